This design comes from an exercise in tuning for small area, a short achievable clock period and few clock cycles per item on the open sky130 flow, not from production work. At most, simulation tests tie the RTL to the original design; equivalence was not proved. Runs are listed by start time; runs that overlapped did not see each other's results, and the first one shown may already differ from the original design. Not every run is shown, and edits may drop behaviour that the tests do not exercise. The RTL of runs 4 and 5 was laid out without a check of its function.

## flow/run.sh

```bash
#!/bin/bash
# synth_recipe.tcl (not shown) runs the flow's synth.tcl, then flattens the netlist and writes it again
# the make line also repeats each setting of config.mk as NAME=value (left out here)
make -C /OpenROAD-flow-scripts/flow DESIGN_CONFIG=/design/flow/config.mk WORK_HOME=/design/flow/orfs CLKGATE_MAP_FILE= SYNTH_SCRIPT=/design/flow/synth_recipe.tcl finish
```

## flow/config.mk

```make
export PLATFORM = sky130hd
export DESIGN_NAME = subcoord_top
export DESIGN_NICKNAME = subcoord_top
export VERILOG_FILES = /design/flow/design.v
export SDC_FILE = /design/flow/constraint.sdc
export NUM_CORES = 4
export LEC_CHECK = 0
export CAP_MARGIN = 20
export CORE_MARGIN = 2
export CORE_UTILIZATION = 40
export SLEW_MARGIN = 20
```

## flow/constraint.sdc

```tcl
create_clock -name core_clock -period 12.0 [get_ports {clock}]
set_input_delay 2.4000 -clock core_clock [delete_from_list [all_inputs] [get_ports {clock}]]
set_output_delay 2.4000 -clock core_clock [all_outputs]
set_load 0.01 [all_outputs]
```

## flow/design.v

```verilog
package subcoord_pkg;
    typedef logic [32-1:0] float_t;
    typedef enum logic [3:0] {
        idle,
        request,
        start_x,
        start_y,
        point,
        count_fp,
        next_x,
        next_y,
        finish,
        done
    } seq_state_t;
    typedef enum logic {
        fp_add,
        fp_sub
    } fp_op_t;
    typedef enum logic [2:0] {
        sel_center_x,
        sel_center_y,
        sel_count,
        sel_step_x,
        sel_step_y
    } operand_sel_t;
endpackage
`timescale 1ns/10ps
module subcoord_top
(
    input  logic                        clock,
    input  logic                        reset,
    input  logic                        param_ready,
    input  logic                        coord_interface_done,
    input  logic [32-1:0] num_of_subsets,
    input  logic [31:0]                 subset_centerpoint_x,
    input  logic [31:0]                 subset_centerpoint_y,
    input  logic [31:0]                 half_subset_size,
    input  logic [32-1:0] subset_size_int,
    output logic                        coord_write,
    output logic [16-1:0] coord_addr,
    output logic [31:0]                 coord_x,
    output logic [31:0]                 coord_y,
    output logic                        coord_new_subset,
    output logic [32-1:0] base_address,
    output logic [32-1:0] num_pxl_int,
    output logic [31:0]                 num_pxl_fp,
    output logic                        sub_done,
    output logic [32-1:0] subset_counter
);
    localparam logic [2:0] S_IDLE  = 3'd0,
                           S_REQ   = 3'd1,
                           S_LOAD  = 3'd2,
                           S_ALIGN = 3'd3,
                           S_RUN   = 3'd4,
                           S_POST  = 3'd5,
                           S_NORM  = 3'd6,
                           S_DONE  = 3'd7;
    logic [2:0]  state;
    logic [16:0] xs;       
    logic [4:0]  xv;
    logic        xe6;
    logic [16:0] ys;
    logic [4:0]  yv;
    logic        ye6;
    logic [16:0] zs;
    logic [4:0]  zv;
    logic        xsub, ysub;          
    logic [7:0]  rr, cr;              
    logic        lr, lc;              
    logic        is_last;             
    logic [15:0] base_q;
    logic [15:0] npi_q;
    logic [4:0]  npf_v;
    logic        npf_e6;
    logic [14:0] npf_m;
    logic        inc_sel_x;
    logic [15:0] inc_m;
    logic [4:0]  inc_v;
    logic [15:0] inc_mask;
    logic [16:0] inc_t;
    logic [15:0] inc_m_o;
    logic [4:0]  inc_v_o;
    logic        inc_e6_o;
    assign inc_sel_x = lr;
    assign inc_m     = inc_sel_x ? xs[15:0] : ys[15:0];
    assign inc_v     = inc_sel_x ? xv : yv;
    always_comb
    begin
        for (int i = 0; i < 16; i++)
            inc_mask[i] = (5'(i) < ~inc_v);
        inc_t    = {1'b0, inc_m | inc_mask} + 17'd1;
        inc_m_o  = inc_t[15:0];
        inc_v_o  = (inc_v == 5'd0) ? 5'd15 : inc_v + {4'd0, inc_t[16]};
        inc_e6_o = (inc_v == 5'd0);
    end
    logic [4:0]  in_hv;
    logic        x_al, y_al, x_do, y_do, q_shift;
    logic        x_zero, z_zero;
    logic        x_ok, z_ok, go;
    logic [16:0] x_diff, z_diff;
    logic [15:0] cnt_diff;
    logic [7:0]  side_m1;
    logic        side_one;
    assign in_hv  = (half_subset_size[30] | half_subset_size[29])
                    ? {half_subset_size[30], half_subset_size[26:23]} : 5'd31;
    assign x_al   = (yv >= xv);
    assign y_al   = (yv >= zv);
    assign x_do   = !xsub && x_al;
    assign y_do   = !ysub && y_al;
    assign q_shift = (!xsub && !x_al) || (!ysub && !y_al);
    assign x_zero = (xs == 17'd0);
    assign z_zero = (zs == 17'd0);
    assign x_ok   = xsub && (xs[16] || x_zero);
    assign z_ok   = ysub && (zs[16] || z_zero);
    assign go     = x_ok && z_ok;
    assign x_diff = xs - ys;
    assign z_diff = zs - ys;
    assign cnt_diff = coord_addr - base_q;
    assign side_m1  = subset_size_int[7:0] - 8'd1;
    assign side_one = (subset_size_int[7:0] == 8'd1);
    always_ff @(posedge clock)
    begin
        if (reset)
        begin
            state            <= S_IDLE;
            coord_new_subset <= 1'b0;
            coord_write      <= 1'b0;
            sub_done         <= 1'b0;
            coord_addr       <= '0;
            subset_counter   <= '0;
            npi_q            <= '0;
            npf_v            <= '0;
            npf_e6           <= 1'b0;
            npf_m            <= '0;
        end
        else
        begin
            case (state)
                S_IDLE:
                    if (param_ready)
                    begin
                        coord_new_subset <= 1'b1;
                        state            <= S_REQ;
                    end
                S_REQ:
                    if (coord_interface_done)
                    begin
                        coord_new_subset <= 1'b0;
                        state            <= S_LOAD;
                    end
                S_LOAD:
                    state <= S_ALIGN;
                S_ALIGN:
                    if (go)
                    begin
                        coord_write <= 1'b1;
                        state       <= S_RUN;
                    end
                S_RUN:
                begin
                    coord_addr <= coord_addr + 1'b1;
                    if (lr && lc)
                    begin
                        coord_write <= 1'b0;
                        state       <= S_POST;
                    end
                end
                S_POST:
                    state <= S_NORM;
                S_NORM:
                    if (zs[16])
                    begin
                        npi_q          <= cnt_diff;
                        npf_v          <= zv;
                        npf_e6         <= ~zv[4];
                        npf_m          <= zs[15:1];
                        subset_counter <= subset_counter + 1'b1;
                        if (is_last)
                        begin
                            sub_done <= 1'b1;
                            state    <= S_DONE;
                        end
                        else
                            state <= S_IDLE;
                    end
                default: ;
            endcase
        end
    end
    always_ff @(posedge clock)
        is_last <= (subset_counter + 1'b1 == num_of_subsets);
    always_ff @(posedge clock)
    begin
        case (state)
            S_LOAD:
            begin
                base_q <= coord_addr;
                xs     <= {1'b1, subset_centerpoint_x[22:7]};
                xv     <= {subset_centerpoint_x[30], subset_centerpoint_x[26:23]};
                zs     <= {1'b1, subset_centerpoint_y[22:7]};
                zv     <= {subset_centerpoint_y[30], subset_centerpoint_y[26:23]};
                ys     <= {half_subset_size[30] | half_subset_size[29], half_subset_size[22:7]};
                yv     <= in_hv;
                xsub   <= 1'b0;
                ysub   <= 1'b0;
            end
            S_ALIGN:
            begin
                if (go)
                begin
                    xv  <= x_zero ? 5'd0 : xv;
                    xe6 <= !x_zero && !xv[4];
                    zv  <= z_zero ? 5'd0 : zv;
                    ys  <= zs;
                    yv  <= z_zero ? 5'd0 : zv;
                    ye6 <= !z_zero && !zv[4];
                    rr  <= side_m1;
                    cr  <= side_m1;
                    lr  <= side_one;
                    lc  <= side_one;
                end
                else
                begin
                    if (x_do)
                    begin
                        xs   <= x_diff;
                        xsub <= 1'b1;
                    end
                    else if (xsub && !xs[16] && !x_zero)
                    begin
                        xs <= {xs[15:0], 1'b0};
                        xv <= xv - 5'd1;
                    end
                    if (y_do)
                    begin
                        zs   <= z_diff;
                        ysub <= 1'b1;
                    end
                    else if (ysub && !zs[16] && !z_zero)
                    begin
                        zs <= {zs[15:0], 1'b0};
                        zv <= zv - 5'd1;
                    end
                    if (q_shift)
                    begin
                        ys <= {1'b0, ys[16:1]};
                        yv <= yv + 5'd1;
                    end
                end
            end
            S_RUN:
            begin
                if (lr)
                begin
                    xs[15:0] <= inc_m_o;
                    xv       <= inc_v_o;
                    xe6      <= inc_e6_o;
                    ys       <= zs;
                    yv       <= zv;
                    ye6      <= !zv[4] && zv[0];
                    rr       <= side_m1;
                    lr       <= side_one;
                    cr       <= cr - 8'd1;
                    lc       <= (cr == 8'd1);
                end
                else
                begin
                    ys[15:0] <= inc_m_o;
                    yv       <= inc_v_o;
                    ye6      <= inc_e6_o;
                    rr       <= rr - 8'd1;
                    lr       <= (rr == 8'd1);
                end
            end
            S_POST:
            begin
                zs <= {1'b0, cnt_diff};
                zv <= 5'd31;
            end
            S_NORM:
                if (!zs[16])
                begin
                    zs <= {zs[15:0], 1'b0};
                    zv <= zv - 5'd1;
                end
            default: ;
        endcase
    end
    assign coord_x        = {1'b0, xv[4], {3{xe6}}, xv[3:0], xs[15:0], 7'd0};
    assign coord_y        = {1'b0, yv[4], {3{ye6}}, yv[3:0], ys[15:0], 7'd0};
    assign base_address   = {16'd0, base_q};
    assign num_pxl_int    = {16'd0, npi_q};
    assign num_pxl_fp     = {1'b0, npf_v[4], {3{npf_e6}}, npf_v[3:0], npf_m, 8'd0};
endmodule
```

==> results.tsv, run 1 <==
metric	value	unit
Data arrival, critical path	4.71	ns
Yosys warning total	1	
post-synthesis cell type count	98	
largest net degree at the start of global routing	93	
Max-Slew Margin vs Limit	31.06	%
Layout Nets	2181	
Startpoint Class	input port	
fill count	3579	
Area growth syn-to-layout	20.29	%
Reg area	0.004965	mm^2
post-synth top area cell	edfxtp_1	
status	no timing/DRC/antenna violations	
synthesized area per cell	8.374	um^2
DIE AREA	0.03874	mm^2
R2R Path End	yv[2]	
Max Fclk	231.8	MHz
# DRC	0	
Critical Path RT	12.39	ns
final WL	48.65	mm
height of the chip	196.8	um
I/O Pins	375	
Synth area leaders	edfxtp_1 21%, dfxtp_1 12%, ha_1 6.0%	
H-tree Lvls	4	
initial antenna violation count	6	
unrepaired setup endpoints after global routing	no	
# clock sinks	196	
final hold violations	0	
floorplan row count	70	
CTS resizes	0	
max-slew violations	0	
GPL Wtd Cong	0.9265	
number of placed cells counting well taps	2392	
vias post-DR	13600	
vias per inst	5.604	
Core Area	0.03661	mm^2
top cell type's share of synthesized area	21.00	%
Worst-Skew Late Latency	0.46	ns
Yosys reg bits	196	
first-pass GRT wire length	73.79	mm
CTS tree	done	
CTS buffer count	17	
# hold bufs at CTS	0	
EDFF count, synth	104	
vias in the first global route	12650	
Util after Layout	48.87	%
total gr overflow	0	
Worst Hold Path EP	npf_m[0]	
Detail Placement HPWL	37.17	mm
clk buf depth	2	
final worst path period share	35.95	%
Crit Path Category	in2reg	
Die X	196.8	um
Final TNS setup	0	ns
Hold WC Path Type	reg2reg	
Clock Pin Slew Worst Setup and Hold Paths	0.07	ns
drt wl/cell	20.05	um
maximum net fanout on the critical path	1	
Post-synth top cells	212 x nand2_1, 152 x a21oi_1, 149 x nor2_1	
reg2reg start	lr	
HP Start	npf_m[0]	
GRT Total Usage	24.57	%
share of cells above drive strength 1	4.703	%
Top FF cell, synth	edfxtp_1	
Clock Tree Root	clkbuf_16	
count of final setup violators	0	
DRT iter0 DRCs	1083	
Final Non-Filler Cells	2426	
# Post-CTS Setup Buffers	0	
crit path time final	4.315	ns
Seq/Total Area, Yosys	33.38	%
Least-Margin Pin Slew	1.034	ns
register-to-register setup slack	8.02	ns
clk_skew	0.01189	ns
Cells after Synth	1776	
Reg2Reg Depth	17	
router iterations before antenna repair	7	
max-capacitance violation count	0	
Starting Density	40.62	%
area occupied by multi-input gates	0.008761	mm^2
hold path depth	2	
Async SR Flop Fraction	0	%
Worst setup EP type	register	
Routed Antenna Nets	0	
mapped cell area	0.01487	mm^2
most common cell in the synthesized netlist	nand2_1	
PortBufs	261	
==> per-layer routing <==
metal	global-route usage, %	vias up	share of wire [%]
met3	6.468	45	8.1
met2	38.06	503	44
met4	6.349	8	1.7
met1	33.96	6450	46
li1	-	6589	-
met5	0	-	0.099
==> registers in the layout (all words and copies together), names as in the netlist, 8 cells and up <==
| signal | cells |
|---|---|
| xs | 17 |
| npi_q | 16 |
| npf_m | 15 |
| cr | 8 |
| subset_counter | 32 |
| zs | 17 |
| rr | 8 |
| ys | 17 |
| base_q | 16 |
| coord_addr | 16 |
==> metrics by stage <==
step / hold slack, ns / cell area (um^2) / setup WS [ns]
after detailed placement: 0.4491 / 17300 / 7.243
after CTS: 0.4604 / 17880 / 7.732
final: 0.4577 / 17890 / 7.685
after global routing: 0.4812 / 17880 / 7.521
after floorplan: 0.4761 / 15080 / 7.978
after global placement: 0.4406 / 17300 / 7.216
==> worst max-delay path: stages <==
cell	delay, ns
clkdlybuf4s50_1	0.47
xor2_1	0.17
xnor2_1	0.09
or4_1	0.52
a2111oi_2	0.24
nand4_1	0.18
nor4_1	0.30
nand4_1	0.21
nor3_2	0.13
==> layout make-up <==
class                   count  share of cell area [%]
clock inverters            12                  0.6434
diodes                      2                 0.02798
well taps                 468                   3.273
multi-input cells        1379                   48.97
flip-flops and latches    196                   27.75
repair buffers            275                   15.16
inverters                  74                   1.553
clock buffers              20                   2.616
==> worst max path at each step <==
stage	startpoint	end	slack, ns
finish	num_of_subsets[4]	is_last	7.69
global route	num_of_subsets[4]	is_last	7.52
CTS	num_of_subsets[4]	is_last	7.73
detailed placement	num_of_subsets[4]	is_last	7.24
global placement	num_of_subsets[4]	is_last	7.22
floorplan	num_of_subsets[4]	is_last	7.98
==> layout by cell type (no fill, tap or decap), types with 18 or more instances in the layout <==
cell | synthesis | routed
o211ai_1 | 18 | 18
nor2_1 | 149 | 146
dfxtp_1 | 92 | 92
or3_1 | 21 | 21
nor3_1 | 28 | 28
o21ai_0 | 85 | 84
nand3_1 | 52 | 52
a21oi_1 | 152 | 151
xnor2_1 | 91 | 91
xor2_1 | 61 | 61
a21o_1 | 18 | 18
nor2b_1 | 22 | 22
edfxtp_1 | 104 | 104
inv_1 | 73 | 73
clkdlybuf4s50_1 | 0 | 260
clkbuf_16 | 0 | 18
nand2_1 | 212 | 212
nand2b_1 | 18 | 18
ha_1 | 71 | 71
o221ai_1 | 18 | 18
conb_1 | 1 | 57
nand4_1 | 23 | 23
and3_1 | 18 | 18
mux2i_1 | 28 | 28
==> cell families after synthesis <==
group / count (synthesis) / synth area share [%]
other cells: 1 / 0.02522
flops: 196 / 33.38
xor+xnor: 152 / 8.952
mux: 40 / 2.869
simple gates: 607 / 19.51
fa+ha+maj: 74 / 6.377
buf+inv: 257 / 9.255
compound gates: 449 / 19.63
Testbench counts, summed over its fixed seeds: cycles 50,709, points 48,960.
Power of run 1 is not shown: the default activity estimate is doubtful for this run.
==> run 2: changes to the inputs <==
--- a/flow/design.v
+++ b/flow/design.v
@@ -64,58 +64,61 @@
     logic        ye6;
     logic [16:0] zs;
     logic [4:0]  zv;
-    logic        xsub, ysub;          
+    logic        xsub, zsub_done;     
+    logic        xal, zal;            
+    logic        xfin, zfin;          
+    logic        xzr, zzr;            
     logic [7:0]  rr, cr;              
     logic        lr, lc;              
+    logic        sel_x;               
+    logic [3:0]  last_eq;             
     logic        is_last;             
+    logic [31:0] cnt_inc;
     logic [15:0] base_q;
     logic [15:0] npi_q;
     logic [4:0]  npf_v;
     logic        npf_e6;
     logic [14:0] npf_m;
-    logic        inc_sel_x;
-    logic [15:0] inc_m;
+    logic [15:0] x_mm, y_mm, inc_mm;
     logic [4:0]  inc_v;
-    logic [15:0] inc_mask;
     logic [16:0] inc_t;
     logic [15:0] inc_m_o;
     logic [4:0]  inc_v_o;
     logic        inc_e6_o;
-    assign inc_sel_x = lr;
-    assign inc_m     = inc_sel_x ? xs[15:0] : ys[15:0];
-    assign inc_v     = inc_sel_x ? xv : yv;
     always_comb
     begin
         for (int i = 0; i < 16; i++)
-            inc_mask[i] = (5'(i) < ~inc_v);
-        inc_t    = {1'b0, inc_m | inc_mask} + 17'd1;
+        begin
+            x_mm[i] = xs[i] | (5'(i) < ~xv);
+            y_mm[i] = ys[i] | (5'(i) < ~yv);
+        end
+        inc_mm   = sel_x ? x_mm : y_mm;
+        inc_v    = sel_x ? xv : yv;
+        inc_t    = {1'b0, inc_mm} + 17'd1;
         inc_m_o  = inc_t[15:0];
         inc_v_o  = (inc_v == 5'd0) ? 5'd15 : inc_v + {4'd0, inc_t[16]};
         inc_e6_o = (inc_v == 5'd0);
     end
-    logic [4:0]  in_hv;
-    logic        x_al, y_al, x_do, y_do, q_shift;
-    logic        x_zero, z_zero;
-    logic        x_ok, z_ok, go;
+    logic [4:0]  in_hv, in_xv, in_yv;
+    logic        x_do, z_do, q_shift;
+    logic        x_norm, z_norm;
+    logic [4:0]  yv_n;
     logic [16:0] x_diff, z_diff;
-    logic [15:0] cnt_diff;
     logic [7:0]  side_m1;
     logic        side_one;
     assign in_hv  = (half_subset_size[30] | half_subset_size[29])
                     ? {half_subset_size[30], half_subset_size[26:23]} : 5'd31;
-    assign x_al   = (yv >= xv);
-    assign y_al   = (yv >= zv);
-    assign x_do   = !xsub && x_al;
-    assign y_do   = !ysub && y_al;
-    assign q_shift = (!xsub && !x_al) || (!ysub && !y_al);
-    assign x_zero = (xs == 17'd0);
-    assign z_zero = (zs == 17'd0);
-    assign x_ok   = xsub && (xs[16] || x_zero);
-    assign z_ok   = ysub && (zs[16] || z_zero);
-    assign go     = x_ok && z_ok;
+    assign in_xv  = {subset_centerpoint_x[30], subset_centerpoint_x[26:23]};
+    assign in_yv  = {subset_centerpoint_y[30], subset_centerpoint_y[26:23]};
+    assign x_do    = !xsub && xal;
+    assign z_do    = !zsub_done && zal;
+    assign q_shift = !(xsub || xal) || !(zsub_done || zal);
+    assign x_norm  = xsub && !xs[16] && !xfin;
+    assign z_norm  = zsub_done && !zs[16] && !zfin;
+    assign yv_n    = (state == S_LOAD) ? in_hv : (q_shift ? yv + 5'd1 : yv);
     assign x_diff = xs - ys;
     assign z_diff = zs - ys;
-    assign cnt_diff = coord_addr - base_q;
+    assign cnt_inc  = subset_counter + 1'b1;
     assign side_m1  = subset_size_int[7:0] - 8'd1;
     assign side_one = (subset_size_int[7:0] == 8'd1);
     always_ff @(posedge clock)
@@ -151,7 +154,7 @@
                 S_LOAD:
                     state <= S_ALIGN;
                 S_ALIGN:
-                    if (go)
+                    if (xfin && zfin)
                     begin
                         coord_write <= 1'b1;
                         state       <= S_RUN;
@@ -168,13 +171,13 @@
                 S_POST:
                     state <= S_NORM;
                 S_NORM:
-                    if (zs[16])
+                    if (zsub_done && zs[16])
                     begin
-                        npi_q          <= cnt_diff;
+                        npi_q          <= xs[15:0];
                         npf_v          <= zv;
                         npf_e6         <= ~zv[4];
                         npf_m          <= zs[15:1];
-                        subset_counter <= subset_counter + 1'b1;
+                        subset_counter <= cnt_inc;
                         if (is_last)
                         begin
                             sub_done <= 1'b1;
@@ -188,7 +191,41 @@
         end
     end
     always_ff @(posedge clock)
-        is_last <= (subset_counter + 1'b1 == num_of_subsets);
+        for (int k = 0; k < 4; k++)
+            last_eq[k] <= (cnt_inc[8*k +: 8] == num_of_subsets[8*k +: 8]);
+    assign is_last = &last_eq;
+    always_ff @(posedge clock)
+    begin
+        if (state == S_ALIGN && xfin && zfin)
+            sel_x <= side_one;
+        else if (state == S_RUN)
+            sel_x <= !(lr && lc) && (lr ? side_one : (rr == 8'd1));
+        else
+            sel_x <= 1'b0;
+    end
+    always_ff @(posedge clock)
+    begin
+        xal <= (yv_n >= ((state == S_LOAD) ? in_xv : xv));
+        zal <= (yv_n >= ((state == S_LOAD) ? in_yv : zv));
+        if (state == S_LOAD || state == S_POST)
+        begin
+            xsub      <= 1'b0;
+            zsub_done <= 1'b0;
+            xfin      <= 1'b0;
+            zfin      <= 1'b0;
+        end
+        else
+        begin
+            if (x_do)
+                xsub <= 1'b1;
+            if (z_do || state == S_NORM)
+                zsub_done <= 1'b1;
+            xfin <= xsub && (xs[16] || xzr);
+            zfin <= zsub_done && (zs[16] || zzr);
+        end
+        xzr <= (xs == 17'd0);
+        zzr <= (zs == 17'd0);
+    end
     always_ff @(posedge clock)
     begin
         case (state)
@@ -196,24 +233,22 @@
             begin
                 base_q <= coord_addr;
                 xs     <= {1'b1, subset_centerpoint_x[22:7]};
-                xv     <= {subset_centerpoint_x[30], subset_centerpoint_x[26:23]};
+                xv     <= in_xv;
                 zs     <= {1'b1, subset_centerpoint_y[22:7]};
-                zv     <= {subset_centerpoint_y[30], subset_centerpoint_y[26:23]};
+                zv     <= in_yv;
                 ys     <= {half_subset_size[30] | half_subset_size[29], half_subset_size[22:7]};
                 yv     <= in_hv;
-                xsub   <= 1'b0;
-                ysub   <= 1'b0;
             end
             S_ALIGN:
             begin
-                if (go)
+                if (xfin && zfin)
                 begin
-                    xv  <= x_zero ? 5'd0 : xv;
-                    xe6 <= !x_zero && !xv[4];
-                    zv  <= z_zero ? 5'd0 : zv;
+                    xv  <= xzr ? 5'd0 : xv;
+                    xe6 <= !xzr && !xv[4];
+                    zv  <= zzr ? 5'd0 : zv;
                     ys  <= zs;
-                    yv  <= z_zero ? 5'd0 : zv;
-                    ye6 <= !z_zero && !zv[4];
+                    yv  <= zzr ? 5'd0 : zv;
+                    ye6 <= !zzr && !zv[4];
                     rr  <= side_m1;
                     cr  <= side_m1;
                     lr  <= side_one;
@@ -222,21 +257,15 @@
                 else
                 begin
                     if (x_do)
-                    begin
-                        xs   <= x_diff;
-                        xsub <= 1'b1;
-                    end
-                    else if (xsub && !xs[16] && !x_zero)
+                        xs <= x_diff;
+                    else if (x_norm)
                     begin
                         xs <= {xs[15:0], 1'b0};
                         xv <= xv - 5'd1;
                     end
-                    if (y_do)
-                    begin
-                        zs   <= z_diff;
-                        ysub <= 1'b1;
-                    end
-                    else if (ysub && !zs[16] && !z_zero)
+                    if (z_do)
+                        zs <= z_diff;
+                    else if (z_norm)
                     begin
                         zs <= {zs[15:0], 1'b0};
                         zv <= zv - 5'd1;
@@ -244,13 +273,13 @@
                     if (q_shift)
                     begin
                         ys <= {1'b0, ys[16:1]};
-                        yv <= yv + 5'd1;
+                        yv <= yv_n;
                     end
                 end
             end
             S_RUN:
             begin
-                if (lr)
+                if (sel_x)
                 begin
                     xs[15:0] <= inc_m_o;
                     xv       <= inc_v_o;
@@ -274,11 +303,17 @@
             end
             S_POST:
             begin
-                zs <= {1'b0, cnt_diff};
-                zv <= 5'd31;
+                xs <= {1'b0, coord_addr};
+                ys <= {1'b0, base_q};
             end
             S_NORM:
-                if (!zs[16])
+                if (!zsub_done)
+                begin
+                    xs <= x_diff;
+                    zs <= x_diff;
+                    zv <= 5'd31;
+                end
+                else if (!zs[16])
                 begin
                     zs <= {zs[15:0], 1'b0};
                     zv <= zv - 5'd1;
==> flow/flow/run.sh (new file) <==
#!/bin/bash
# The standard flow (standard.sh) with these changes:
#  - synthesis maps logic with flow/abc.script (flow/synth.tcl);
#  - port buffers are sky130_fd_sc_hd__buf_1;
#  - repair_timing may change footprints, does not clone gates, and aims
#    for extra setup slack (SETUP_SLACK_MARGIN below).
# The make output goes to flow_make.log, each ORFS step logs to orfs/logs/.
set -euo pipefail
W=$(pwd)
MARGIN=${MARGIN:-8.4}
sed -e "s#SYNTH_SCRIPT=[^ ]*#SYNTH_SCRIPT=$W/flow/synth.tcl#" \
    -e "s#\"\${@:-finish}\"#MATCH_CELL_FOOTPRINT=0 SETUP_SLACK_MARGIN=$MARGIN TNS_END_PERCENT=100 SKIP_GATE_CLONING=1 \"\${@:-finish}\"#" \
    standard.sh > flow_standard.sh
grep -q "SYNTH_SCRIPT=$W/flow/synth.tcl" flow_standard.sh
grep -q "SKIP_GATE_CLONING=1" flow_standard.sh
export BUFFER_PORTS_ARGS="-buffer_cell sky130_fd_sc_hd__buf_1"
export MY_ABC_SCRIPT=$W/flow/abc.script
export MY_ABC_D=2500
bash flow_standard.sh > flow_make.log 2>&1
==> flow/flow/abc.script (new file) <==
strash
&get -n
&fraig -x
&put
dc2
strash
&get -n
&dch -f
&nf {D}
&put
==> flow/flow/synth.tcl (new file) <==
# synth_recipe.tcl (the standard synthesis) with one change: ABC maps the
# logic with abc.script and a 2.5 ns delay target instead of ORFS's
# abc_speed script.  Registers are mapped before ABC and are untouched.
proc synth {args} { yosys synth -nofsm -noshare {*}$args }
proc abc {args} {
  set out {}
  set skip 0
  foreach a $args {
    if {$skip} { set skip 0; continue }
    if {$a eq "-script" || $a eq "-D"} { set skip 1; continue }
    lappend out $a
  }
  set out [linsert $out 0 -script $::env(MY_ABC_SCRIPT)]
  lappend out -D $::env(MY_ABC_D)
  puts "abc with: $out"
  yosys abc {*}$out
}
source $::env(SCRIPTS_DIR)/synth.tcl
# left out here: clear keep_hierarchy, flatten, clean up, hide names made inside functions, write 1_2_yosys.v
==> flow/standard.sh (new file) <==
#!/bin/bash
# synth_recipe.tcl (not shown) runs the flow's synth.tcl, then flattens the netlist and writes it again
# the make line also repeats each setting of config.mk as NAME=value (left out here)
make -C /OpenROAD-flow-scripts/flow DESIGN_CONFIG=/design/flow/config.mk WORK_HOME=/design/flow/orfs CLKGATE_MAP_FILE= SYNTH_SCRIPT=/design/flow/synth_recipe.tcl "${@:-finish}"
removed: flow/run.sh
==> results.tsv, run 2 <==
metric	value	unit
Cells after Synth	1476	
post-synth top area cell	edfxtp_1	
maximum net fanout on the critical path	5	
CTS buffer count	25	
first-pass GRT wire length	72.12	mm
status	no timing/DRC/antenna violations	
vias post-DR	13470	
top cell type's share of synthesized area	23.57	%
share of cells above drive strength 1	19.68	%
Yosys reg bits	206	
Max Fclk	251.0	MHz
drt wl/cell	20.71	um
synthesized area per cell	8.805	um^2
WHS	0.4532	ns
Seq/Total Area, Yosys	39.59	%
post-synthesis adder-cell area fraction	5.892	%
Worst setup EP type	register	
count of final setup violators	0	
final hold violations	0	
simple-gate share of the synthesized area	19.18	%
max-slew violations	0	
Final TNS setup	0	ns
EDFF count, synth	102	
Startpoint Class	register	
post-synthesis cell type count	53	
CP peak stage delay	0.50	ns
largest family of logic cells by synthesized area	compound AO/OA/AOI/OAI gates	
Final Non-Filler Cells	2377	
CTS tree	done	
Detail Placement HPWL	32.57	mm
initial antenna violation count	6	
number of placed cells counting well taps	2154	
mapped cell area	0.01300	mm^2
Yosys warning total	1	
Crit Path Category	reg2reg	
final worst path period share	33.20	%
Top FF cell, synth	dfxtp_1	
floorplan row count	66	
Clock Tree Root	clkbuf_16	
Routed Antenna Nets	0	
Layout Nets	2137	
Clock Pin Slew Worst Setup and Hold Paths	0.06	ns
unrepaired setup endpoints after global routing	yes	
Data arrival, critical path	4.27	ns
Core Area	0.03229	mm^2
Met2 Routed Length	22.36	mm
# clock sinks	206	
most common cell in the synthesized netlist	nand2_1	
total gr overflow	0	
Max-Slew Margin vs Limit	14.57	%
Starting Density	40.25	%
DRT iter0 DRCs	1151	
metal3 WL	5.442	mm
critical path's slowest cell	edfxtp_1	
xor/xnor share of the synthesized area	7.211	%
DIE AREA	0.03395	mm^2
CP bufs+invs	1	
Area growth syn-to-layout	33.30	%
PortBufs	261	
height of the chip	184.3	um
crit path time final	3.984	ns
Critical Path RT	12.28	ns
Worst-Skew Late Latency	0.55	ns
Die X	184.3	um
clk_skew	0.03014	ns
H-tree Lvls	1	
CP delay by family, top	simple AND/OR/NAND/NOR gates	
# DRC	0	
area fraction in compound gates after synthesis	19.70	%
Hold WC Path Type	reg2reg	
mux cell area share after synthesis	1.098	%
setup ws final	8.016	ns
Placement Setup Slack	7.741	ns
met1 wire length	19.68	mm
max-capacitance violation count	0	
I/O Pins	375	
GPL Wtd Cong	0.9084	
router iterations before antenna repair	8	
Largest register FFs	32	
Post-synth top cells	181 x nand2_1, 147 x nor2_1, 124 x a21oi_1	
# hold bufs at CTS	0	
Largest Register	subset_counter	
Async SR Flop Fraction	0	%
Synth area leaders	edfxtp_1 24%, dfxtp_1 16%, buf_4 5.7%	
CP Cell Sequence	and2_0 > a31oi_4 > ha_4 > nand2_4 > nor4_4 > nand3b_1 > inv_2 > nand2_4 > nor4b_4 > nand2b_1 > nor4_2 > ha_2 > ha_4 > nand3_4 > xor2_2 > a222oi_1 > nand2_1	
clk buf depth	3	
vias per inst	5.668	
most common cell after layout, fill and taps aside	buf_1	
vias in the first global route	12500	
most frequent cells in the layout	241 x buf_1, 178 x nand2_1, 135 x nor2_1	
largest net degree at the start of global routing	92	
final WL	49.23	mm
highest metal used	met5	
Least-Margin Pin Slew	1.272	ns
GRT Total Usage	27.49	%
-- run 2: timing repair --
item | CTS | global route
endpoints found under the setup margin | 61 | 121
gates resized for setup | 118 | 151
pin swaps | 31 | 72
setup buffers | 140 | 33
endpoints found under the hold margin | 0 | 0
-- run 2: cell families (layout without fill, tap and decap cells) --
logic type      after synthesis  count (layout)
compound gates              396             396
xor+xnor                    107             107
fa+ha+maj                    60              60
buf+inv                     155             554
flops                       206             206
mux                          14              14
other cells                   1              61
simple gates                537             537
-- run 2: path summary, 6_finish.rpt --
kind	slack, ns	endpoint	cells past startpoint	from
setup / recovery	8.02	yv[4]	17	yv[1]
hold / removal	0.45	npi_q[9]	2	npi_q[9]
setup reg to reg	8.02	yv[4]	17	yv[1]
hold reg to reg	0.45	npi_q[9]	2	npi_q[9]
-- run 2: through the flow --
stage / utilization [%] / area (um^2)
detailed placement: 44.16 / 14260
global placement: 44.16 / 14260
global route: 53.62 / 17310
CTS: 50.97 / 16460
floorplan: - / 13280
finish: 53.65 / 17320
-- run 2: area by class of cell --
class                           count  area (um^2)
Multi-Input combinational cell   1171         7815
Clock buffer                       36        718.2
Timing Repair Buffer              452         2759
Inverter                           57        217.7
Fill cell                        2971        14960
Tap cell                          442        553.0
Clock inverter                      9        68.82
Sequential cell                   206         5182
Antenna cell                        4        10.01
-- run 2: worst reg2reg max path: cells and delay by family, from the launching register on --
kind,cells,cell delay [ns]
xor gates and xnor gates,1,0.17
DFF,1,0.50
buffers and inverters,1,0.11
and+or+nand+nor,10,1.76
AOI/OAI and AO/OA,2,0.58
adders and majority gates,3,0.61
-- run 2: metal layers --
| layer | up-vias | global-route usage (%) |
|---|---|---|
| li1 | 6183 | - |
| met1 | 6411 | 35.67 |
| met2 | 744 | 44.27 |
| met3 | 133 | 7.370 |
| met4 | 2 | 9.344 |
| met5 | - | 0 |
Testbench counts for the RTL of run 2, summed over its fixed seeds: cycles 50,869, points 48,960.
Power of run 2 is not shown: the default activity estimate is doubtful for this run.
==> run 3: changes to the inputs <==
--- a/flow/config.mk
+++ b/flow/config.mk
@@ -7,5 +7,5 @@
 export LEC_CHECK = 0
 export CAP_MARGIN = 20
 export CORE_MARGIN = 2
-export CORE_UTILIZATION = 40
+export CORE_UTILIZATION = 55
 export SLEW_MARGIN = 20
==> results.tsv, run 3 <==
metric	value	unit
maximum net fanout on the critical path	7	
synthesized area per cell	8.805	um^2
PortBufs	261	
initial antenna violation count	3	
Reg2Reg Depth	21	
crit-path most repeated cell	buf_6	
Top FF cell, synth	dfxtp_1	
total gr overflow	0	
# DRC	0	
R2R Path End	zs[16]	
Critical path destination	coord_x[24]	
floorplan row count	56	
HP Start	npi_q[6]	
clk_skew	0.01379	ns
Yosys reg bits	206	
Core Area	0.02333	mm^2
register-to-register setup slack	8.19	ns
GRT Total Usage	34.71	%
Layout Nets	2135	
Startpoint Class	register	
crit path time final	3.889	ns
DRT iter0 DRCs	1510	
reg2reg start	zs[0]	
first-pass GRT wire length	66.92	mm
# hold bufs at CTS	0	
Util after Layout	73.17	%
Detail Placement HPWL	29.58	mm
Data arrival, critical path	1.49	ns
clk buf depth	3	
Cells after Synth	1476	
top cell type's share of synthesized area	23.57	%
most common cell after layout, fill and taps aside	buf_1	
max-slew violations	0	
post-synthesis cell type count	53	
status	no timing/DRC/antenna violations	
H-tree Lvls	1	
# clock sinks	206	
count of final setup violators	0	
post-synth top area cell	edfxtp_1	
critical path's slowest cell	edfxtp_1	
Largest register FFs	32	
Starting Density	55.70	%
drt wl/cell	20.60	um
largest net degree at the start of global routing	92	
Crit Path Category	reg2out	
Worst setup EP type	primary output	
final worst path period share	32.41	%
CP peak stage delay	0.55	ns
vias per inst	6.034	
Area growth syn-to-layout	31.37	%
unrepaired setup endpoints after global routing	yes	
Met2 Routed Length	21.34	mm
most common cell in the synthesized netlist	nand2_1	
Post-synth top cells	181 x nand2_1, 147 x nor2_1, 124 x a21oi_1	
vias post-DR	13570	
max-capacitance violation count	0	
Final TNS setup	0	ns
EDFF count, synth	102	
Routed Antenna Nets	0	
height of the chip	157.7	um
Critical Path RT	9.60	ns
share of cells above drive strength 1	19.96	%
Max Fclk	257.2	MHz
CP bufs+invs	3	
vias in the first global route	12080	
Max-Slew Margin vs Limit	19.27	%
Hold WC Path Type	reg2reg	
GPL Wtd Cong	0.9588	
Worst-Skew Late Latency	0.53	ns
most frequent cells in the layout	241 x buf_1, 172 x nand2_1, 157 x buf_4	
final WL	46.34	mm
Synth area leaders	edfxtp_1 24%, dfxtp_1 16%, buf_4 5.7%	
Async SR Flop Fraction	0	%
Largest Register	subset_counter	
Least-Margin Pin Slew	1.200	ns
I/O Pins	375	
Levels on crit path	3	
metal3 WL	5.086	mm
DIE AREA	0.02488	mm^2
final hold violations	0	
met1 wire length	17.89	mm
Clock Tree Root	clkbuf_16	
CTS buffer count	24	
CP Cell Sequence	buf_4 > buf_6 > buf_6	
router iterations before antenna repair	13	
highest metal used	met5	
Die X	157.7	um
Critical Path Source	xv[1]	
Seq/Total Area, Yosys	39.59	%
mapped cell area	0.01300	mm^2
CP delay by family, top	flip-flops	
Clock Pin Slew Worst Setup and Hold Paths	0.06	ns
CTS tree	done	
Yosys warning total	1	
[run 3: repair_timing]
item,CTS,global route
hold endpoints to repair,0,0
gates resized for setup,120,127
endpoints found under the setup margin,55,55
pin swaps,49,51
setup buffers,128,46
[run 3: cell families after synthesis]
group                      share of synthesized area [%]
AOI/OAI and AO/OA                                  19.70
xor gates and xnor gates                           7.211
adders and majority gates                          5.892
buffers and inverters                              7.307
DFF                                                39.59
muxes                                              1.098
other                                            0.02885
and+or+nand+nor                                    19.18
[run 3: final cells by class]
cell class | count | area [um^2]
diodes | 1 | 2.502
fillers | 1837 | 6260
clock buffers | 35 | 683.2
multi-input cells | 1171 | 7820
repair buffers | 451 | 2651
well taps | 319 | 399.1
flip-flops and latches | 206 | 5176
clock inverters | 9 | 126.4
inverters | 57 | 214.0
[run 3: worst min-delay path by stage]
stage	to	slack, ns	cells after the start
5_1_grt	npi_q[9]	0.47	2
3_5_place_dp	npf_m[11]	0.45	2
4_1_cts	npi_q[4]	0.45	2
3_3_place_gp	npf_m[3]	0.44	2
6_report	npi_q[6]	0.45	2
2_1_floorplan	sel_x	0.47	1
[run 3: tightest hold or removal path, stage by stage (launching register included)]
cell and delay [ns]:
dfxtp_1 0.31, nand2_1 0.05, a21oi_1 0.05
[run 3: stage by stage]
stage | instances | hold WS (ns) | setup WS, ns | instance area [um^2]
floorplan | 1532 | 0.4690 | 8.111 | 13280
global placement | 2030 | 0.4413 | 7.747 | 14090
detailed placement | 2030 | 0.4459 | 7.713 | 14090
CTS | 2202 | 0.4542 | 8.196 | 16240
global route | 2248 | 0.4736 | 8.052 | 17070
finish | 2249 | 0.4520 | 8.111 | 17070
[run 3: routing by layer]
layer,vias to the layer above,GRT usage [%]
li1,6187,-
met1,6326,45.19
met4,2,13.33
met2,883,56.77
met5,-,0
met3,173,7.282
Power of run 3 is not shown: the default activity estimate is doubtful for this run.
==> run 4: changes to the inputs <==
--- a/flow/design.v
+++ b/flow/design.v
@@ -49,10 +49,8 @@
 );
     localparam logic [2:0] S_IDLE  = 3'd0,
                            S_REQ   = 3'd1,
-                           S_LOAD  = 3'd2,
                            S_ALIGN = 3'd3,
                            S_RUN   = 3'd4,
-                           S_POST  = 3'd5,
                            S_NORM  = 3'd6,
                            S_DONE  = 3'd7;
     logic [2:0]  state;
@@ -100,6 +98,7 @@
         inc_e6_o = (inc_v == 5'd0);
     end
     logic [4:0]  in_hv, in_xv, in_yv;
+    logic        hs, last_px;
     logic        x_do, z_do, q_shift;
     logic        x_norm, z_norm;
     logic [4:0]  yv_n;
@@ -115,7 +114,9 @@
     assign q_shift = !(xsub || xal) || !(zsub_done || zal);
     assign x_norm  = xsub && !xs[16] && !xfin;
     assign z_norm  = zsub_done && !zs[16] && !zfin;
-    assign yv_n    = (state == S_LOAD) ? in_hv : (q_shift ? yv + 5'd1 : yv);
+    assign hs      = (state == S_REQ) && coord_interface_done;
+    assign last_px = lr && lc;
+    assign yv_n    = hs ? in_hv : (q_shift ? yv + 5'd1 : yv);
     assign x_diff = xs - ys;
     assign z_diff = zs - ys;
     assign cnt_inc  = subset_counter + 1'b1;
@@ -149,10 +150,8 @@
                     if (coord_interface_done)
                     begin
                         coord_new_subset <= 1'b0;
-                        state            <= S_LOAD;
+                        state            <= S_ALIGN;
                     end
-                S_LOAD:
-                    state <= S_ALIGN;
                 S_ALIGN:
                     if (xfin && zfin)
                     begin
@@ -162,14 +161,12 @@
                 S_RUN:
                 begin
                     coord_addr <= coord_addr + 1'b1;
-                    if (lr && lc)
+                    if (last_px)
                     begin
                         coord_write <= 1'b0;
-                        state       <= S_POST;
+                        state       <= S_NORM;
                     end
                 end
-                S_POST:
-                    state <= S_NORM;
                 S_NORM:
                     if (zsub_done && zs[16])
                     begin
@@ -199,15 +196,15 @@
         if (state == S_ALIGN && xfin && zfin)
             sel_x <= side_one;
         else if (state == S_RUN)
-            sel_x <= !(lr && lc) && (lr ? side_one : (rr == 8'd1));
+            sel_x <= !last_px && (lr ? side_one : (rr == 8'd1));
         else
             sel_x <= 1'b0;
     end
     always_ff @(posedge clock)
     begin
-        xal <= (yv_n >= ((state == S_LOAD) ? in_xv : xv));
-        zal <= (yv_n >= ((state == S_LOAD) ? in_yv : zv));
-        if (state == S_LOAD || state == S_POST)
+        xal <= (yv_n >= (hs ? in_xv : xv));
+        zal <= (yv_n >= (hs ? in_yv : zv));
+        if (hs || (state == S_RUN && last_px))
         begin
             xsub      <= 1'b0;
             zsub_done <= 1'b0;
@@ -220,8 +217,8 @@
                 xsub <= 1'b1;
             if (z_do || state == S_NORM)
                 zsub_done <= 1'b1;
-            xfin <= xsub && (xs[16] || xzr);
-            zfin <= zsub_done && (zs[16] || zzr);
+            xfin <= x_do ? x_diff[16] : xsub && (xs[16] || xzr);
+            zfin <= z_do ? z_diff[16] : zsub_done && (zs[16] || zzr);
         end
         xzr <= (xs == 17'd0);
         zzr <= (zs == 17'd0);
@@ -229,7 +226,8 @@
     always_ff @(posedge clock)
     begin
         case (state)
-            S_LOAD:
+            S_REQ:
+            if (coord_interface_done)
             begin
                 base_q <= coord_addr;
                 xs     <= {1'b1, subset_centerpoint_x[22:7]};
@@ -279,7 +277,12 @@
             end
             S_RUN:
             begin
-                if (sel_x)
+                if (last_px)
+                begin
+                    xs <= {1'b0, coord_addr + 1'b1};
+                    ys <= {1'b0, base_q};
+                end
+                else if (sel_x)
                 begin
                     xs[15:0] <= inc_m_o;
                     xv       <= inc_v_o;
@@ -301,17 +304,12 @@
                     lr       <= (rr == 8'd1);
                 end
             end
-            S_POST:
-            begin
-                xs <= {1'b0, coord_addr};
-                ys <= {1'b0, base_q};
-            end
             S_NORM:
                 if (!zsub_done)
                 begin
                     xs <= x_diff;
-                    zs <= x_diff;
-                    zv <= 5'd31;
+                    zs <= {x_diff[15:0], 1'b0};
+                    zv <= 5'd30;
                 end
                 else if (!zs[16])
                 begin
==> flow/flow/run.sh (replaced) <==
#!/bin/bash
# The standard flow (standard.sh, standard synthesis) with these changes:
#  - port buffers are sky130_fd_sc_hd__buf_1;
#  - repair_timing may change footprints, does not clone gates, and aims
#    for extra setup slack (SETUP_SLACK_MARGIN below);
#  - CTS clusters up to 24 sinks per leaf buffer and adds no dummy loads.
# The make output goes to flow_make.log, each ORFS step logs to orfs/logs/.
set -euo pipefail
MARGIN=8.4
sed -e "s#\"\${@:-finish}\"#MATCH_CELL_FOOTPRINT=0 SETUP_SLACK_MARGIN=$MARGIN TNS_END_PERCENT=100 SKIP_GATE_CLONING=1 \"\${@:-finish}\"#" \
    standard.sh > flow_standard.sh
grep -q "SKIP_GATE_CLONING=1" flow_standard.sh
export BUFFER_PORTS_ARGS="-buffer_cell sky130_fd_sc_hd__buf_1"
export CTS_ARGS="-sink_clustering_enable -repair_clock_nets -dont_use_dummy_load -sink_clustering_size 24 -sink_clustering_max_diameter 120"
bash flow_standard.sh > flow_make.log 2>&1
--- a/flow/config.mk
+++ b/flow/config.mk
@@ -7,5 +7,5 @@
 export LEC_CHECK = 0
 export CAP_MARGIN = 20
 export CORE_MARGIN = 2
-export CORE_UTILIZATION = 55
+export CORE_UTILIZATION = 40
 export SLEW_MARGIN = 20
removed: flow/flow/abc.script
removed: flow/flow/synth.tcl
==> results.tsv, run 4 <==
metric	value	unit
Worst setup EP type	register	
Synth area leaders	edfxtp_1 21%, dfxtp_1 14%, nand2_1 5.4%	
most frequent cells in the layout	249 x buf_1, 211 x nand2_1, 179 x nor2_1	
total gr overflow	0	
# clock sinks	206	
Post-synth top cells	212 x nand2_1, 184 x nor2_1, 141 x a21oi_1	
floorplan row count	70	
Final TNS setup	0	ns
final WL	54.12	mm
Routed Antenna Nets	0	
xor/xnor share of the synthesized area	9.642	%
final worst path period share	30.92	%
most common cell in the synthesized netlist	nand2_1	
final hold violations	0	
CTS tree	done	
clk buf depth	3	
vias per inst	5.850	
simple-gate share of the synthesized area	21.33	%
vias post-DR	14160	
post-synthesis cell type count	90	
Critical path destination	xal	
critical path's slowest cell	ha_1	
register-to-register setup slack	8.47	ns
post-synthesis adder-cell area fraction	5.047	%
unrepaired setup endpoints after global routing	yes	
height of the chip	195.6	um
EDFF count, synth	102	
Cells after Synth	1739	
PortBufs	261	
GPL Wtd Cong	0.9739	
Critical Path RT	12.38	ns
Worst-Skew Late Latency	0.50	ns
top cell type's share of synthesized area	20.87	%
Largest register FFs	32	
drt wl/cell	22.36	um
Yosys warning total	1	
first-pass GRT wire length	79.75	mm
Data arrival, critical path	4.09	ns
Core Area	0.03635	mm^2
DRT iter0 DRCs	1366	
synthesized area per cell	8.440	um^2
CP bufs+invs	4	
Async SR Flop Fraction	0	%
Max-Slew Margin vs Limit	24.05	%
Clock Tree Root	clkbuf_16	
Clock Pin Slew Worst Setup and Hold Paths	0.10	ns
CP delay by family, top	buffers and inverters	
Reg area	0.005180	mm^2
Least-Margin Pin Slew	1.139	ns
vias in the first global route	13010	
Util after Layout	45.25	%
I/O Pins	375	
most common cell after layout, fill and taps aside	buf_1	
largest family of logic cells by synthesized area	simple AND/OR/NAND/NOR gates	
largest net degree at the start of global routing	92	
reg2reg start	xs[0]	
Critical Path Source	coord_interface_done	
status	no timing/DRC/antenna violations	
Seq/Total Area, Yosys	35.06	%
crit path time final	3.710	ns
Layout Nets	2176	
fill count	3663	
mux cell area share after synthesis	1.816	%
Reg2Reg Depth	12	
clk_skew	0.02354	ns
Largest Register	subset_counter	
Die X	195.6	um
Crit Path Category	in2reg	
maximum net fanout on the critical path	4	
Levels on crit path	14	
Starting Density	40.38	%
R2R Path End	xs[16]	
Area growth syn-to-layout	12.05	%
max-capacitance violation count	0	
mapped cell area	0.01468	mm^2
CTS buffer count	12	
initial antenna violation count	0	
CP peak stage delay	0.28	ns
share of cells above drive strength 1	9.273	%
area occupied by multi-input gates	0.008581	mm^2
Startpoint Class	input port	
Detail Placement HPWL	39.21	mm
Yosys reg bits	206	
post-synth top area cell	edfxtp_1	
Top FF cell, synth	dfxtp_1	
Max Fclk	269.5	MHz
area fraction in compound gates after synthesis	18.15	%
GRT Total Usage	27.16	%
max-slew violations	0	
DIE AREA	0.03824	mm^2
H-tree Lvls	1	
Hold WC Path Type	reg2reg	
# hold bufs at CTS	0	
# DRC	0	
CP Cell Sequence	buf_6 > nand3b_1 > bufinv_16 > buf_8 > buf_6 > nand2_1 > o21ai_1 > ha_1 > nand2b_4 > a21o_1 > a21oi_1 > nor2b_1 > o21ai_1 > nand2b_1	
router iterations before antenna repair	8	
Antenna diodes	0	
count of final setup violators	0	
run 4: layer usage:
| metal | vias to the layer above | wire length, um | track usage, % | part of all wire (%) |
|---|---|---|---|---|
| li1 | 6499 | - | - | - |
| met1 | 6739 | 21360 | 34.78 | 39 |
| met2 | 771 | 24350 | 43.81 | 45 |
| met3 | 147 | 6233 | 7.496 | 12 |
| met4 | 0 | 2174 | 9.952 | 4.0 |
| met5 | - | 0 | 0 | 0 |
run 4: cells by family (layout without fill, tap and decap cells):
logic type | count (synthesis) | in the layout
and+or+nand+nor | 641 | 641
AOI/OAI and AO/OA | 414 | 414
buffers and inverters | 233 | 390
DFF | 206 | 206
xor gates and xnor gates | 160 | 160
adders and majority gates | 58 | 58
muxes | 26 | 26
other | 1 | 57
run 4: area by class of cell:
type                    count  area share [%]
multi-input cells        1356           52.18
flip-flops and latches    206           31.50
repair buffers            331           9.708
well taps                 468           3.561
clock buffers              12           1.826
inverters                  47           1.232
run 4: worst reg2reg max path: cells and delay by family (launching register included):
kind | cells | cell delay (ns)
XOR/XNOR | 1 | 0.20
adder cells (fa/ha/maj) | 2 | 0.62
flip-flops | 1 | 0.53
AO/OA/AOI/OAI | 5 | 1.32
AND/OR/NAND/NOR | 2 | 0.34
buffers and inverters | 2 | 0.22
run 4: repair_timing:
action,4_1_cts,5_1_grt
setup endpoints to repair,87,50
pin swaps,1,12
setup buffers,41,16
resized for setup,37,45
endpoints found under the hold margin,0,0
cloned,0,0
run 4: worst min-delay path by stage:
stage / startpoint / endpoint / slack [ns] / cells past startpoint
final: npf_m[9] / npf_m[9] / 0.46 / 2
after global routing: npf_m[9] / npf_m[9] / 0.47 / 2
after CTS: npi_q[14] / npi_q[14] / 0.46 / 2
after detailed placement: npi_q[8] / npi_q[8] / 0.45 / 2
after global placement: npf_m[9] / npf_m[9] / 0.44 / 2
after floorplan: xal / xsub / 0.48 / 2
run 4: through the flow:
step	instances	hold slack, ns	setup slack (ns)	cell area, um^2
after floorplan	1795	0.4760	7.989	14920
after global placement	2350	0.4438	7.138	15430
after detailed placement	2350	0.4463	7.112	15430
after CTS	2403	0.4608	8.360	16150
after global routing	2420	0.4726	8.226	16450
final	2420	0.4588	8.290	16450
Power of run 4 is not shown: the default activity estimate is doubtful for this run.
==> run 5: changes to the inputs <==
--- a/flow/design.v
+++ b/flow/design.v
@@ -116,7 +116,7 @@
     assign z_norm  = zsub_done && !zs[16] && !zfin;
     assign hs      = (state == S_REQ) && coord_interface_done;
     assign last_px = lr && lc;
-    assign yv_n    = hs ? in_hv : (q_shift ? yv + 5'd1 : yv);
+    assign yv_n    = q_shift ? yv + 5'd1 : yv;
     assign x_diff = xs - ys;
     assign z_diff = zs - ys;
     assign cnt_inc  = subset_counter + 1'b1;
@@ -170,7 +170,7 @@
                 S_NORM:
                     if (zsub_done && zs[16])
                     begin
-                        npi_q          <= xs[15:0];
+                        npi_q          <= x_diff[15:0];
                         npf_v          <= zv;
                         npf_e6         <= ~zv[4];
                         npf_m          <= zs[15:1];
@@ -202,8 +202,8 @@
     end
     always_ff @(posedge clock)
     begin
-        xal <= (yv_n >= (hs ? in_xv : xv));
-        zal <= (yv_n >= (hs ? in_yv : zv));
+        xal <= hs ? (in_hv >= in_xv) : (yv_n >= xv);
+        zal <= hs ? (in_hv >= in_yv) : (yv_n >= zv);
         if (hs || (state == S_RUN && last_px))
         begin
             xsub      <= 1'b0;
@@ -307,7 +307,6 @@
             S_NORM:
                 if (!zsub_done)
                 begin
-                    xs <= x_diff;
                     zs <= {x_diff[15:0], 1'b0};
                     zv <= 5'd30;
                 end
==> results.tsv, run 5 <==
metric	value	unit
Top FF cell, synth	dfxtp_1	
I/O Pins	375	
post-synth top area cell	edfxtp_1	
Core Area	0.03635	mm^2
max-capacitance violation count	0	
CP peak stage delay	0.55	ns
Cells after Synth	1766	
Largest Register	subset_counter	
Max-Slew Margin vs Limit	32.16	%
Post-synth top cells	211 x nand2_1, 169 x nor2_1, 157 x a21oi_1	
count of final setup violators	0	
Yosys reg bits	206	
critical path's slowest cell	edfxtp_1	
clk buf depth	3	
first-pass GRT wire length	79.67	mm
# hold bufs at CTS	0	
Die X	195.6	um
router iterations before antenna repair	8	
met1 wire length	21.81	mm
reg2reg start	xs[0]	
Clock Tree Root	clkbuf_16	
CP Cell Sequence	clkbuf_2	
DIE AREA	0.03826	mm^2
drt wl/cell	21.83	um
final worst path period share	30.35	%
synthesized area per cell	8.315	um^2
Largest register FFs	32	
total gr overflow	0	
Synth area leaders	edfxtp_1 21%, dfxtp_1 14%, ha_1 5.6%	
max-slew violations	0	
Max Fclk	274.5	MHz
fill count	3674	
vias post-DR	14210	
CTS tree	done	
Worst setup EP type	primary output	
unrepaired setup endpoints after global routing	yes	
Startpoint Class	register	
vias per inst	5.765	
HP Start	npf_m[3]	
final hold violations	0	
Critical Path Source	base_q[1]	
mapped cell area	0.01468	mm^2
Starting Density	40.40	%
Least-Margin Pin Slew	1.014	ns
metal3 WL	5.633	mm
share of cells above drive strength 1	9.118	%
Routed Antenna Nets	0	
floorplan row count	70	
most common cell after layout, fill and taps aside	buf_1	
highest metal used	met5	
# DRC	0	
maximum net fanout on the critical path	2	
EDFF count, synth	102	
GPL Wtd Cong	0.9561	
Critical Path RT	9.60	ns
Final TNS setup	0	ns
Yosys warning total	1	
top cell type's share of synthesized area	20.86	%
Layout Nets	2230	
Detail Placement HPWL	40.28	mm
Data arrival, critical path	1.24	ns
CTS buffer count	12	
Hold WC Path Type	reg2reg	
Clock Pin Slew Worst Setup and Hold Paths	0.10	ns
post-synthesis cell type count	84	
Area growth syn-to-layout	12.22	%
GRT Total Usage	27.21	%
clk_skew	0.04114	ns
PortBufs	261	
Seq/Total Area, Yosys	35.04	%
CP delay by family, top	flip-flops	
final WL	53.81	mm
Met2 Routed Length	24.14	mm
H-tree Lvls	1	
height of the chip	195.6	um
crit path time final	3.643	ns
vias in the first global route	13200	
initial antenna violation count	3	
DRT iter0 DRCs	1561	
most common cell in the synthesized netlist	nand2_1	
CP bufs+invs	1	
most frequent cells in the layout	252 x buf_1, 210 x nand2_1, 164 x nor2_1	
# clock sinks	206	
Async SR Flop Fraction	0	%
status	no timing/DRC/antenna violations	
Crit Path Category	reg2out	
largest net degree at the start of global routing	92	
Worst-Skew Late Latency	0.51	ns
register-to-register setup slack	8.52	ns
[run 5: cell count changes after synthesis, sizes merged, moves of 8 or more]
cell   delta
inv      +16
mux2i     -9
nor2     -17
nor3     +14
a21oi    +16
ha       +10
o21ai    +12
nand4     -8
[run 5: final timing paths]
path                                         to  depth (start not counted)
worst min-delay path                   npf_m[3]                          2
worst max register to register           xs[12]                         13
worst min register to register         npf_m[3]                          2
worst max-delay path            base_address[1]                          1
[run 5: routing by layer]
metal | global-route usage [%] | vias to the layer above
met4 | 10.29 | 6
met1 | 34.88 | 6721
met3 | 7.409 | 132
li1 | - | 6624
met5 | 0 | -
met2 | 43.73 | 727
[run 5: what timing repair did]
action / CTS / global route
pin swaps: 2 / 1
setup buffers: 45 / 17
resized for setup: 14 / 40
endpoints found under the setup margin: 86 / 72
[run 5: layout make-up]
class                      instances  area [um^2]  area share, %
multi-input combinational       1374         8584          52.10
antenna                            1        2.502        0.01519
clock buffer                      12        300.3          1.822
timing repair buffer             340         1597          9.689
sequential                       206         5169          31.37
tap                              468        585.6          3.554
inverter                          64        240.2          1.458
[run 5: kinds of logic after synthesis]
| logic type | Yosys count | share of synthesized area, % |
|---|---|---|
| XOR/XNOR | 159 | 9.484 |
| adder cells (fa/ha/maj) | 68 | 5.896 |
| AO/OA/AOI/OAI | 442 | 18.85 |
| multiplexers | 16 | 1.125 |
| other | 1 | 0.02554 |
| flip-flops | 206 | 35.04 |
| buffers and inverters | 242 | 8.879 |
| AND/OR/NAND/NOR | 632 | 20.71 |
[run 5: stage by stage]
step           setup WS, ns  area, um^2  hold WS, ns  instances  util (%)
3_5_place_dp          7.750       15570       0.4473       2390     42.84
3_3_place_gp          7.771       15570       0.4460       2390     42.84
6_report              8.357       16480       0.4590       2465     45.34
5_1_grt               8.349       16480       0.4820       2464     45.33
2_1_floorplan         8.185       14930       0.4723       1822         -
4_1_cts               8.387       16240       0.4611       2447     44.69
Power of run 5 is not shown: the default activity estimate is doubtful for this run.
==> run 6: changes to the inputs <==
--- a/flow/design.v
+++ b/flow/design.v
@@ -63,6 +63,7 @@
     logic [16:0] zs;
     logic [4:0]  zv;
     logic        xsub, zsub_done;     
+    logic        sel_z;               
     logic        xal, zal;            
     logic        xfin, zfin;          
     logic        xzr, zzr;            
@@ -109,16 +110,16 @@
                     ? {half_subset_size[30], half_subset_size[26:23]} : 5'd31;
     assign in_xv  = {subset_centerpoint_x[30], subset_centerpoint_x[26:23]};
     assign in_yv  = {subset_centerpoint_y[30], subset_centerpoint_y[26:23]};
-    assign x_do    = !xsub && xal;
-    assign z_do    = !zsub_done && zal;
-    assign q_shift = !(xsub || xal) || !(zsub_done || zal);
+    assign x_do    = !sel_z && !xsub && xal;
+    assign z_do    = sel_z && !zsub_done && zal;
+    assign q_shift = !(xsub && zsub_done) && !(sel_z ? zal : xal);
     assign x_norm  = xsub && !xs[16] && !xfin;
     assign z_norm  = zsub_done && !zs[16] && !zfin;
     assign hs      = (state == S_REQ) && coord_interface_done;
     assign last_px = lr && lc;
     assign yv_n    = q_shift ? yv + 5'd1 : yv;
-    assign x_diff = xs - ys;
-    assign z_diff = zs - ys;
+    assign x_diff = (sel_z ? zs : xs) - ys;
+    assign z_diff = x_diff;
     assign cnt_inc  = subset_counter + 1'b1;
     assign side_m1  = subset_size_int[7:0] - 8'd1;
     assign side_one = (subset_size_int[7:0] == 8'd1);
@@ -206,6 +207,7 @@
         zal <= hs ? (in_hv >= in_yv) : (yv_n >= zv);
         if (hs || (state == S_RUN && last_px))
         begin
+            sel_z     <= hs && (in_yv < in_xv);
             xsub      <= 1'b0;
             zsub_done <= 1'b0;
             xfin      <= 1'b0;
@@ -217,6 +219,8 @@
                 xsub <= 1'b1;
             if (z_do || state == S_NORM)
                 zsub_done <= 1'b1;
+            if (state == S_ALIGN && (x_do || z_do))
+                sel_z <= !sel_z;
             xfin <= x_do ? x_diff[16] : xsub && (xs[16] || xzr);
             zfin <= z_do ? z_diff[16] : zsub_done && (zs[16] || zzr);
         end
==> results.tsv, run 6 <==
metric	value	unit
Util after Layout	46.95	%
DRT iter0 DRCs	1357	
H-tree Lvls	1	
most frequent cells in the layout	252 x buf_1, 185 x nand2_1, 172 x nor2_1	
post-synthesis adder-cell area fraction	4.956	%
clk buf depth	3	
CTS tree	done	
CP Cell Sequence	buf_4 > buf_4 > and3_1 > a31oi_2 > nand3_4 > or4b_4 > nor4_4 > ha_2 > ha_4 > nand3_4 > xnor2_4 > o21ai_1 > a22oi_1 > nand2_1	
largest net degree at the start of global routing	92	
drt wl/cell	21.25	um
max-capacitance violation count	0	
Seq/Total Area, Yosys	36.87	%
final WL	50.01	mm
Async SR Flop Fraction	0	%
clk_skew	0.03338	ns
Starting Density	40.64	%
floorplan row count	68	
Die X	191.3	um
Synth area leaders	edfxtp_1 22%, dfxtp_1 15%, xnor2_1 5.4%	
Crit Path Category	reg2reg	
most common cell in the synthesized netlist	nand2_1	
HP Start	npf_v[1]	
area fraction in compound gates after synthesis	18.11	%
total gr overflow	0	
Worst-Skew Late Latency	0.49	ns
Critical Path RT	12.25	ns
Largest Register	subset_counter	
Yosys warning total	1	
Largest register FFs	32	
CTS buffer count	12	
top cell type's share of synthesized area	22.03	%
unrepaired setup endpoints after global routing	yes	
router iterations before antenna repair	6	
GRT Total Usage	25.86	%
Max Fclk	275.1	MHz
xor/xnor share of the synthesized area	9.422	%
initial antenna violation count	6	
Layout Nets	2118	
crit path time final	3.634	ns
Reg2Reg Depth	14	
Post-synth top cells	187 x nand2_1, 182 x nor2_1, 136 x a21oi_1	
hold path depth	2	
first-pass GRT wire length	72.59	mm
vias post-DR	13490	
Routed Antenna Nets	0	
Worst Hold Path EP	npf_v[1]	
Detail Placement HPWL	36.68	mm
synthesized area per cell	8.492	um^2
Clock Pin Slew Worst Setup and Hold Paths	0.10	ns
final worst path period share	30.29	%
EDFF count, synth	103	
mapped cell area	0.01404	mm^2
vias in the first global route	12230	
Max-Slew Margin vs Limit	32.07	%
most common cell after layout, fill and taps aside	buf_1	
DIE AREA	0.03661	mm^2
WHS	0.4609	ns
Top FF cell, synth	dfxtp_1	
status	no timing/DRC/antenna violations	
GPL Wtd Cong	0.9239	
Area growth syn-to-layout	15.55	%
mux cell area share after synthesis	2.834	%
critical path's slowest cell	or4b_4	
CP peak stage delay	0.59	ns
I/O Pins	375	
maximum net fanout on the critical path	7	
simple-gate share of the synthesized area	18.86	%
Least-Margin Pin Slew	1.019	ns
Worst setup EP type	register	
Startpoint Class	register	
final hold violations	0	
count of final setup violators	0	
largest family of logic cells by synthesized area	simple AND/OR/NAND/NOR gates	
height of the chip	191.3	um
# DRC	0	
Hold WC Path Type	reg2reg	
R2R Path End	yv[4]	
Final TNS setup	0	ns
PortBufs	261	
# hold bufs at CTS	0	
vias per inst	5.731	
max-slew violations	0	
# clock sinks	207	
register-to-register setup slack	8.37	ns
Clock Tree Root	clkbuf_16	
Cells after Synth	1653	
Core Area	0.03454	mm^2
post-synthesis cell type count	70	
share of cells above drive strength 1	12.44	%
post-synth top area cell	edfxtp_1	
reg2reg start	yv[3]	
Data arrival, critical path	3.88	ns
Yosys reg bits	207	
## run 6: worst max-delay path by stage
stage,startpoint,slack [ns],end,cells after the start
floorplan,half_subset_size[29],8.40,xal,9
global placement,sel_z,7.83,zs[16],13
detailed placement,sel_z,7.83,zs[16],13
CTS,xs[11],8.40,coord_x[18],1
global route,yv[1],8.27,yv[4],15
finish,yv[3],8.37,yv[4],14
## run 6: cell type report
class,instances,area [um^2]
tap,455,569.3
antenna,2,5.005
timing repair buffer,355,1764
clock buffer,12,300.3
multi-input combinational,1275,8187
sequential,207,5202
fill,3406,18320
inverter,48,191.4
## run 6: per-layer routing
metal / part of all wire [%] / track usage (%) / vias up / routed length [um]
met1: 42 / 35.97 / 6353 / 20960
met3: 12 / 6.921 / 117 / 6004
met2: 43 / 39.43 / 777 / 21450
met5: 0.11 / 0 / - / 54
met4: 3.1 / 6.893 / 8 / 1544
li1: - / - / 6235 / -
## run 6: cells by family (layout without fill, tap and decap cells)
| group | count (synthesis) | in the layout |
|---|---|---|
| simple gates | 571 | 571 |
| compound gates | 404 | 404 |
| buf+inv | 227 | 415 |
| flops | 207 | 207 |
| xor+xnor | 151 | 151 |
| fa+ha+maj | 55 | 55 |
| mux | 37 | 37 |
| other cells | 1 | 59 |
## run 6: timing repair
| action | CTS | global route |
|---|---|---|
| pin swaps | 1 | 19 |
| cloned | 0 | 0 |
| setup buffers | 46 | 36 |
| resized for setup | 25 | 76 |
| setup endpoints to repair | 67 | 90 |
## run 6: stage by stage
step / cell area, um^2 / worst slack, ns / cells
3_5_place_dp: 14870 / 7.831 / 2258
4_1_cts: 15590 / 8.401 / 2316
2_1_floorplan: 14280 / 8.403 / 1709
6_report: 16220 / 8.366 / 2354
5_1_grt: 16220 / 8.273 / 2353
3_3_place_gp: 14860 / 7.832 / 2258
## run 6: worst max-delay path, delay by kind of cell, from the launching register on
family                   cells  cell delay (ns)
buffers and inverters        2             0.33
flip-flops                   1             0.43
adder cells (fa/ha/maj)      2             0.44
XOR/XNOR                     1             0.20
AO/OA/AOI/OAI                3             0.54
AND/OR/NAND/NOR              6             1.44
Testbench counts for the RTL of run 6, summed over its fixed seeds: cycles 50,630, points 48,960.
Power of run 6 is not shown: the default activity estimate is doubtful for this run.
==> run 7: changes to the inputs <==
--- a/flow/flow/run.sh
+++ b/flow/flow/run.sh
@@ -6,7 +6,7 @@
 #  - CTS clusters up to 24 sinks per leaf buffer and adds no dummy loads.
 # The make output goes to flow_make.log, each ORFS step logs to orfs/logs/.
 set -euo pipefail
-MARGIN=8.4
+MARGIN=8.2
 sed -e "s#\"\${@:-finish}\"#MATCH_CELL_FOOTPRINT=0 SETUP_SLACK_MARGIN=$MARGIN TNS_END_PERCENT=100 SKIP_GATE_CLONING=1 \"\${@:-finish}\"#" \
     standard.sh > flow_standard.sh
 grep -q "SKIP_GATE_CLONING=1" flow_standard.sh
==> results.tsv, run 7 <==
metric	value	unit
total gr overflow	0	
unrepaired setup endpoints after global routing	yes	
Least-Margin Pin Slew	1.066	ns
GRT Total Usage	25.46	%
# hold bufs at CTS	0	
router iterations before antenna repair	6	
Startpoint Class	register	
Max Fclk	264.2	MHz
Clock Pin Slew Worst Setup and Hold Paths	0.10	ns
vias per inst	5.693	
Top FF cell, synth	dfxtp_1	
post-synthesis adder-cell area fraction	4.956	%
simple-gate share of the synthesized area	18.86	%
max-slew violations	0	
largest family of logic cells by synthesized area	simple AND/OR/NAND/NOR gates	
Yosys reg bits	207	
most common cell in the synthesized netlist	nand2_1	
mapped cell area	0.01404	mm^2
floorplan row count	68	
maximum net fanout on the critical path	7	
Data arrival, critical path	1.38	ns
synthesized area per cell	8.492	um^2
# DRC	0	
xor/xnor share of the synthesized area	9.422	%
Starting Density	40.64	%
Critical Path RT	9.60	ns
Largest register FFs	32	
CTS tree	done	
post-synth top area cell	edfxtp_1	
Crit Path Category	reg2out	
CP bufs+invs	2	
Async SR Flop Fraction	0	%
Hold WC Path Type	reg2reg	
CP peak stage delay	0.55	ns
DIE AREA	0.03661	mm^2
Max-Slew Margin vs Limit	28.90	%
CP delay by family, top	flip-flops	
reg2reg start	sel_x	
Clock Tree Root	clkbuf_16	
Final TNS setup	0	ns
Worst setup EP type	primary output	
final WL	48.41	mm
clk_skew	0.02235	ns
Area growth syn-to-layout	9.787	%
Largest Register	subset_counter	
PortBufs	261	
drt wl/cell	21.07	um
Seq/Total Area, Yosys	36.87	%
I/O Pins	375	
Cells after Synth	1653	
CP Cell Sequence	buf_4 > buf_1	
GPL Wtd Cong	0.9278	
# clock sinks	207	
CTS buffer count	12	
Core Area	0.03454	mm^2
mux cell area share after synthesis	2.834	%
largest net degree at the start of global routing	92	
crit path time final	3.785	ns
area fraction in compound gates after synthesis	18.11	%
Synth area leaders	edfxtp_1 22%, dfxtp_1 15%, xnor2_1 5.4%	
clk buf depth	3	
Layout Nets	2062	
first-pass GRT wire length	71.68	mm
Routed Antenna Nets	0	
height of the chip	191.3	um
Yosys warning total	1	
initial antenna violation count	4	
vias in the first global route	12030	
vias post-DR	13080	
critical path's slowest cell	edfxtp_1	
Detail Placement HPWL	36.86	mm
DRT iter0 DRCs	1327	
final worst path period share	31.54	%
Die X	191.3	um
most common cell after layout, fill and taps aside	buf_1	
Critical Path Source	yv[0]	
status	no timing/DRC/antenna violations	
top cell type's share of synthesized area	22.03	%
final hold violations	0	
max-capacitance violation count	0	
EDFF count, synth	103	
Post-synth top cells	187 x nand2_1, 182 x nor2_1, 136 x a21oi_1	
share of cells above drive strength 1	5.703	%
most frequent cells in the layout	260 x buf_1, 187 x nand2_1, 179 x nor2_1	
HP Start	npf_v[4]	
post-synthesis cell type count	70	
Worst-Skew Late Latency	0.49	ns
H-tree Lvls	1	
count of final setup violators	0	
run 7: changes by cell type in the layout (fill, tap and decap cells not counted), moves of 8 or more:
cell | previous run | this run
buf_4 | 85 | 35
dfxtp_1 | 82 | 104
buf_1 | 252 | 260
dfxtp_2 | 22 | 0
buf_6 | 8 | 0
run 7: final timing paths:
kind / end / slack [ns] / cells past startpoint
worst max-delay path: coord_y[23] / 8.22 / 2
worst min-delay path: npf_v[4] / 0.46 / 2
worst max register to register: yv[4] / 8.33 / 14
worst min register to register: npf_v[4] / 0.46 / 2
run 7: through the flow:
stage          setup WS, ns  util (%)  area, um^2  instances  hold slack (ns)
3_5_place_dp          7.644     43.02       14860       2260           0.4484
6_report              8.215     44.61       15410       2297           0.4643
4_1_cts               8.231     44.32       15310       2288           0.4665
3_3_place_gp          7.631     43.02       14860       2260           0.4434
2_1_floorplan         8.266         -       14260       1709           0.4616
5_1_grt               8.152     44.61       15410       2296           0.4805
run 7: logic make-up after synthesis:
kind of cell | after synthesis
AOI/OAI and AO/OA | 404
buffers and inverters | 227
muxes | 37
DFF | 207
other | 1
and+or+nand+nor | 571
adders and majority gates | 55
xor gates and xnor gates | 151
run 7: tightest hold or removal path: cells and delay by family (launching register included):
family             cells  cell delay (ns)
DFF                    1             0.32
and+or+nand+nor        1             0.05
AOI/OAI and AO/OA      1             0.06
run 7: cell type report:
type                            instances  area [um^2]
Fill cell                            3567        19130
Inverter                               48        180.2
Multi-Input combinational cell       1275         7886
Tap cell                              455        569.3
Clock buffer                           12        300.3
Antenna cell                            1        2.502
Timing Repair Buffer                  299         1297
Sequential cell                       207         5175
run 7: layer usage:
metal | vias to the layer above | part of all wire [%] | track usage (%)
met5 | - | 0.091 | 0
met4 | 6 | 2.7 | 6.420
met3 | 72 | 11 | 6.169
met2 | 693 | 43 | 39.27
met1 | 6179 | 43 | 35.60
li1 | 6126 | - | -
run 7: what timing repair did:
| item | CTS | global route |
|---|---|---|
| setup buffers | 16 | 7 |
| resized for setup | 5 | 5 |
| setup endpoints to repair | 30 | 30 |
| pin swaps | 0 | 2 |
Power of run 7 is not shown: the default activity estimate is doubtful for this run.
==> run 8: changes to the inputs <==
--- a/flow/flow/run.sh
+++ b/flow/flow/run.sh
@@ -6,7 +6,7 @@
 #  - CTS clusters up to 24 sinks per leaf buffer and adds no dummy loads.
 # The make output goes to flow_make.log, each ORFS step logs to orfs/logs/.
 set -euo pipefail
-MARGIN=8.2
+MARGIN=8.3
 sed -e "s#\"\${@:-finish}\"#MATCH_CELL_FOOTPRINT=0 SETUP_SLACK_MARGIN=$MARGIN TNS_END_PERCENT=100 SKIP_GATE_CLONING=1 \"\${@:-finish}\"#" \
     standard.sh > flow_standard.sh
 grep -q "SKIP_GATE_CLONING=1" flow_standard.sh
==> results.tsv, run 8 <==
metric	value	unit
status	no timing/DRC/antenna violations	
post-synthesis cell type count	70	
R2R Path End	yv[4]	
count of final setup violators	0	
CP Cell Sequence	buf_6 > buf_6	
Core Area	0.03454	mm^2
register-to-register setup slack	8.35	ns
largest net degree at the start of global routing	92	
drt wl/cell	20.96	um
reg2reg start	yv[1]	
Max-Slew Margin vs Limit	31.44	%
Routed Antenna Nets	0	
Detail Placement HPWL	36.63	mm
met1 wire length	20.65	mm
most frequent cells in the layout	258 x buf_1, 187 x nand2_1, 176 x nor2_1	
post-synth top area cell	edfxtp_1	
final WL	48.62	mm
Least-Margin Pin Slew	1.027	ns
PortBufs	261	
HP Start	npf_m[4]	
Max Fclk	267.6	MHz
DIE AREA	0.03661	mm^2
Yosys warning total	1	
# DRC	0	
Clock Tree Root	clkbuf_16	
unrepaired setup endpoints after global routing	yes	
Worst Hold Path EP	npf_m[4]	
total gr overflow	0	
Post-synth top cells	187 x nand2_1, 182 x nor2_1, 136 x a21oi_1	
critical path's slowest cell	edfxtp_1	
Reg2Reg Depth	14	
first-pass GRT wire length	72.04	mm
highest metal used	met5	
top cell type's share of synthesized area	22.03	%
max-slew violations	0	
fill count	3506	
Largest register FFs	32	
clk buf depth	3	
Largest Register	subset_counter	
router iterations before antenna repair	6	
Crit Path Category	reg2out	
Final TNS setup	0	ns
Area growth syn-to-layout	11.64	%
Cells after Synth	1653	
initial antenna violation count	5	
Worst-Skew Late Latency	0.49	ns
clk_skew	0.03808	ns
final hold violations	0	
Layout Nets	2084	
H-tree Lvls	1	
# clock sinks	207	
mapped cell area	0.01404	mm^2
vias per inst	5.688	
Met2 Routed Length	21.30	mm
DRT iter0 DRCs	1241	
GRT Total Usage	25.53	%
maximum net fanout on the critical path	6	
metal3 WL	5.499	mm
Top FF cell, synth	dfxtp_1	
Synth area leaders	edfxtp_1 22%, dfxtp_1 15%, xnor2_1 5.4%	
Worst setup EP type	primary output	
Die X	191.3	um
CTS tree	done	
vias post-DR	13200	
crit-path most repeated cell	buf_6	
vias in the first global route	12090	
hold path depth	2	
share of cells above drive strength 1	7.461	%
most common cell after layout, fill and taps aside	buf_1	
I/O Pins	375	
crit path time final	3.737	ns
Data arrival, critical path	1.34	ns
height of the chip	191.3	um
CTS buffer count	12	
Yosys reg bits	207	
EDFF count, synth	103	
CP peak stage delay	0.55	ns
Seq/Total Area, Yosys	36.87	%
Startpoint Class	register	
Critical Path RT	9.60	ns
Starting Density	40.64	%
final worst path period share	31.14	%
max-capacitance violation count	0	
Clock Pin Slew Worst Setup and Hold Paths	0.10	ns
GPL Wtd Cong	0.9198	
Async SR Flop Fraction	0	%
most common cell in the synthesized netlist	nand2_1	
Hold WC Path Type	reg2reg	
floorplan row count	68	
Util after Layout	45.37	%
synthesized area per cell	8.492	um^2
-- run 8: cell counts after synthesis --
No cell type changed its count.
-- run 8: through the flow --
stage	worst slack, ns	std cells	hold WS [ns]	cell area, um^2
after floorplan	8.332	1709	0.4616	14260
after global placement	7.784	2259	0.4442	14860
after detailed placement	7.749	2259	0.4498	14860
after CTS	8.236	2306	0.4659	15500
after global routing	8.155	2318	0.4862	15670
final	8.263	2320	0.4605	15670
-- run 8: final cells by class --
type	instances	area (um^2)	area share (%)
multi-input cells	1275	7930	50.60
flip-flops and latches	207	5176	33.03
repair buffers	321	1510	9.637
well taps	455	569.3	3.633
clock buffers	12	300.3	1.916
inverters	48	180.2	1.150
diodes	2	5.005	0.03194
-- run 8: critical path, delay by kind of cell (launching register included) --
kind,cells,cell delay (ns)
flops,1,0.55
buf+inv,2,0.30
-- run 8: metal layers --
metal	track usage, %	up-vias
li1	-	6168
met2	39.31	687
met3	6.224	90
met4	6.272	6
met5	0	-
met1	35.79	6244
-- run 8: worst max-delay path by stage --
stage	startpoint	to	depth (start not counted)
6_report	yv[1]	coord_y[24]	2
5_1_grt	yv[1]	yv[4]	14
4_1_cts	yv[1]	yv[4]	13
3_5_place_dp	half_subset_size[29]	xal	10
3_3_place_gp	half_subset_size[29]	xal	10
2_1_floorplan	half_subset_size[29]	xal	9
-- run 8: cell families (layout without fill, tap and decap cells) --
family | after synthesis | in the layout | synth area share [%]
other cells | 1 | 59 | 0.02671
buf+inv | 227 | 381 | 8.922
flops | 207 | 207 | 36.87
compound gates | 404 | 404 | 18.11
xor+xnor | 151 | 151 | 9.422
simple gates | 571 | 571 | 18.86
fa+ha+maj | 55 | 55 | 4.956
mux | 37 | 37 | 2.834
-- run 8: what timing repair did --
| item | CTS | global route |
|---|---|---|
| endpoints found under the hold margin | 0 | 0 |
| hold buffers | 0 | 0 |
| cloned | 0 | 0 |
| pin swaps | 1 | 4 |
| setup endpoints to repair | 47 | 39 |
| resized for setup | 11 | 17 |
| setup buffers | 35 | 11 |
Power of run 8 is not shown: the default activity estimate is doubtful for this run.
==> run 9: changes to the inputs <==
--- a/flow/flow/run.sh
+++ b/flow/flow/run.sh
@@ -6,7 +6,7 @@
 #  - CTS clusters up to 24 sinks per leaf buffer and adds no dummy loads.
 # The make output goes to flow_make.log, each ORFS step logs to orfs/logs/.
 set -euo pipefail
-MARGIN=8.3
+MARGIN=8.2
 sed -e "s#\"\${@:-finish}\"#MATCH_CELL_FOOTPRINT=0 SETUP_SLACK_MARGIN=$MARGIN TNS_END_PERCENT=100 SKIP_GATE_CLONING=1 \"\${@:-finish}\"#" \
     standard.sh > flow_standard.sh
 grep -q "SKIP_GATE_CLONING=1" flow_standard.sh
--- a/flow/config.mk
+++ b/flow/config.mk
@@ -7,5 +7,5 @@
 export LEC_CHECK = 0
 export CAP_MARGIN = 20
 export CORE_MARGIN = 2
-export CORE_UTILIZATION = 40
+export CORE_UTILIZATION = 55
 export SLEW_MARGIN = 20
==> results.tsv, run 9 <==
metric	value	unit
Seq/Total Area, Yosys	36.87	%
DIE AREA	0.02682	mm^2
DRT iter0 DRCs	1721	
CP delay by family, top	simple AND/OR/NAND/NOR gates	
top cell type's share of synthesized area	22.03	%
GPL Wtd Cong	0.9804	
final WL	47.55	mm
HP Start	npf_m[6]	
maximum net fanout on the critical path	7	
hold path depth	2	
initial antenna violation count	0	
vias in the first global route	12030	
vias per inst	6.122	
Synth area leaders	edfxtp_1 22%, dfxtp_1 15%, xnor2_1 5.4%	
Clock Pin Slew Worst Setup and Hold Paths	0.11	ns
Clock Tree Root	clkbuf_16	
Hold WC Path Type	reg2reg	
Startpoint Class	register	
Yosys warning total	1	
crit path time final	3.786	ns
Largest register FFs	32	
status	no timing/DRC/antenna violations	
Final TNS setup	0	ns
Largest Register	subset_counter	
final worst path period share	31.55	%
Max Fclk	264.1	MHz
critical path's slowest cell	or4b_4	
EDFF count, synth	103	
Least-Margin Pin Slew	1.113	ns
max-capacitance violation count	0	
Antenna diodes	0	
Starting Density	55.90	%
first-pass GRT wire length	70.21	mm
Area growth syn-to-layout	9.528	%
share of cells above drive strength 1	6.710	%
H-tree Lvls	1	
Post-synth top cells	187 x nand2_1, 182 x nor2_1, 136 x a21oi_1	
Worst-Skew Late Latency	0.50	ns
R2R Path End	yv[4]	
CP Cell Sequence	nor2_2 > o21ai_0 > a31oi_4 > nand3_1 > or4b_4 > nor4_4 > ha_2 > ha_1 > nand3_1 > xnor2_2 > o21ai_0 > a22oi_1 > nand2_1	
drt wl/cell	21.83	um
Worst setup EP type	register	
count of final setup violators	0	
unrepaired setup endpoints after global routing	yes	
total gr overflow	0	
PortBufs	261	
post-synth top area cell	edfxtp_1	
Max-Slew Margin vs Limit	25.79	%
final hold violations	0	
floorplan row count	58	
router iterations before antenna repair	6	
CTS buffer count	12	
I/O Pins	375	
GRT Total Usage	34.08	%
Crit Path Category	reg2reg	
Core Area	0.02511	mm^2
height of the chip	163.8	um
vias post-DR	13330	
clk_skew	0.03417	ns
Cells after Synth	1653	
Data arrival, critical path	4.05	ns
Detail Placement HPWL	35.56	mm
max-slew violations	0	
largest net degree at the start of global routing	92	
mapped cell area	0.01404	mm^2
Routed Antenna Nets	0	
Reg2Reg Depth	13	
most common cell in the synthesized netlist	nand2_1	
# DRC	0	
Layout Nets	2069	
Die X	163.8	um
CTS tree	done	
most common cell after layout, fill and taps aside	buf_1	
Async SR Flop Fraction	0	%
fill count	2330	
post-synthesis cell type count	70	
Yosys reg bits	207	
clk buf depth	3	
Worst Hold Path EP	npf_m[6]	
CP peak stage delay	0.63	ns
# clock sinks	207	
most frequent cells in the layout	260 x buf_1, 187 x nand2_1, 178 x nor2_1	
reg2reg start	yv[0]	
Critical Path RT	12.26	ns
synthesized area per cell	8.492	um^2
register-to-register setup slack	8.21	ns
Top FF cell, synth	dfxtp_1	
CP bufs+invs	0	
## run 9: cell count changes in the layout (fill, tap and decap cells not counted), moves of 3 or more
cell,before,now
buf_4,50,40
buf_6,9,1
nor3_1,31,28
nor3_2,1,4
inv_1,46,43
## run 9: layer usage
metal / global-route usage, % / wire length [um]
met5: 0 / 0
met2: 54.16 / 21140
met3: 6.288 / 4897
met4: 10.93 / 1695
met1: 47.06 / 19820
## run 9: timing repair
action,CTS,global route
hold buffers,0,0
endpoints found under the setup margin,49,38
resized for setup,4,17
pin swaps,1,6
setup buffers,12,19
## run 9: how the worst max path moves through the flow
| stage | start | end | slack [ns] | cells past startpoint |
|---|---|---|---|---|
| 2_1_floorplan | sel_z | zs[14] | 8.27 | 15 |
| 3_3_place_gp | sel_x | yv[4] | 7.62 | 14 |
| 3_5_place_dp | sel_x | yv[4] | 7.59 | 14 |
| 4_1_cts | yv[3] | yv[4] | 8.03 | 14 |
| 5_1_grt | yv[0] | yv[4] | 8.05 | 13 |
| 6_report | yv[0] | yv[4] | 8.21 | 13 |
## run 9: cell families (layout without fill, tap and decap cells)
kind of cell    after synthesis  count (layout)  synth area share, %
xor+xnor                    151             151                9.422
flops                       207             207                36.87
simple gates                571             571                18.86
compound gates              404             404                18.11
other cells                   1              57              0.02671
mux                          37              37                2.834
buf+inv                     227             366                8.922
fa+ha+maj                    55              55                4.956
## run 9: final cells by class
cell class              instances  area [um^2]  share of cell area (%)
repair buffers                306         1368                   8.895
flip-flops and latches        207         5175                   33.66
clock buffers                  12        300.3                   1.953
inverters                      48        183.9                   1.196
multi-input cells            1275         7935                   51.61
well taps                     330        412.9                   2.686
## run 9: worst min-delay path: stages, from the launching register on
cell and delay, ns:
dfxtp_1 0.32, nand2_1 0.05, a21oi_1 0.05
## run 9: through the flow
step	hold WS [ns]	std cells	worst slack (ns)	utilization, %	area [um^2]
2_1_floorplan	0.4616	1709	8.266	-	14260
3_3_place_gp	0.4449	2135	7.623	58.56	14700
3_5_place_dp	0.4493	2135	7.585	58.56	14700
4_1_cts	0.4624	2159	8.034	60.31	15140
5_1_grt	0.4766	2178	8.050	61.23	15370
6_report	0.4604	2178	8.214	61.23	15370
Power of run 9 is not shown: the default activity estimate is doubtful for this run.
==> run 10: changes to the inputs <==
--- a/flow/config.mk
+++ b/flow/config.mk
@@ -7,5 +7,5 @@
 export LEC_CHECK = 0
 export CAP_MARGIN = 20
 export CORE_MARGIN = 2
-export CORE_UTILIZATION = 55
+export CORE_UTILIZATION = 65
 export SLEW_MARGIN = 20
==> results.tsv, run 10 <==
metric	value	unit
Synth area leaders	edfxtp_1 22%, dfxtp_1 15%, xnor2_1 5.4%	
Yosys warning total	1	
Seq/Total Area, Yosys	36.87	%
mapped cell area	0.01404	mm^2
final hold violations	0	
simple-gate share of the synthesized area	18.86	%
Final TNS setup	0	ns
H-tree Lvls	1	
max-capacitance violation count	0	
top cell type's share of synthesized area	22.03	%
Yosys reg bits	207	
register-to-register setup slack	8.26	ns
CP Cell Sequence	buf_12 > nand3b_1 > or4_1 > o21a_1 > ha_1 > nand3_1 > or4b_4 > nor4_4 > ha_1 > ha_1 > nand3_1 > xnor2_2 > o21ai_0 > a22oi_1 > nand2_1	
setup ws final	8.263	ns
Routed Antenna Nets	0	
# hold bufs at CTS	0	
critical path's slowest cell	or4b_4	
Cells after Synth	1653	
Critical Path RT	12.22	ns
Starting Density	66.57	%
R2R Path End	yv[4]	
most frequent cells in the layout	260 x buf_1, 187 x nand2_1, 178 x nor2_1	
max-slew violations	0	
first-pass GRT wire length	68.82	mm
CP bufs+invs	1	
unrepaired setup endpoints after global routing	yes	
largest family of logic cells by synthesized area	simple AND/OR/NAND/NOR gates	
mux cell area share after synthesis	2.834	%
xor/xnor share of the synthesized area	9.422	%
reg2reg start	sel_x	
Worst-Skew Late Latency	0.50	ns
post-synthesis cell type count	70	
count of final setup violators	0	
Startpoint Class	register	
Reg2Reg Depth	15	
floorplan row count	53	
GRT Total Usage	39.32	%
final WL	46.19	mm
HP Start	npf_m[10]	
CTS buffer count	12	
Largest Register	subset_counter	
Max-Slew Margin vs Limit	23.81	%
initial antenna violation count	0	
router iterations before antenna repair	8	
most common cell in the synthesized netlist	nand2_1	
Top FF cell, synth	dfxtp_1	
Clock Pin Slew Worst Setup and Hold Paths	0.11	ns
Layout Nets	2066	
most common cell after layout, fill and taps aside	buf_1	
Post-synth top cells	187 x nand2_1, 182 x nor2_1, 136 x a21oi_1	
Placement Setup Slack	7.740	ns
clk_skew	0.05004	ns
Area growth syn-to-layout	8.637	%
synthesized area per cell	8.492	um^2
area fraction in compound gates after synthesis	18.11	%
CP delay by family, top	simple AND/OR/NAND/NOR gates	
share of cells above drive strength 1	6.125	%
DIE AREA	0.02279	mm^2
vias post-DR	13620	
total gr overflow	0	
Worst setup EP type	register	
Largest register FFs	32	
crit path time final	3.737	ns
GPL Wtd Cong	0.9945	
Detail Placement HPWL	34.25	mm
status	no timing/DRC/antenna violations	
Worst Hold Path EP	npf_m[10]	
final worst path period share	31.14	%
drt wl/cell	21.79	um
post-synth top area cell	edfxtp_1	
Least-Margin Pin Slew	1.143	ns
Hold WC Path Type	reg2reg	
largest net degree at the start of global routing	92	
Async SR Flop Fraction	0	%
CTS tree	done	
# DRC	0	
CP peak stage delay	0.57	ns
vias in the first global route	12250	
clk buf depth	3	
DRT iter0 DRCs	1648	
Core Area	0.02109	mm^2
PortBufs	261	
Max Fclk	267.6	MHz
Die X	151.0	um
Crit Path Category	reg2reg	
post-synthesis adder-cell area fraction	4.956	%
# clock sinks	207	
Antenna diodes	0	
height of the chip	151.0	um
vias per inst	6.426	
hold path depth	2	
maximum net fanout on the critical path	16	
WHS	0.4574	ns
I/O Pins	375	
Clock Tree Root	clkbuf_16	
EDFF count, synth	103	
Data arrival, critical path	3.96	ns
crit-path most repeated cell	ha_1	
run 10: cell counts after synthesis:
No cell type changed its count.
run 10: cells by family (layout without fill, tap and decap cells):
group                    Yosys count  in the layout
AO/OA/AOI/OAI                    404            404
multiplexers                      37             37
adder cells (fa/ha/maj)           55             55
other                              1             57
flip-flops                       207            207
AND/OR/NAND/NOR                  571            571
buffers and inverters            227            363
XOR/XNOR                         151            151
run 10: metal layers:
metal | track usage [%] | wire, um
met1 | 53.01 | 17230
met3 | 8.102 | 6172
met4 | 16.78 | 2557
met2 | 61.59 | 20240
met5 | 0 | 0
run 10: repair_timing:
action / in CTS / in global routing
resized for setup: 7 / 7
setup buffers: 22 / 6
pin swaps: 0 / 3
endpoints found under the setup margin: 33 / 49
run 10: stage by stage:
stage                     instances  area (um^2)  utilization, %
after detailed placement       2080        14640           69.41
after global routing           2120        15250           72.32
after CTS                      2114        15150           71.82
after global placement         2080        14630           69.40
after floorplan                1709        14260               -
final                          2120        15250           72.32
run 10: worst max-delay path by stage:
| stage | start | end | slack (ns) | depth (start not counted) |
|---|---|---|---|---|
| 2_1_floorplan | sel_z | zs[14] | 8.27 | 15 |
| 3_3_place_gp | sel_x | yv[4] | 7.70 | 14 |
| 3_5_place_dp | coord_interface_done | ys[10] | 7.74 | 5 |
| 4_1_cts | coord_interface_done | ys[10] | 8.21 | 5 |
| 5_1_grt | sel_x | yv[4] | 8.12 | 15 |
| 6_report | sel_x | yv[4] | 8.26 | 15 |
run 10: cell type report:
| cell class | count | area (um^2) |
|---|---|---|
| sequential | 207 | 5175 |
| inverter | 48 | 180.2 |
| tap | 275 | 344.1 |
| multi-input combinational | 1275 | 7918 |
| fill | 1747 | 5838 |
| clock buffer | 12 | 300.3 |
| timing repair buffer | 303 | 1333 |
run 10: worst min-delay path, cell delays in order, from the launching register on:
cell	delay, ns
dfxtp_1	0.32
nand2_1	0.05
a21oi_1	0.05
Power of run 10 is not shown: the default activity estimate is doubtful for this run.
==> run 11: changes to the inputs <==
==> flow/flow/run.sh (replaced) <==
#!/bin/bash
# The standard flow (standard.sh, standard synthesis) with these changes:
#  - port buffers are sky130_fd_sc_hd__buf_1;
#  - repair_timing may change footprints, does not clone gates, and aims
#    for extra setup slack (SETUP_SLACK_MARGIN below);
#  - CTS clusters up to 16 sinks per leaf buffer and adds no dummy loads.
# The make output goes to flow_make.log, each ORFS step logs to orfs/logs/.
set -euo pipefail
MARGIN=8.2
sed -e "s#\"\${@:-finish}\"#MATCH_CELL_FOOTPRINT=0 SETUP_SLACK_MARGIN=$MARGIN TNS_END_PERCENT=100 SKIP_GATE_CLONING=1 \"\${@:-finish}\"#" \
    standard.sh > flow_standard.sh
grep -q "SKIP_GATE_CLONING=1" flow_standard.sh
export BUFFER_PORTS_ARGS="-buffer_cell sky130_fd_sc_hd__buf_1"
export CTS_ARGS="-sink_clustering_enable -repair_clock_nets -dont_use_dummy_load -sink_clustering_size 16 -sink_clustering_max_diameter 100"
bash flow_standard.sh > flow_make.log 2>&1
--- a/flow/config.mk
+++ b/flow/config.mk
@@ -7,5 +7,5 @@
 export LEC_CHECK = 0
 export CAP_MARGIN = 20
 export CORE_MARGIN = 2
-export CORE_UTILIZATION = 65
+export CORE_UTILIZATION = 40
 export SLEW_MARGIN = 20
==> results.tsv, run 11 <==
metric	value	unit
PortBufs	261	
area fraction in compound gates after synthesis	18.11	%
Post-synth top cells	187 x nand2_1, 182 x nor2_1, 136 x a21oi_1	
clk buf depth	3	
max-capacitance violation count	0	
H-tree Lvls	1	
CP peak stage delay	0.58	ns
Largest Register	subset_counter	
Data arrival, critical path	1.42	ns
first-pass GRT wire length	71.99	mm
post-synthesis adder-cell area fraction	4.956	%
Met2 Routed Length	20.84	mm
Worst setup EP type	primary output	
final worst path period share	31.84	%
GPL Wtd Cong	0.9278	
CP Cell Sequence	buf_4 > buf_1	
CTS tree	done	
Routed Antenna Nets	0	
Seq/Total Area, Yosys	36.87	%
Core Area	0.03454	mm^2
largest net degree at the start of global routing	92	
Clock Tree Root	clkbuf_16	
clk_skew	0.02459	ns
synthesized area per cell	8.492	um^2
router iterations before antenna repair	9	
Max Fclk	261.7	MHz
Final TNS setup	0	ns
I/O Pins	375	
most common cell after layout, fill and taps aside	buf_1	
metal3 WL	5.764	mm
mux cell area share after synthesis	2.834	%
vias per inst	5.711	
height of the chip	191.3	um
Area growth syn-to-layout	10.79	%
Layout Nets	2068	
CTS buffer count	17	
count of final setup violators	0	
Yosys warning total	1	
# clock sinks	207	
CP bufs+invs	2	
CP delay by family, top	flip-flops	
most common cell in the synthesized netlist	nand2_1	
initial antenna violation count	4	
xor/xnor share of the synthesized area	9.422	%
Top FF cell, synth	dfxtp_1	
unrepaired setup endpoints after global routing	yes	
Reg area	0.005175	mm^2
area occupied by multi-input gates	0.007891	mm^2
mapped cell area	0.01404	mm^2
total gr overflow	0	
Die X	191.3	um
Max-Slew Margin vs Limit	28.02	%
Synth area leaders	edfxtp_1 22%, dfxtp_1 15%, xnor2_1 5.4%	
Clock Pin Slew Worst Setup and Hold Paths	0.07	ns
final WL	48.55	mm
share of cells above drive strength 1	6.064	%
post-synthesis cell type count	70	
drt wl/cell	21.08	um
final hold violations	0	
EDFF count, synth	103	
floorplan row count	68	
DIE AREA	0.03661	mm^2
max-slew violations	0	
Largest register FFs	32	
met1 wire length	20.61	mm
GRT Total Usage	25.56	%
maximum net fanout on the critical path	6	
highest metal used	met5	
Detail Placement HPWL	36.86	mm
most frequent cells in the layout	260 x buf_1, 187 x nand2_1, 179 x nor2_1	
simple-gate share of the synthesized area	18.86	%
# DRC	0	
Least-Margin Pin Slew	1.080	ns
largest family of logic cells by synthesized area	simple AND/OR/NAND/NOR gates	
Hold WC Path Type	reg2reg	
Starting Density	40.64	%
vias post-DR	13150	
post-synth top area cell	edfxtp_1	
vias in the first global route	12090	
Async SR Flop Fraction	0	%
critical path's slowest cell	edfxtp_1	
DRT iter0 DRCs	1350	
Yosys reg bits	207	
Startpoint Class	register	
Worst-Skew Late Latency	0.50	ns
Crit Path Category	reg2out	
status	no timing/DRC/antenna violations	
crit path time final	3.821	ns
# hold bufs at CTS	0	
Cells after Synth	1653	
Critical Path RT	9.60	ns
fill count	3551	
top cell type's share of synthesized area	22.03	%
-- run 11: logic make-up (layout without fill, tap and decap cells) --
kind of cell	Yosys count	after routing
flip-flops	207	207
AND/OR/NAND/NOR	571	571
buffers and inverters	227	365
AO/OA/AOI/OAI	404	404
adder cells (fa/ha/maj)	55	55
XOR/XNOR	151	151
other	1	58
multiplexers	37	37
-- run 11: repair_timing --
item	CTS	global route
gates cloned	0	0
setup endpoints to repair	31	16
hold endpoints to repair	0	0
pin swaps	0	2
setup buffers	17	7
gates resized for setup	5	6
-- run 11: worst reg2reg max path, delay by kind of cell (launching register included) --
kind,cells,cell delay (ns)
AND/OR/NAND/NOR,6,1.70
buffers and inverters,2,0.35
AO/OA/AOI/OAI,3,0.36
XOR/XNOR,1,0.23
flip-flops,1,0.36
adder cells (fa/ha/maj),2,0.42
-- run 11: through the flow --
step	std cells	hold WS [ns]	worst slack (ns)	cell area, um^2	utilization [%]
floorplan	1709	0.4616	8.266	14260	-
global placement	2260	0.4434	7.631	14860	43.02
detailed placement	2260	0.4484	7.644	14860	43.02
CTS	2294	0.4614	8.243	15440	44.70
global route	2302	0.4822	8.151	15550	45.01
finish	2303	0.4597	8.179	15550	45.02
-- run 11: layout make-up --
type | count | share of cell area [%]
Tap cell | 455 | 3.661
Sequential cell | 207 | 33.28
Timing Repair Buffer | 300 | 8.408
Antenna cell | 1 | 0.01609
Inverter | 48 | 1.159
Multi-Input combinational cell | 1275 | 50.74
Clock buffer | 17 | 2.736
-- run 11: path summary, 6_finish.rpt --
path                 start  slack (ns)  cells past startpoint          end
setup reg to reg     sel_x        8.36                     14        yv[4]
hold / removal    npf_v[4]        0.46                      2     npf_v[4]
hold reg to reg   npf_v[4]        0.46                      2     npf_v[4]
setup / recovery     yv[1]        8.18                      2  coord_y[24]
-- run 11: metal layers --
metal	vias to the layer above	global-route usage [%]
met5	-	0
met4	6	6.686
met3	84	6.242
met2	738	39.23
met1	6187	35.80
li1	6137	-
Power of run 11 is not shown: the default activity estimate is doubtful for this run.
==> run 12: changes to the inputs <==
==> flow/flow/run.sh (replaced) <==
#!/bin/bash
# The standard flow (standard.sh, standard synthesis) with these changes:
#  - port buffers are sky130_fd_sc_hd__buf_1;
#  - repair_timing may change footprints, does not clone gates, and aims
#    for extra setup slack (SETUP_SLACK_MARGIN below);
#  - CTS clusters up to 24 sinks per leaf buffer and adds no dummy loads.
# The make output goes to flow_make.log, each ORFS step logs to orfs/logs/.
set -euo pipefail
MARGIN=8.25
sed -e "s#\"\${@:-finish}\"#MATCH_CELL_FOOTPRINT=0 SETUP_SLACK_MARGIN=$MARGIN TNS_END_PERCENT=100 SKIP_GATE_CLONING=1 \"\${@:-finish}\"#" \
    standard.sh > flow_standard.sh
grep -q "SKIP_GATE_CLONING=1" flow_standard.sh
export BUFFER_PORTS_ARGS="-buffer_cell sky130_fd_sc_hd__buf_1"
export CTS_ARGS="-sink_clustering_enable -repair_clock_nets -dont_use_dummy_load -sink_clustering_size 24 -sink_clustering_max_diameter 120"
bash flow_standard.sh > flow_make.log 2>&1
==> results.tsv, run 12 <==
metric	value	unit
EDFF count, synth	103	
xor/xnor share of the synthesized area	9.422	%
Largest Register	subset_counter	
Seq/Total Area, Yosys	36.87	%
Detail Placement HPWL	36.86	mm
metal3 WL	5.446	mm
vias post-DR	13070	
Reg2Reg Depth	14	
Clock Tree Root	clkbuf_16	
Hold WC Path Type	reg2reg	
most common cell after layout, fill and taps aside	buf_1	
Worst Hold Path EP	npf_v[4]	
Layout Nets	2066	
Top FF cell, synth	dfxtp_1	
top cell type's share of synthesized area	22.03	%
GPL Wtd Cong	0.9278	
GRT Total Usage	25.54	%
Met2 Routed Length	21.02	mm
final worst path period share	31.78	%
floorplan row count	68	
mux cell area share after synthesis	2.834	%
post-synthesis adder-cell area fraction	4.956	%
simple-gate share of the synthesized area	18.86	%
Largest register FFs	32	
reg2reg start	sel_x	
PortBufs	261	
synthesized area per cell	8.492	um^2
Worst setup EP type	primary output	
unrepaired setup endpoints after global routing	yes	
Starting Density	40.64	%
Synth area leaders	edfxtp_1 22%, dfxtp_1 15%, xnor2_1 5.4%	
Least-Margin Pin Slew	1.133	ns
Final TNS setup	0	ns
Clock Pin Slew Worst Setup and Hold Paths	0.10	ns
mapped cell area	0.01404	mm^2
HP Start	npf_v[4]	
count of final setup violators	0	
Startpoint Class	register	
clk buf depth	3	
CTS buffer count	12	
vias per inst	5.682	
Cells after Synth	1653	
Yosys reg bits	207	
setup ws final	8.186	ns
largest net degree at the start of global routing	92	
initial antenna violation count	4	
Max-Slew Margin vs Limit	24.46	%
final WL	48.51	mm
share of cells above drive strength 1	6.125	%
area fraction in compound gates after synthesis	18.11	%
Routed Antenna Nets	0	
clk_skew	0.02229	ns
DIE AREA	0.03661	mm^2
CP peak stage delay	0.60	ns
Core Area	0.03454	mm^2
DRT iter0 DRCs	1227	
Util after Layout	44.74	%
Critical Path RT	9.60	ns
final hold violations	0	
Placement Setup Slack	7.644	ns
register-to-register setup slack	8.33	ns
Post-synth top cells	187 x nand2_1, 182 x nor2_1, 136 x a21oi_1	
crit path time final	3.814	ns
# clock sinks	207	
Area growth syn-to-layout	10.10	%
Max Fclk	262.2	MHz
height of the chip	191.3	um
post-synthesis cell type count	70	
Yosys warning total	1	
CP Cell Sequence	buf_4 > buf_1	
most common cell in the synthesized netlist	nand2_1	
status	no timing/DRC/antenna violations	
H-tree Lvls	1	
max-slew violations	0	
CTS tree	done	
maximum net fanout on the critical path	7	
highest metal used	met5	
max-capacitance violation count	0	
Worst-Skew Late Latency	0.49	ns
Die X	191.3	um
vias in the first global route	12060	
largest family of logic cells by synthesized area	simple AND/OR/NAND/NOR gates	
first-pass GRT wire length	71.93	mm
Async SR Flop Fraction	0	%
Data arrival, critical path	1.41	ns
most frequent cells in the layout	259 x buf_1, 187 x nand2_1, 178 x nor2_1	
critical path's slowest cell	edfxtp_1	
drt wl/cell	21.08	um
R2R Path End	yv[4]	
hold path depth	2	
post-synth top area cell	edfxtp_1	
total gr overflow	0	
router iterations before antenna repair	6	
I/O Pins	375	
met1 wire length	20.66	mm
# DRC	0	
Crit Path Category	reg2out	
-- run 12: cell counts after synthesis --
No cell type changed its count.
-- run 12: critical path, delay by kind of cell, from the launching register on --
family / cells / cell delay (ns)
DFF: 1 / 0.60
buffers and inverters: 2 / 0.33
-- run 12: stage by stage --
step	cells	cell area (um^2)	hold WS [ns]
6_report	2301	15450	0.4645
3_5_place_dp	2260	14860	0.4484
5_1_grt	2300	15450	0.4805
3_3_place_gp	2260	14860	0.4434
4_1_cts	2291	15340	0.4665
2_1_floorplan	1709	14260	0.4616
-- run 12: cell type report --
cell class	count	area (um^2)
Multi-Input combinational cell	1275	7896
Clock buffer	12	300.3
Timing Repair Buffer	303	1331
Tap cell	455	569.3
Antenna cell	1	2.502
Inverter	48	180.2
Fill cell	3573	19090
Sequential cell	207	5175
-- run 12: worst max-delay path by stage --
| stage | depth (start not counted) | startpoint | end |
|---|---|---|---|
| global route | 15 | sel_x | yv[4] |
| CTS | 15 | sel_x | yv[4] |
| finish | 2 | yv[1] | coord_y[24] |
| detailed placement | 10 | half_subset_size[29] | zal |
| floorplan | 15 | sel_z | zs[14] |
| global placement | 10 | half_subset_size[29] | zal |
-- run 12: repair_timing --
action,in CTS,in global routing
hold buffers,0,0
endpoints found under the setup margin,36,50
pin swaps,0,3
gates resized for setup,6,8
setup buffers,19,8
-- run 12: metal layers --
layer | GRT usage (%) | vias up
met5 | 0 | -
li1 | - | 6131
met3 | 6.187 | 84
met1 | 35.67 | 6141
met2 | 39.46 | 712
met4 | 6.420 | 6
-- run 12: cell families after synthesis --
family                   after synthesis
buffers and inverters                227
flip-flops                           207
XOR/XNOR                             151
multiplexers                          37
AND/OR/NAND/NOR                      571
adder cells (fa/ha/maj)               55
AO/OA/AOI/OAI                        404
other                                  1
Power of run 12 is not shown: the default activity estimate is doubtful for this run.

==> afterwards: timing with drivers on the ports <==
The flow's constraints put no driver on any port. The routed layouts listed below were extracted and timed again, unchanged, in two steps.
Step 1 assumes that a clkbuf_16 drives the clock port and a buf_2 every other input.
Step 2 also shifts input and output timing later by t, the mid clock arrival at the registers, as if the neighbouring blocks saw the same clock.
Slacks: no drivers / after step 1 / after step 2; pairs: no drivers / after step 1.
| run | t, ns | setup slack, ns | hold slack, ns | slew at the worst register clock pin (ns) | cell pins on the clock port's net |
|---|---|---|---|---|---|
| run 1 | 0.508 | 7.685 / 7.714 / 7.206 | 0.458 / 0.458 / 0.458 | 0.08 / 0.08 | 1 |
| run 2 | 0.587 | 8.016 / 8.016 / 7.965 | 0.453 / 0.453 / 0.453 | 0.07 / 0.07 | 1 |
| run 3 | 0.571 | 8.111 / 8.060 / 7.914 | 0.452 / 0.452 / 0.452 | 0.06 / 0.06 | 1 |
| run 4 | 0.540 | 8.290 / 8.285 / 7.745 | 0.459 / 0.459 / 0.459 | 0.12 / 0.12 | 1 |
| run 5 | 0.536 | 8.357 / 8.306 / 7.991 | 0.459 / 0.459 / 0.459 | 0.11 / 0.11 | 1 |
| run 6 | 0.525 | 8.366 / 8.339 / 7.954 | 0.461 / 0.461 / 0.461 | 0.11 / 0.11 | 1 |
| run 7 | 0.528 | 8.215 / 8.166 / 7.834 | 0.464 / 0.464 / 0.464 | 0.12 / 0.12 | 1 |
| run 8 | 0.518 | 8.263 / 8.215 / 7.852 | 0.461 / 0.461 / 0.461 | 0.11 / 0.11 | 1 |
| run 9 | 0.528 | 8.214 / 8.214 / 7.831 | 0.460 / 0.460 / 0.460 | 0.11 / 0.11 | 1 |
| run 10 | 0.526 | 8.263 / 8.263 / 7.830 | 0.457 / 0.457 / 0.457 | 0.11 / 0.11 | 1 |
| run 11 | 0.544 | 8.179 / 8.126 / 7.824 | 0.460 / 0.460 / 0.460 | 0.08 / 0.08 | 1 |
| run 12 | 0.529 | 8.186 / 8.137 / 7.833 | 0.465 / 0.465 / 0.465 | 0.11 / 0.11 | 1 |
After both steps every run listed still meets setup and hold. For run 4, which loses most, drivers alone change the setup slack by -0.005 ns; drivers and shift together by -0.545 ns.
